What follows belongs to an exercise in optimizing a design on an open flow for small area; a production flow would make more cautious choices. The RTL was checked by simulation tests, not by an equivalence proof against the original design. Order is by start time. A run may have started before the one above it ended, and the first run may already hold edits. Some runs may be left out. An edit can pass the tests and still lose a function that they never use. Power figures rest on the tool's default switching activity, not on a simulated workload.

### design.v
package cache_pkg;
  localparam int num_ways = 4;
  localparam int num_sets = 8;
  localparam int set_bits = 3;
  localparam int tag_bits = 10;
  localparam int addr_bits = set_bits + tag_bits;
  localparam int data_bits = 64;
  localparam int way_bits = 2;
  localparam int vb_depth = 4;
endpackage
import cache_pkg::*;
module tag_match (
  input  logic [num_ways-1:0][tag_bits-1:0] way_tags,
  input  logic [num_ways-1:0]               way_valid,
  input  logic [tag_bits-1:0]               tag,
  output logic                              hit,
  output logic [way_bits-1:0]               way
);
  logic [num_ways-1:0] match;
  always_comb begin
    for (int i = 0; i < num_ways; i++) begin
      match[i] = way_valid[i] && (way_tags[i] == tag);
    end
  end
  always_comb begin
    hit = |match;
    way = '0;
    for (int i = 0; i < num_ways; i++) begin
      if (match[i]) begin
        way = way | way_bits'(i);
      end
    end
  end
endmodule
import cache_pkg::*;
module plru_tree (
  input  logic                clock,
  input  logic                reset,
  input  logic                rd_touch,
  input  logic [set_bits-1:0] rd_set,
  input  logic [way_bits-1:0] rd_way,
  input  logic                wr_touch,
  input  logic [set_bits-1:0] wr_set,
  input  logic [way_bits-1:0] wr_way,
  input  logic [set_bits-1:0] victim_set,
  output logic [way_bits-1:0] victim_way
);
  logic [num_sets-1:0][num_ways-2:0] tree_bits;
  logic [num_sets-1:0][num_ways-2:0] tree_next;
  logic [num_ways-2:0]               victim_bits;
  function automatic logic [num_ways-2:0] touch(
    input logic [num_ways-2:0] bits,
    input logic [way_bits-1:0] way
  );
    logic [num_ways-2:0] result;
    result = bits;
    result[0] = ~way[1];
    if (way[1]) begin
      result[2] = ~way[0];
    end else begin
      result[1] = ~way[0];
    end
    touch = result;
  endfunction
  assign victim_bits = tree_bits[victim_set];
  assign victim_way = victim_bits[0] ? {1'b1, victim_bits[2]} : {1'b0, victim_bits[1]};
  always_comb begin
    tree_next = tree_bits;
    if (wr_touch) begin
      tree_next[wr_set] = touch(tree_next[wr_set], wr_way);
    end
    if (rd_touch) begin
      tree_next[rd_set] = touch(tree_next[rd_set], rd_way);
    end
  end
  always_ff @(posedge clock) begin
    if (reset) begin
      tree_bits <= '0;
    end else begin
      tree_bits <= tree_next;
    end
  end
endmodule
import cache_pkg::*;
module cache_mem (
  input  logic                 clock,
  input  logic                 reset,
  input  logic                 rd_en,
  input  logic [set_bits-1:0]  rd_set,
  input  logic [tag_bits-1:0]  rd_tag,
  input  logic                 wr_en,
  input  logic [set_bits-1:0]  wr_set,
  input  logic [tag_bits-1:0]  wr_tag,
  input  logic [data_bits-1:0] wr_data,
  input  logic                 wr_dirty,
  output logic                 cm_rd_hit,
  output logic [data_bits-1:0] cm_rd_data,
  output logic                 wr_miss,
  output logic                 evict_valid,
  output logic [addr_bits-1:0] evict_addr,
  output logic [data_bits-1:0] evict_data,
  output logic                 evict_dirty
);
  logic [num_ways-1:0][data_bits-1:0] line_data [num_sets];
  logic [num_ways-1:0][tag_bits-1:0]  line_tag [num_sets];
  logic [num_ways-1:0]                line_valid [num_sets];
  logic [num_ways-1:0]                line_dirty [num_sets];
  logic                rd_array_hit;
  logic [way_bits-1:0] rd_array_way;
  logic                rd_fwd;
  logic                wr_hit;
  logic [way_bits-1:0] wr_hit_way;
  logic [way_bits-1:0] victim_way;
  logic [way_bits-1:0] wr_way;
  tag_match u_rd_match (
    .way_tags  (line_tag[rd_set]),
    .way_valid (line_valid[rd_set]),
    .tag       (rd_tag),
    .hit       (rd_array_hit),
    .way       (rd_array_way)
  );
  tag_match u_wr_match (
    .way_tags  (line_tag[wr_set]),
    .way_valid (line_valid[wr_set]),
    .tag       (wr_tag),
    .hit       (wr_hit),
    .way       (wr_hit_way)
  );
  plru_tree u_plru_tree (
    .clock      (clock),
    .reset      (reset),
    .rd_touch   (rd_en && rd_array_hit),
    .rd_set     (rd_set),
    .rd_way     (rd_array_way),
    .wr_touch   (wr_en),
    .wr_set     (wr_set),
    .wr_way     (wr_way),
    .victim_set (wr_set),
    .victim_way (victim_way)
  );
  assign rd_fwd = rd_en && wr_en && (rd_set == wr_set) && (rd_tag == wr_tag);
  assign cm_rd_hit = rd_fwd || (rd_en && rd_array_hit);
  always_comb begin
    if (rd_fwd) begin
      cm_rd_data = wr_data;
    end else if (rd_en && rd_array_hit) begin
      cm_rd_data = line_data[rd_set][rd_array_way];
    end else begin
      cm_rd_data = '0;
    end
  end
  assign wr_miss = wr_en && !wr_hit;
  assign wr_way = wr_hit ? wr_hit_way : victim_way;
  assign evict_valid = wr_miss && line_valid[wr_set][victim_way];
  assign evict_addr = {line_tag[wr_set][victim_way], wr_set};
  assign evict_data = line_data[wr_set][victim_way];
  assign evict_dirty = line_dirty[wr_set][victim_way];
  always_ff @(posedge clock) begin
    if (reset) begin
      for (int s = 0; s < num_sets; s++) begin
        line_valid[s] <= '0;
        line_dirty[s] <= '0;
      end
    end else if (wr_en) begin
      line_valid[wr_set][wr_way] <= 1'b1;
      line_dirty[wr_set][wr_way] <= wr_dirty;
    end
  end
  always_ff @(posedge clock) begin
    if (wr_en) begin
      line_data[wr_set][wr_way] <= wr_data;
      line_tag[wr_set][wr_way] <= wr_tag;
    end
  end
endmodule
import cache_pkg::*;
module victim_buffer (
  input  logic                 clock,
  input  logic                 reset,
  input  logic                 rd_en,
  input  logic [addr_bits-1:0] rd_addr,
  input  logic                 inv_en,
  input  logic [addr_bits-1:0] inv_addr,
  input  logic                 evict_valid,
  input  logic [addr_bits-1:0] evict_addr,
  input  logic [data_bits-1:0] evict_data,
  input  logic                 evict_dirty,
  output logic                 vb_rd_hit,
  output logic [data_bits-1:0] vb_rd_data,
  output logic                 wb_valid,
  output logic [addr_bits-1:0] wb_addr,
  output logic [data_bits-1:0] wb_data
);
  logic [vb_depth-1:0]  vb_valid;
  logic [vb_depth-1:0]  vb_dirty;
  logic [vb_depth-1:0][addr_bits-1:0] vb_addr;
  logic [vb_depth-1:0][data_bits-1:0] vb_data;
  logic [vb_depth-1:0]  inv_match;
  logic [vb_depth-1:0]  s1_valid;
  logic [vb_depth-1:0]  s1_dirty;
  logic [vb_depth-1:0][addr_bits-1:0] s1_addr;
  logic [vb_depth-1:0][data_bits-1:0] s1_data;
  logic [vb_depth-1:0]  n_valid;
  logic [vb_depth-1:0]  n_dirty;
  logic [vb_depth-1:0][addr_bits-1:0] n_addr;
  logic [vb_depth-1:0][data_bits-1:0] n_data;
  logic full;
  logic wb_take;
  always_comb begin
    vb_rd_hit = 1'b0;
    vb_rd_data = '0;
    for (int i = 0; i < vb_depth; i++) begin
      inv_match[i] = inv_en && vb_valid[i] && (vb_addr[i] == inv_addr);
      if (rd_en && vb_valid[i] && (vb_addr[i] == rd_addr)) begin
        vb_rd_hit = 1'b1;
        vb_rd_data = vb_data[i];
      end
    end
  end
  always_comb begin
    logic gone;
    gone = 1'b0;
    for (int i = 0; i < vb_depth - 1; i++) begin
      gone = gone | inv_match[i];
      s1_valid[i] = gone ? vb_valid[i+1] : vb_valid[i];
      s1_dirty[i] = gone ? vb_dirty[i+1] : vb_dirty[i];
      s1_addr[i] = gone ? vb_addr[i+1] : vb_addr[i];
      s1_data[i] = gone ? vb_data[i+1] : vb_data[i];
    end
    gone = gone | inv_match[vb_depth-1];
    s1_valid[vb_depth-1] = vb_valid[vb_depth-1] && !gone;
    s1_dirty[vb_depth-1] = vb_dirty[vb_depth-1];
    s1_addr[vb_depth-1] = vb_addr[vb_depth-1];
    s1_data[vb_depth-1] = vb_data[vb_depth-1];
  end
  assign full = s1_valid[vb_depth-1];
  assign wb_take = evict_valid && full && s1_dirty[0];
  always_comb begin
    logic placed;
    placed = 1'b0;
    n_valid = s1_valid;
    n_dirty = s1_dirty;
    n_addr = s1_addr;
    n_data = s1_data;
    if (evict_valid && full) begin
      for (int i = 0; i < vb_depth - 1; i++) begin
        n_dirty[i] = s1_dirty[i+1];
        n_addr[i] = s1_addr[i+1];
        n_data[i] = s1_data[i+1];
      end
      n_dirty[vb_depth-1] = evict_dirty;
      n_addr[vb_depth-1] = evict_addr;
      n_data[vb_depth-1] = evict_data;
    end else if (evict_valid) begin
      for (int i = 0; i < vb_depth; i++) begin
        if (!s1_valid[i] && !placed) begin
          n_valid[i] = 1'b1;
          n_dirty[i] = evict_dirty;
          n_addr[i] = evict_addr;
          n_data[i] = evict_data;
          placed = 1'b1;
        end
      end
    end
  end
  always_ff @(posedge clock) begin
    if (reset) begin
      vb_valid <= '0;
      wb_valid <= 1'b0;
    end else begin
      vb_valid <= n_valid;
      wb_valid <= wb_take;
    end
  end
  always_ff @(posedge clock) begin
    vb_dirty <= n_dirty;
    vb_addr <= n_addr;
    vb_data <= n_data;
    if (wb_take) begin
      wb_addr <= s1_addr[0];
      wb_data <= s1_data[0];
    end
  end
endmodule
import cache_pkg::*;
module dcache_top (
  input  logic                 clock,
  input  logic                 reset,
  input  logic                 rd_en,
  input  logic [addr_bits-1:0] rd_addr,
  input  logic                 wr_en,
  input  logic [addr_bits-1:0] wr_addr,
  input  logic [data_bits-1:0] wr_data,
  input  logic                 wr_dirty,
  output logic                 rd_hit,
  output logic [data_bits-1:0] rd_data,
  output logic                 wr_miss,
  output logic                 wb_valid,
  output logic [addr_bits-1:0] wb_addr,
  output logic [data_bits-1:0] wb_data
);
  logic                 cm_rd_hit;
  logic [data_bits-1:0] cm_rd_data;
  logic                 vb_rd_hit;
  logic [data_bits-1:0] vb_rd_data;
  logic                 evict_valid;
  logic [addr_bits-1:0] evict_addr;
  logic [data_bits-1:0] evict_data;
  logic                 evict_dirty;
  cache_mem u_cache_mem (
    .clock       (clock),
    .reset       (reset),
    .rd_en       (rd_en),
    .rd_set      (rd_addr[set_bits-1:0]),
    .rd_tag      (rd_addr[addr_bits-1:set_bits]),
    .wr_en       (wr_en),
    .wr_set      (wr_addr[set_bits-1:0]),
    .wr_tag      (wr_addr[addr_bits-1:set_bits]),
    .wr_data     (wr_data),
    .wr_dirty    (wr_dirty),
    .cm_rd_hit   (cm_rd_hit),
    .cm_rd_data  (cm_rd_data),
    .wr_miss     (wr_miss),
    .evict_valid (evict_valid),
    .evict_addr  (evict_addr),
    .evict_data  (evict_data),
    .evict_dirty (evict_dirty)
  );
  victim_buffer u_victim_buffer (
    .clock       (clock),
    .reset       (reset),
    .rd_en       (rd_en),
    .rd_addr     (rd_addr),
    .inv_en      (wr_en),
    .inv_addr    (wr_addr),
    .evict_valid (evict_valid),
    .evict_addr  (evict_addr),
    .evict_data  (evict_data),
    .evict_dirty (evict_dirty),
    .vb_rd_hit   (vb_rd_hit),
    .vb_rd_data  (vb_rd_data),
    .wb_valid    (wb_valid),
    .wb_addr     (wb_addr),
    .wb_data     (wb_data)
  );
  assign rd_hit = cm_rd_hit || vb_rd_hit;
  assign rd_data = cm_rd_hit ? cm_rd_data : (vb_rd_hit ? vb_rd_data : '0);
endmodule
### config.mk
export PLATFORM = sky130hd
export DESIGN_NAME = dcache_top
export DESIGN_NICKNAME = dcache_top
export VERILOG_FILES = /design/flow/design.v
export SDC_FILE = /design/flow/constraint.sdc
export NUM_CORES = 4
export LEC_CHECK = 0
export CAP_MARGIN = 20
export CELL_PAD_IN_SITES_DETAIL_PLACEMENT = 1
export CELL_PAD_IN_SITES_GLOBAL_PLACEMENT = 1
export CORE_MARGIN = 2
export CORE_UTILIZATION = 25
export SLEW_MARGIN = 20
### run.sh
#!/bin/bash
# synth_recipe.tcl (not shown) runs the flow's synth.tcl, then flattens the netlist and writes it again
# the make line also repeats each setting of config.mk as NAME=value (left out here)
make -C /OpenROAD-flow-scripts/flow DESIGN_CONFIG=/design/flow/config.mk WORK_HOME=/design/flow/orfs CLKGATE_MAP_FILE= SYNTH_SCRIPT=/design/flow/synth_recipe.tcl finish
### constraint.sdc
create_clock -name core_clock -period 12.0 [get_ports {clock}]
set_input_delay 2.4000 -clock core_clock [delete_from_list [all_inputs] [get_ports {clock}]]
set_output_delay 2.4000 -clock core_clock [all_outputs]
set_load 0.01 [all_outputs]
==> flow_summary.toml, run 1 <==
[run_status]
run_status = "finished clean"

[worst_setup_path]
cp_slowest_cell = "sky130_fd_sc_hd__inv_8"
worstReg2RegEnd = "u_cache_mem.line_data[3][231]"
crit_path_end = "rd_data[25]"
critical_path.max_stage_delay_ns = 0.87
cp-startpoint = "rd_addr[2]"
category_of_the_worst_setup_path_capture_point = "output pin"
worstRegToRegCells = 12
cp_cell_sequence = "clkbuf_8 > inv_8 > mux2i_1 > xnor2_1 > nor4_1 > nand4b_4 > o31ai_4 > buf_8 > buf_12 > mux4_2 > o211ai_1 > o211ai_1 > o21a_1 > clkdlybuf4s50_1"
worstReg2RegStart = "u_cache_mem.line_tag[5][26]"
r2r_slack_ns = 5.49
crit_top_cell = "sky130_fd_sc_hd__o211ai_1"
criticalPathCategory = "input pin to output pin"
critPathMaxFanout = 60
worstSetupStartpointType = "input pin"
worst-endpoint-required_ns = 9.60
cp_data_arrival_time_ns = 8.22

[global_route]
grt_start_max_net_pins = 123
antenna_found_initial = 97
globalRouteTotalUtil_pct = 21.0
grt_pass1_vias = 95400
gr-total-overflow = 0
global_route_wire_length_before_repair_um = 813000

[timing]
tns_ns = 0
unrepaired_setup_endpoints_after_global_routing = "false"
skew_ns = 0.0680
report.final.slew_viol_count = 0
max_slew.worst_pin.slew_ns = 1.26
timing.final.ws_setup_ns = 1.38
setup_viol = 0
fmaxAchievable_mhz = 94.1
relSlewSlack_pct = 15.7
final_min_period_over_clock_period_pct = 88.5
final_hold_viol_count = 0
timing.final.crit_period_ns = 10.62

[power_and_ir_drop]
total_switching_power_mw = 6.83
p_leak_nw = 47.9
cellInternalPower_mw = 17.8
share_of_total_power_in_combinational_logic_pct = 14.0
seq_power_share_pct = 47.4
worst_ir_drop_vdd_v = 0.000125
switching_share_pct = 27.8
power.share.clock_pct = 38.7
totalPowerFinal_mw = 24.6
power_density_nw_per_um2 = 157

[clock_tree]
post_cts_resize_count = 0
clock_tree_from_tritoncts = "done"
cts.sink_count = 2850
ctsLongestPathBuffers = 4
htree_num_levels = 5
ctsRootBufferMaster = "sky130_fd_sc_hd__clkbuf_16"
clk_pin_slew_worst_paths_ns = 0.06
clock_insertion_delay_worst_skew_ns = 0.94
cts_hold_buf = 0
post_cts.repair.setup_buffers = 0
cts-buffers-inserted = 301

[placed_design]
setup_slack_placement_ns = 1.44
place.detailed.instances = 16000
port-buffer-count = 238
dp_hpwl_um = 363000
gp_routability_congestion = 0.845

[finish]
syn_to_final_growth_pct = 15.9
final_cells = 16600
numnets_final = 9228
final_core_utilization_pct = 29.1
post_route_cells_drive_above_1_share_pct = 18.8

[drt]
ant_nets = 0
via_count = 96900
wl_per_cell_um = 36.0
detailed_route_iter0_violations = 15300
via_per_inst = 5.82
postRouteWirelength_um = 599000
pre_repair_dr_iteration_count = 6
route.detailed.drc = 0

[floorplanning]
die_y_um = 740
die_width_um = 740
io_pins = 239
placement_rows = 270
floorplan.initialDensity_pct = 25.1
fp.coreArea_sq_um = 541000
fp.dieArea_sq_um = 548000

[synthesis]
synth_cells = 9105
synth_warnings = 4
synth_most_common_cell = "sky130_fd_sc_hd__edfxtp_1"
synth-seq-area-share_pct = 61.2
yosys_most_used_dff = "sky130_fd_sc_hd__edfxtp_1"
synth_enable_flop_cells = 2587
post-synth-top-area-fraction_pct = 57.3
synth_seq_cells = 2850
syn_nets = 9208
synth_area_sq_um = 136000
synthTopCellsByArea = "sky130_fd_sc_hd__edfxtp_1, sky130_fd_sc_hd__mux4_2, sky130_fd_sc_hd__dfxtp_1"
async_reset_ff_share_pct = 0
post_synth.cell_area_avg_sq_um = 14.9
netlist-cell-type-count = 98
post-synth-top-area-cell = "sky130_fd_sc_hd__edfxtp_1"
most_frequent_cells_after_synthesis = "sky130_fd_sc_hd__edfxtp_1, sky130_fd_sc_hd__mux4_2, sky130_fd_sc_hd__clkbuf_1, sky130_fd_sc_hd__mux2i_1, sky130_fd_sc_hd__a22oi_1"

[min_path]
cell_depth_of_the_worst_hold_path = 1
hp-class = "flip-flop to flip-flop"

[flow_run]
max_cap_viol_count = 0
## layout by cell type, fill, tap and decap left out, types with 66 or more instances in the layout
cell type | Yosys | layout
sky130_fd_sc_hd__xnor2_1 | 122 | 122
sky130_fd_sc_hd__and2_1 | 307 | 306
sky130_fd_sc_hd__a22oi_1 | 455 | 455
sky130_fd_sc_hd__o211ai_1 | 130 | 130
sky130_fd_sc_hd__mux2_2 | 164 | 164
sky130_fd_sc_hd__o22ai_1 | 81 | 81
sky130_fd_sc_hd__a31oi_1 | 70 | 67
sky130_fd_sc_hd__edfxtp_1 | 2587 | 2587
sky130_fd_sc_hd__nor2_1 | 363 | 334
sky130_fd_sc_hd__buf_12 | 0 | 72
sky130_fd_sc_hd__clkbuf_16 | 0 | 314
sky130_fd_sc_hd__mux4_2 | 725 | 725
sky130_fd_sc_hd__nand3_1 | 170 | 167
sky130_fd_sc_hd__buf_4 | 15 | 216
sky130_fd_sc_hd__inv_1 | 122 | 117
sky130_fd_sc_hd__mux2i_1 | 484 | 484
sky130_fd_sc_hd__a22o_1 | 257 | 257
sky130_fd_sc_hd__o21ai_0 | 123 | 122
sky130_fd_sc_hd__diode_2 | 0 | 80
sky130_fd_sc_hd__nand4_1 | 179 | 179
sky130_fd_sc_hd__and3_1 | 95 | 73
sky130_fd_sc_hd__a21oi_1 | 388 | 387
sky130_fd_sc_hd__o21ai_1 | 74 | 75
sky130_fd_sc_hd__nand2_1 | 307 | 303
sky130_fd_sc_hd__dfxtp_1 | 263 | 263
sky130_fd_sc_hd__a221oi_1 | 253 | 253
sky130_fd_sc_hd__xor2_1 | 66 | 66
sky130_fd_sc_hd__clkdlybuf4s50_1 | 0 | 228
## layer usage
layer  GRT usage, %  vias to the layer above  wire [um]
li1               -                    37400          -
met1           29.1                    51900     241000
met2           31.9                     6586     263000
met3           4.82                     1093      69200
met4           8.03                       20      24900
met5              0                        -        134
## registers in the layout (all words and copies together) (netlist names)
signal                             flops
u_cache_mem.line_data               2048
u_victim_buffer.vb_data              256
u_victim_buffer.wb_addr               13
u_victim_buffer.wb_data               64
u_victim_buffer.vb_valid               4
u_victim_buffer.wb_valid               1
u_cache_mem.line_dirty                32
u_victim_buffer.vb_addr               52
u_cache_mem.line_tag                 320
u_cache_mem.line_valid                32
u_victim_buffer.vb_dirty               4
u_cache_mem.u_plru_tree.tree_bits     24
## cell families (layout without fill, tap and decap cells)
logic type               count (synthesis)  in the layout  share of synthesized area, %
multiplexers                          1418           1418                          17.4
other                                    0             80                             0
flip-flops                            2850           2850                          61.2
AND/OR/NAND/NOR                       1557           1557                          5.85
AO/OA/AOI/OAI                         2145           2145                          11.4
adder cells (fa/ha/maj)                  8              8                        0.0738
XOR/XNOR                               188            188                          1.21
buffers and inverters                  939           1193                          2.90
## worst min-delay path by stage
stage	from	endpoint	slack, ns
final	u_victim_buffer.vb_data[200]	u_victim_buffer.vb_data[136]	0.48
after floorplan	u_victim_buffer.vb_dirty[3]	u_victim_buffer.vb_dirty[2]	0.44
after global routing	u_victim_buffer.vb_data[250]	u_victim_buffer.vb_data[186]	0.49
after global placement	u_victim_buffer.vb_data[216]	u_victim_buffer.vb_data[152]	0.46
after CTS	u_victim_buffer.vb_data[200]	u_victim_buffer.vb_data[136]	0.48
after detailed placement	u_victim_buffer.vb_data[200]	u_victim_buffer.vb_data[136]	0.47
## layout make-up
cell class | count | area (sq um)
Fill cell | 57300 | 383000
Sequential cell | 2850 | 82900
Multi-Input combinational cell | 5316 | 49300
Tap cell | 7208 | 9020
Clock buffer | 377 | 8190
Timing Repair Buffer | 528 | 5500
Clock inverter | 160 | 1430
Inverter | 128 | 517
Antenna cell | 80 | 200
## metrics by stage
step	hold WS [ns]	area, sq um
2_1_floorplan	0.442	136000
3_3_place_gp	0.455	147000
3_5_place_dp	0.465	147000
4_1_cts	0.479	157000
5_1_grt	0.485	157000
6_report	0.478	157000
## critical path: cells and delay by family
kind	cells	cell delay, ns
multiplexers	2	0.95
buffers and inverters	5	2.27
XOR/XNOR	1	0.15
AND/OR/NAND/NOR	2	0.96
AO/OA/AOI/OAI	4	1.17
## power groups by stage
stage / sequential, mW / clock, mW / combinational (mW)
finish: 11.7 / 9.52 / 3.45
global route: 11.7 / 9.92 / 3.59
CTS: 11.6 / 9.58 / 3.35
detailed placement: 11.9 / 0 / 3.34
global placement: 11.8 / 0 / 3.30
floorplan: 11.8 / 0 / 1.85
==> inputs of run 2 (changes only) <==
==> design.v (replaced) <==
package cache_pkg;
  localparam int num_ways = 4;
  localparam int num_sets = 8;
  localparam int set_bits = 3;
  localparam int tag_bits = 10;
  localparam int addr_bits = set_bits + tag_bits;
  localparam int data_bits = 64;
  localparam int way_bits = 2;
  localparam int vb_depth = 4;
endpackage
import cache_pkg::*;
module tag_match (
  input  logic [num_ways-1:0][tag_bits-1:0] way_tags,
  input  logic [num_ways-1:0]               way_valid,
  input  logic [tag_bits-1:0]               tag,
  output logic [num_ways-1:0]               match
);
  always_comb begin
    for (int i = 0; i < num_ways; i++) begin
      match[i] = way_valid[i] && (way_tags[i] == tag);
    end
  end
endmodule
import cache_pkg::*;
module plru_tree (
  input  logic                clock,
  input  logic                reset,
  input  logic                rd_touch,
  input  logic [num_sets-1:0] rd_dec,
  input  logic [way_bits-1:0] rd_way,
  input  logic                wr_touch,
  input  logic [num_sets-1:0] wr_dec,
  input  logic [way_bits-1:0] wr_way,
  output logic [num_ways-1:0] victim_oh
);
  logic [num_sets-1:0][num_ways-2:0] tree_bits;
  logic [num_sets-1:0][num_ways-2:0] tree_next;
  logic [num_ways-2:0]               vb;
  function automatic logic [num_ways-2:0] touch(
    input logic [num_ways-2:0] bits,
    input logic [way_bits-1:0] way
  );
    logic [num_ways-2:0] result;
    result = bits;
    result[0] = ~way[1];
    if (way[1]) begin
      result[2] = ~way[0];
    end else begin
      result[1] = ~way[0];
    end
    touch = result;
  endfunction
  always_comb begin
    vb = '0;
    for (int s = 0; s < num_sets; s++) begin
      vb = vb | (tree_bits[s] & {(num_ways-1){wr_dec[s]}});
    end
  end
  assign victim_oh[0] = ~vb[0] & ~vb[1];
  assign victim_oh[1] = ~vb[0] &  vb[1];
  assign victim_oh[2] =  vb[0] & ~vb[2];
  assign victim_oh[3] =  vb[0] &  vb[2];
  always_comb begin
    for (int s = 0; s < num_sets; s++) begin
      tree_next[s] = tree_bits[s];
      if (wr_touch && wr_dec[s]) begin
        tree_next[s] = touch(tree_next[s], wr_way);
      end
      if (rd_touch && rd_dec[s]) begin
        tree_next[s] = touch(tree_next[s], rd_way);
      end
    end
  end
  always_ff @(posedge clock) begin
    if (reset) begin
      tree_bits <= '0;
    end else begin
      tree_bits <= tree_next;
    end
  end
endmodule
import cache_pkg::*;
module cache_mem (
  input  logic                 clock,
  input  logic                 reset,
  input  logic                 rd_en,
  input  logic [set_bits-1:0]  rd_set,
  input  logic [tag_bits-1:0]  rd_tag,
  input  logic                 rd_fwd,
  input  logic                 wr_en,
  input  logic [set_bits-1:0]  wr_set,
  input  logic [tag_bits-1:0]  wr_tag,
  input  logic [data_bits-1:0] wr_data,
  input  logic                 wr_dirty,
  output logic                 cm_rd_hit,
  output logic [data_bits-1:0] cm_rd_data,
  output logic                 wr_miss,
  output logic                 evict_valid,
  output logic [addr_bits-1:0] evict_addr,
  output logic [data_bits-1:0] evict_data,
  output logic                 evict_dirty
);
  localparam int num_lines = num_sets * num_ways;
  logic [num_lines-1:0][data_bits-1:0] line_data;
  logic [num_lines-1:0][tag_bits-1:0]  line_tag;
  logic [num_lines-1:0]                line_valid;
  logic [num_lines-1:0]                line_dirty;
  logic [num_sets-1:0] rd_dec, wr_dec;
  logic [num_ways-1:0][tag_bits-1:0] rd_tags, wr_tags;
  logic [num_ways-1:0] rd_valid, wr_valid, wr_dirties;
  logic [num_ways-1:0] rd_match, wr_match;
  logic [num_ways-1:0] victim_oh, wr_way_oh;
  logic [way_bits-1:0] rd_way, wr_way;
  logic                rd_array_hit, wr_hit;
  logic [num_lines-1:0] rd_sel, ev_sel, line_we;
  always_comb begin
    for (int s = 0; s < num_sets; s++) begin
      rd_dec[s] = (rd_set == set_bits'(s));
      wr_dec[s] = (wr_set == set_bits'(s));
    end
  end
  always_comb begin
    rd_tags = '0;
    wr_tags = '0;
    rd_valid = '0;
    wr_valid = '0;
    wr_dirties = '0;
    for (int s = 0; s < num_sets; s++) begin
      for (int w = 0; w < num_ways; w++) begin
        rd_tags[w] = rd_tags[w] | (line_tag[s*num_ways+w] & {tag_bits{rd_dec[s]}});
        wr_tags[w] = wr_tags[w] | (line_tag[s*num_ways+w] & {tag_bits{wr_dec[s]}});
        rd_valid[w] = rd_valid[w] | (line_valid[s*num_ways+w] & rd_dec[s]);
        wr_valid[w] = wr_valid[w] | (line_valid[s*num_ways+w] & wr_dec[s]);
        wr_dirties[w] = wr_dirties[w] | (line_dirty[s*num_ways+w] & wr_dec[s]);
      end
    end
  end
  tag_match u_rd_match (
    .way_tags  (rd_tags),
    .way_valid (rd_valid),
    .tag       (rd_tag),
    .match     (rd_match)
  );
  tag_match u_wr_match (
    .way_tags  (wr_tags),
    .way_valid (wr_valid),
    .tag       (wr_tag),
    .match     (wr_match)
  );
  assign rd_array_hit = |rd_match;
  assign wr_hit = |wr_match;
  assign rd_way = {rd_match[3] | rd_match[2], rd_match[3] | rd_match[1]};
  plru_tree u_plru_tree (
    .clock     (clock),
    .reset     (reset),
    .rd_touch  (rd_en && rd_array_hit),
    .rd_dec    (rd_dec),
    .rd_way    (rd_way),
    .wr_touch  (wr_en),
    .wr_dec    (wr_dec),
    .wr_way    (wr_way),
    .victim_oh (victim_oh)
  );
  assign wr_miss = wr_en && !wr_hit;
  assign wr_way_oh = wr_hit ? wr_match : victim_oh;
  assign wr_way = {wr_way_oh[3] | wr_way_oh[2], wr_way_oh[3] | wr_way_oh[1]};
  assign cm_rd_hit = rd_en && rd_array_hit;
  always_comb begin
    for (int s = 0; s < num_sets; s++) begin
      for (int w = 0; w < num_ways; w++) begin
        rd_sel[s*num_ways+w] = rd_dec[s] && !rd_fwd && rd_match[w];
        ev_sel[s*num_ways+w] = wr_dec[s] && victim_oh[w];
        line_we[s*num_ways+w] = wr_en && wr_dec[s] && wr_way_oh[w];
      end
    end
  end
  always_comb begin
    cm_rd_data = '0;
    evict_data = '0;
    for (int i = 0; i < num_lines; i++) begin
      cm_rd_data = cm_rd_data | (line_data[i] & {data_bits{rd_sel[i]}});
      evict_data = evict_data | (line_data[i] & {data_bits{ev_sel[i]}});
    end
  end
  assign evict_valid = wr_miss && |(victim_oh & wr_valid);
  assign evict_dirty = |(victim_oh & wr_dirties);
  always_comb begin
    evict_addr = {{tag_bits{1'b0}}, wr_set};
    for (int w = 0; w < num_ways; w++) begin
      evict_addr[addr_bits-1:set_bits] = evict_addr[addr_bits-1:set_bits] | (wr_tags[w] & {tag_bits{victim_oh[w]}});
    end
  end
  always_ff @(posedge clock) begin
    if (reset) begin
      line_valid <= '0;
    end else begin
      line_valid <= line_valid | line_we;
    end
  end
  always_ff @(posedge clock) begin
    for (int i = 0; i < num_lines; i++) begin
      if (line_we[i]) begin
        line_data[i] <= wr_data;
        line_tag[i] <= wr_tag;
        line_dirty[i] <= wr_dirty;
      end
    end
  end
endmodule
import cache_pkg::*;
module victim_buffer (
  input  logic                 clock,
  input  logic                 reset,
  input  logic                 rd_en,
  input  logic [addr_bits-1:0] rd_addr,
  input  logic                 rd_fwd,
  input  logic                 inv_en,
  input  logic [addr_bits-1:0] inv_addr,
  input  logic                 evict_valid,
  input  logic [addr_bits-1:0] evict_addr,
  input  logic [data_bits-1:0] evict_data,
  input  logic                 evict_dirty,
  output logic                 vb_rd_hit,
  output logic [data_bits-1:0] vb_rd_data,
  output logic                 wb_valid,
  output logic [addr_bits-1:0] wb_addr,
  output logic [data_bits-1:0] wb_data
);
  logic [vb_depth-1:0]                vb_valid;
  logic [vb_depth-1:0]                vb_dirty;
  logic [vb_depth-1:0][addr_bits-1:0] vb_addr;
  logic [vb_depth-1:0][data_bits-1:0] vb_data;
  logic [vb_depth-1:0][vb_depth-1:0]  older;
  logic [vb_depth-1:0] rd_match, inv_match, s1_valid, oldest, free_first, alloc;
  logic full, wb_take;
  always_comb begin
    for (int i = 0; i < vb_depth; i++) begin
      rd_match[i] = vb_valid[i] && (vb_addr[i] == rd_addr);
      inv_match[i] = inv_en && vb_valid[i] && (vb_addr[i] == inv_addr);
    end
  end
  assign vb_rd_hit = rd_en && |rd_match;
  always_comb begin
    vb_rd_data = '0;
    for (int i = 0; i < vb_depth; i++) begin
      vb_rd_data = vb_rd_data | (vb_data[i] & {data_bits{rd_match[i] && !rd_fwd}});
    end
  end
  assign s1_valid = vb_valid & ~inv_match;
  assign full = &s1_valid;
  always_comb begin
    for (int i = 0; i < vb_depth; i++) begin
      oldest[i] = 1'b1;
      for (int j = 0; j < vb_depth; j++) begin
        if (j != i) oldest[i] = oldest[i] && older[i][j];
      end
    end
  end
  always_comb begin
    logic taken;
    taken = 1'b0;
    for (int i = 0; i < vb_depth; i++) begin
      free_first[i] = !s1_valid[i] && !taken;
      taken = taken || !s1_valid[i];
    end
  end
  assign alloc = full ? oldest : free_first;
  assign wb_take = evict_valid && full && |(oldest & vb_dirty);
  always_ff @(posedge clock) begin
    if (reset) begin
      vb_valid <= '0;
      wb_valid <= 1'b0;
    end else begin
      vb_valid <= s1_valid | (alloc & {vb_depth{evict_valid}});
      wb_valid <= wb_take;
    end
  end
  always_ff @(posedge clock) begin
    for (int i = 0; i < vb_depth; i++) begin
      if (evict_valid && alloc[i]) begin
        vb_dirty[i] <= evict_dirty;
        vb_addr[i] <= evict_addr;
        vb_data[i] <= evict_data;
        for (int j = 0; j < vb_depth; j++) begin
          if (j != i) begin
            older[i][j] <= 1'b0;
            older[j][i] <= 1'b1;
          end
        end
      end
    end
  end
  always_ff @(posedge clock) begin
    logic [addr_bits-1:0] a;
    logic [data_bits-1:0] d;
    a = '0;
    d = '0;
    for (int i = 0; i < vb_depth; i++) begin
      a = a | (vb_addr[i] & {addr_bits{oldest[i]}});
      d = d | (vb_data[i] & {data_bits{oldest[i]}});
    end
    wb_addr <= a;
    wb_data <= d;
  end
endmodule
import cache_pkg::*;
module dcache_top (
  input  logic                 clock,
  input  logic                 reset,
  input  logic                 rd_en,
  input  logic [addr_bits-1:0] rd_addr,
  input  logic                 wr_en,
  input  logic [addr_bits-1:0] wr_addr,
  input  logic [data_bits-1:0] wr_data,
  input  logic                 wr_dirty,
  output logic                 rd_hit,
  output logic [data_bits-1:0] rd_data,
  output logic                 wr_miss,
  output logic                 wb_valid,
  output logic [addr_bits-1:0] wb_addr,
  output logic [data_bits-1:0] wb_data
);
  logic                 rd_fwd;
  logic                 cm_rd_hit;
  logic [data_bits-1:0] cm_rd_data;
  logic                 vb_rd_hit;
  logic [data_bits-1:0] vb_rd_data;
  logic                 evict_valid;
  logic [addr_bits-1:0] evict_addr;
  logic [data_bits-1:0] evict_data;
  logic                 evict_dirty;
  assign rd_fwd = rd_en && wr_en && (rd_addr == wr_addr);
  cache_mem u_cache_mem (
    .clock       (clock),
    .reset       (reset),
    .rd_en       (rd_en),
    .rd_set      (rd_addr[set_bits-1:0]),
    .rd_tag      (rd_addr[addr_bits-1:set_bits]),
    .rd_fwd      (rd_fwd),
    .wr_en       (wr_en),
    .wr_set      (wr_addr[set_bits-1:0]),
    .wr_tag      (wr_addr[addr_bits-1:set_bits]),
    .wr_data     (wr_data),
    .wr_dirty    (wr_dirty),
    .cm_rd_hit   (cm_rd_hit),
    .cm_rd_data  (cm_rd_data),
    .wr_miss     (wr_miss),
    .evict_valid (evict_valid),
    .evict_addr  (evict_addr),
    .evict_data  (evict_data),
    .evict_dirty (evict_dirty)
  );
  victim_buffer u_victim_buffer (
    .clock       (clock),
    .reset       (reset),
    .rd_en       (rd_en),
    .rd_addr     (rd_addr),
    .rd_fwd      (rd_fwd),
    .inv_en      (wr_en),
    .inv_addr    (wr_addr),
    .evict_valid (evict_valid),
    .evict_addr  (evict_addr),
    .evict_data  (evict_data),
    .evict_dirty (evict_dirty),
    .vb_rd_hit   (vb_rd_hit),
    .vb_rd_data  (vb_rd_data),
    .wb_valid    (wb_valid),
    .wb_addr     (wb_addr),
    .wb_data     (wb_data)
  );
  assign rd_hit = rd_fwd || cm_rd_hit || vb_rd_hit;
  assign rd_data = cm_rd_data | vb_rd_data | (wr_data & {data_bits{rd_fwd}});
endmodule
==> run 2 against run 1 <==
  * Sequential power decreased by 5%
  * Design area decreased by 7.6%
  * Sequential share of layout area increased by 5.4 points
  * Clock power increased by 7%
  * Fmax decreased by 6.4%
  * Largest power group unchanged
==> flow_summary.toml, run 2 <==
[finish]
ff_latch_area_sq_um = 84400
post_route_cells_drive_above_1_share_pct = 14.4
largest_register_ffs = 2048
syn_to_final_growth_pct = 19.0
layout_common_cells = "sky130_fd_sc_hd__edfxtp_1, sky130_fd_sc_hd__a22oi_1, sky130_fd_sc_hd__a221oi_1"
final_core_utilization_pct = 29.9
registers.top_by_ff_count = "u_cache_mem.line_data"
area_taken_by_multi_input_logic_gates_sq_um = 35200
numnets_final = 8496
largest_registers = "u_cache_mem.line_data x2048, u_cache_mem.line_tag x320, u_victim_buffer.vb_data x256"
mostFrequentLayoutCell = "sky130_fd_sc_hd__edfxtp_1"
fillCellCount = 51000
postLayoutCellArea_sq_um = 145000

[floorplanning]
fp.dieArea_sq_um = 493000
fp.coreArea_sq_um = 486000
io_pins = 239
die_y_um = 702
die_width_um = 702
placement_rows = 256
floorplan.initialDensity_pct = 25.1

[power_and_ir_drop]
worst_ir_drop_vdd_v = 0.000115
totalPowerFinal_mw = 22.4
total_switching_power_mw = 5.21
power.share.clock_pct = 45.7
p_leak_nw = 45.2
power_density_nw_per_um2 = 155
cellInternalPower_mw = 17.2
seq_power_share_pct = 49.4
switching_share_pct = 23.2
share_of_total_power_in_combinational_logic_pct = 5.0

[drt]
via_count = 101000
postRouteWirelength_um = 687000
route.detailed.drc = 0
via_per_inst = 6.67
wl_per_cell_um = 45.2
ant_nets = 0
pre_repair_dr_iteration_count = 10
detailed_route_iter0_violations = 23300

[timing]
report.final.slew_viol_count = 0
skew_ns = 0.100
final_min_period_over_clock_period_pct = 94.6
timing.final.crit_period_ns = 11.35
tns_ns = 0
timing.final.ws_setup_ns = 0.645
max_slew.worst_pin.slew_ns = 1.28
setup_viol = 0
fmaxAchievable_mhz = 88.1
relSlewSlack_pct = 14.5
final_hold_viol_count = 0
unrepaired_setup_endpoints_after_global_routing = "false"

[clock_tree]
htree_num_levels = 5
clock_insertion_delay_worst_skew_ns = 1.01
post_cts.repair.setup_buffers = 0
post_cts_resize_count = 0
ctsLongestPathBuffers = 4
cts.sink_count = 2862
cts_hold_buf = 0
clk_pin_slew_worst_paths_ns = 0.06
clock_tree_from_tritoncts = "done"
ctsRootBufferMaster = "sky130_fd_sc_hd__clkbuf_16"
cts-buffers-inserted = 312

[synthesis]
post-synth-top-area-cell = "sky130_fd_sc_hd__edfxtp_1"
synth_enable_flop_cells = 2712
yosys_most_used_dff = "sky130_fd_sc_hd__edfxtp_1"
synth_warnings = 4
synth-seq-area-share_pct = 69.2
post-synth-top-area-fraction_pct = 66.8
post_synth.cell_area_avg_sq_um = 15.1
netlist-cell-type-count = 89
syn_nets = 8166
synth_seq_cells = 2862
synth_area_sq_um = 122000
most_frequent_cells_after_synthesis = "sky130_fd_sc_hd__edfxtp_1, sky130_fd_sc_hd__a22oi_1, sky130_fd_sc_hd__a221oi_1, sky130_fd_sc_hd__nand2_1, sky130_fd_sc_hd__a22o_1"
synth_cells = 8071
synth_most_common_cell = "sky130_fd_sc_hd__edfxtp_1"
synthTopCellsByArea = "sky130_fd_sc_hd__edfxtp_1, sky130_fd_sc_hd__a22oi_1, sky130_fd_sc_hd__a221oi_1"
async_reset_ff_share_pct = 0

[worst_setup_path]
category_of_the_worst_setup_path_capture_point = "output pin"
worstSetupStartpointType = "input pin"
worst-endpoint-required_ns = 9.60
worstRegToRegCells = 12
cp_data_arrival_time_ns = 8.95
critPathMaxFanout = 40
criticalPathCategory = "input pin to output pin"

[placed_design]
port-buffer-count = 238
dp_hpwl_um = 382000
placed_area_sq_um = 134000
gp_routability_congestion = 0.938
setup_slack_placement_ns = 1.02

[flow_run]
max_cap_viol_count = 0

[global_route]
grt_start_max_net_pins = 66
antenna_found_initial = 102
grt_pass1_vias = 96300
global_route_wire_length_before_repair_um = 896000
gr-total-overflow = 0
globalRouteTotalUtil_pct = 26.6

[min_path]
hp-class = "flip-flop to flip-flop"
cell_depth_of_the_worst_hold_path = 1

[run_status]
run_status = "finished clean"
-- run 2: power by group through the flow --
stage	logic, mW	registers [mW]	clock network, mW
detailed placement	1.06	11.3	0
global placement	1.04	11.3	0
floorplan	0.471	11.3	0
global route	1.11	11.1	10.6
finish	1.11	11.1	10.2
CTS	1.06	11.1	10.2
-- run 2: layout make-up --
class	instances	share of cell area [%]
Sequential cell	2862	58.2
Multi-Input combinational cell	4549	24.2
Clock buffer	387	5.74
Tap cell	6450	5.56
Timing Repair Buffer	660	4.56
Clock inverter	180	1.55
Antenna cell	74	0.128
Inverter	16	0.0517
-- run 2: worst paths after layout --
| path | startpoint | endpoint | slack (ns) |
|---|---|---|---|
| setup / recovery | rd_addr[2] | rd_data[20] | 0.65 |
| hold / removal | u_victim_buffer.older[6] | u_victim_buffer.older[6] | 0.46 |
| setup reg to reg | u_cache_mem.u_plru_tree.tree_bits[3] | u_victim_buffer.vb_data[154] | 6.13 |
| hold reg to reg | u_victim_buffer.older[6] | u_victim_buffer.older[6] | 0.46 |
-- run 2: logic make-up after synthesis --
kind of cell | share of synthesized area (%)
simple gates | 6.28
xor+xnor | 1.38
compound gates | 17.7
flops | 69.2
buf+inv | 2.56
mux | 2.82
-- run 2: critical path: stages --
cell and delay [ns]:
sky130_fd_sc_hd__buf_4 0.51, sky130_fd_sc_hd__buf_4 0.40, sky130_fd_sc_hd__nand2b_1 0.15, sky130_fd_sc_hd__nor2_1 0.87
sky130_fd_sc_hd__a222oi_1 0.33, sky130_fd_sc_hd__xnor2_1 0.34, sky130_fd_sc_hd__nand4_2 0.54, sky130_fd_sc_hd__buf_4 0.40
sky130_fd_sc_hd__nor4_4 0.40, sky130_fd_sc_hd__buf_4 0.46, sky130_fd_sc_hd__buf_4 0.49, sky130_fd_sc_hd__a22oi_1 0.17
sky130_fd_sc_hd__nand4_1 0.15, sky130_fd_sc_hd__or3_1 0.58, sky130_fd_sc_hd__clkdlybuf4s50_1 0.67
-- run 2: per-layer routing --
layer  GRT usage (%)  vias up  wire (um)
met5           0.196        -        568
met4            17.3       62      54500
met1            33.0    51300     237000
li1                -    35200          -
met3            10.3     3083     111000
met2            38.4    11600     283000
-- run 2: metrics by stage --
stage                     hold WS [ns]  cells
final                            0.458  15200
after global routing             0.480  15100
after CTS                        0.464  15100
after detailed placement         0.446  14500
after global placement           0.435  14500
after floorplan                  0.419   8071
==> inputs of run 3 (changes only) <==
--- a/config.mk
+++ b/config.mk
@@ -11,3 +11,5 @@
 export CORE_MARGIN = 2
-export CORE_UTILIZATION = 25
+export CORE_UTILIZATION = 40
+export CTS_CLUSTER_DIAMETER = 60
+export CTS_CLUSTER_SIZE = 30
 export SLEW_MARGIN = 20
==> run 3 against run 2 <==
  * Still clean on timing, DRC and antenna
  * Flip-flop and latch count unchanged
  * First-iteration DRC count rose by 2.5%
  * Final cell count fell by 17%
  * Global-route usage rose by 16 points
  * Design area fell by 3.4%
  * Via count hardly changed
  * Fmax increased by 0.58%
  * Count of clock-buffer cells in the layout fell by 139
  * Register-to-register slack worse by 0.13 ns
  * Synthesized cell count is the same
  * Critical endpoint is now rd_data[59]
  * Largest cell class unchanged
  * Highest routed layer unchanged
==> flow_summary.toml, run 3 <==
[worst_setup_path]
worstSetupStartpointType = "input pin"
worst-endpoint-required_ns = 9.60
critical_path.max_stage_delay_ns = 0.81
cp_cell_sequence = "buf_4 > buf_4 > mux2_1 > a221o_1 > a222oi_1 > xor2_1 > nand4_1 > nor2_2 > nand2_1 > buf_4 > nor2_1 > a2111oi_0 > nand4_1 > clkdlybuf4s50_1"
crit_top_cell = "sky130_fd_sc_hd__buf_4"
r2r_slack_ns = 6.00
cp_data_arrival_time_ns = 8.89
criticalPathCategory = "input pin to output pin"
crit_buf_inv = 4
critPathMaxFanout = 47
worstReg2RegEnd = "u_cache_mem.line_data[1840]"
category_of_the_worst_setup_path_capture_point = "output pin"
cp_slowest_cell = "sky130_fd_sc_hd__nand4_1"
worstReg2RegStart = "u_cache_mem.line_tag[198]"
worstRegToRegCells = 12
cp_top_family = "simple AND/OR/NAND/NOR gates"

[floorplanning]
floorplan.initialDensity_pct = 40.2
placement_rows = 202
fp.coreArea_sq_um = 303000
io_pins = 239
die_width_um = 556
die_y_um = 556
fp.dieArea_sq_um = 309000

[synthesis]
synth_seq_cells = 2862
synth_area_sq_um = 122000
yosys_most_used_dff = "sky130_fd_sc_hd__edfxtp_1"
synth_cells = 8071
post-synth-top-area-fraction_pct = 66.8
post-synth-top-area-cell = "sky130_fd_sc_hd__edfxtp_1"
synth-seq-area-share_pct = 69.2
most_frequent_cells_after_synthesis = "sky130_fd_sc_hd__edfxtp_1, sky130_fd_sc_hd__a22oi_1, sky130_fd_sc_hd__a221oi_1, sky130_fd_sc_hd__nand2_1, sky130_fd_sc_hd__a22o_1"
synth_enable_flop_cells = 2712
syn_nets = 8166
synthTopCellsByArea = "sky130_fd_sc_hd__edfxtp_1, sky130_fd_sc_hd__a22oi_1, sky130_fd_sc_hd__a221oi_1"
async_reset_ff_share_pct = 0
post_synth.cell_area_avg_sq_um = 15.1
synth_warnings = 4
netlist-cell-type-count = 89
synth_most_common_cell = "sky130_fd_sc_hd__edfxtp_1"

[finish]
numnets_final = 8446
layout_common_cells = "sky130_fd_sc_hd__edfxtp_1, sky130_fd_sc_hd__a22oi_1, sky130_fd_sc_hd__a221oi_1"
post_route_cells_drive_above_1_share_pct = 14.4
largest_register_ffs = 2048
largest_registers = "u_cache_mem.line_data x2048, u_cache_mem.line_tag x320, u_victim_buffer.vb_data x256"
mostFrequentLayoutCell = "sky130_fd_sc_hd__edfxtp_1"
registers.top_by_ff_count = "u_cache_mem.line_data"
syn_to_final_growth_pct = 15.0
fillCellCount = 29200

[power_and_ir_drop]
worst_ir_drop_vdd_v = 0.000133
power_density_nw_per_um2 = 149
totalPowerFinal_mw = 20.9
p_leak_nw = 44.3

[clock_tree]
clock_tree_from_tritoncts = "done"
htree_num_levels = 4
ctsLongestPathBuffers = 4
post_cts.repair.setup_buffers = 0
clock_insertion_delay_worst_skew_ns = 1.01
post_cts_resize_count = 0
cts.sink_count = 2862
clk_pin_slew_worst_paths_ns = 0.07
cts_hold_buf = 0
ctsRootBufferMaster = "sky130_fd_sc_hd__clkbuf_16"
cts-buffers-inserted = 237

[drt]
via_per_inst = 8.02
wl_per_cell_um = 53.5
ant_nets = 0
via_count = 101000
postRouteWirelength_um = 675000
route.detailed.drc = 0
detailed_route_iter0_violations = 23900
pre_repair_dr_iteration_count = 10

[min_path]
holdPathEnd = "u_victim_buffer.older[12]"
cell_depth_of_the_worst_hold_path = 1
hp-class = "flip-flop to flip-flop"
hold_path_startpoint = "u_victim_buffer.older[12]"

[global_route]
routing_usage_on_met2_pct = 58.8
globalRouteTotalUtil_pct = 42.3
grt_util_met1_pct = 53.9
grt_start_max_net_pins = 91
grt_most_used_layer = "met2"
global_route_wire_length_before_repair_um = 883000
gr-usage-met3_pct = 17.8
grt_pass1_vias = 95200
gr-total-overflow = 0
antenna_found_initial = 80

[placed_design]
port-buffer-count = 238
dp_hpwl_um = 378000
gp_routability_congestion = 0.952

[run_status]
run_status = "finished clean"

[timing]
hold-worst-slack_ns = 0.471
final_hold_viol_count = 0
unrepaired_setup_endpoints_after_global_routing = "false"
tns_ns = 0
relSlewSlack_pct = 9.33
skew_ns = 0.0915
fmaxAchievable_mhz = 88.6
max_slew.worst_pin.slew_ns = 1.36
final_min_period_over_clock_period_pct = 94.1
setup_viol = 0
timing.final.crit_period_ns = 11.29
report.final.slew_viol_count = 0

[flow_run]
max_cap_viol_count = 0
[run 3: cell counts after synthesis]
No cell type changed its count.
[run 3: power by group]
part | leakage, nW | switching (mW) | total, mW | internal, mW
clock | 4.12 | 4.48 | 8.70 | 4.22
sequential | 25.7 | 0.0411 | 11.1 | 11.0
combinational | 14.5 | 0.846 | 1.12 | 0.278
[run 3: metrics by stage]
stage	worst slack (ns)	util, %	std cells	area (sq um)
floorplan	3.34	-	8071	122000
global placement	0.952	43.3	12100	131000
detailed placement	1.31	43.4	12100	131000
CTS	1.25	46.2	12500	140000
global route	0.873	46.2	12500	140000
finish	0.710	46.3	12600	140000
[run 3: kinds of logic (layout without fill, tap and decap cells)]
kind of cell           count (synthesis)  count (layout)  share of synthesized area [%]
AND/OR/NAND/NOR                     1399            1399                           6.28
flip-flops                          2862            2862                           69.2
buffers and inverters                660            1146                           2.56
other                                  0              92                              0
AO/OA/AOI/OAI                       2705            2705                           17.7
XOR/XNOR                             192             192                           1.38
multiplexers                         253             253                           2.82
[run 3: area by class of cell]
class	instances	area, sq um	share of cell area [%]
timing repair buffer	685	6740	4.81
inverter	16	75.1	0.0536
tap	3978	4980	3.55
multi-input combinational	4549	35200	25.1
sequential	2862	84400	60.2
clock inverter	197	2500	1.78
clock buffer	248	6030	4.30
antenna	92	230	0.164
[run 3: layer usage]
layer / vias up / wire length (um)
li1: 35100 / -
met3: 2896 / 114000
met2: 11600 / 275000
met5: - / 460
met1: 51600 / 234000
met4: 50 / 51900
[run 3: how the worst max path moves through the flow]
stage | depth (start not counted) | slack, ns | end | start
3_3_place_gp | 15 | 0.95 | rd_data[62] | rd_addr[2]
3_5_place_dp | 14 | 1.31 | rd_data[59] | rd_addr[2]
5_1_grt | 14 | 0.87 | rd_data[59] | rd_addr[2]
6_report | 14 | 0.71 | rd_data[59] | rd_addr[2]
4_1_cts | 14 | 1.25 | rd_data[59] | rd_addr[2]
2_1_floorplan | 14 | 3.34 | u_cache_mem.line_data[100] | wr_addr[2]
==> inputs of run 4 (changes only) <==
==> flow/run.sh (new file) <==
#!/bin/bash
set -o pipefail
export CTS_ARGS="-sink_clustering_enable -repair_clock_nets -dont_use_dummy_load -buf_list {sky130_fd_sc_hd__clkbuf_8 sky130_fd_sc_hd__clkbuf_16} -root_buf sky130_fd_sc_hd__clkbuf_16 -sink_clustering_buffer sky130_fd_sc_hd__clkbuf_16 -sink_clustering_size 24 -sink_clustering_max_diameter 100"
bash standard.sh > standard.log 2>&1
==> standard.sh (new file) <==
#!/bin/bash
# synth_recipe.tcl (not shown) runs the flow's synth.tcl, then flattens the netlist and writes it again
# the make line also repeats each setting of config.mk as NAME=value (left out here)
make -C /OpenROAD-flow-scripts/flow DESIGN_CONFIG=/design/flow/config.mk WORK_HOME=/design/flow/orfs CLKGATE_MAP_FILE= SYNTH_SCRIPT=/design/flow/synth_recipe.tcl "${@:-finish}"
--- a/config.mk
+++ b/config.mk
@@ -11,5 +11,3 @@
 export CORE_MARGIN = 2
-export CORE_UTILIZATION = 40
-export CTS_CLUSTER_DIAMETER = 60
-export CTS_CLUSTER_SIZE = 30
+export CORE_UTILIZATION = 30
 export SLEW_MARGIN = 20
removed: run.sh
==> run 4 against run 3 <==
  * Sequential power is essentially flat
  * Utilization decreased by 12 points
  * First-iteration DRC count shrank 6.6%
  * Fmax is 0.42% higher
  * Count of clock-buffer cells in the layout shrank 101
  * Critical path depth did not move
  * Largest power group unchanged
==> flow_summary.toml, run 4 <==
[global_route]
global_route_wire_length_before_repair_um = 879000
grt_pass1_vias = 94200
globalRouteTotalUtil_pct = 31.4
grt_start_max_net_pins = 75
gr-total-overflow = 0
antenna_found_initial = 76

[clock_tree]
cts_hold_buf = 0
cts-buffers-inserted = 147
cts.sink_count = 2862
clk_pin_slew_worst_paths_ns = 0.07
htree_num_levels = 4
clock_insertion_delay_worst_skew_ns = 0.97
post_cts.repair.setup_buffers = 0
ctsRootBufferMaster = "sky130_fd_sc_hd__clkbuf_16"
ctsLongestPathBuffers = 4
post_cts_resize_count = 0
clock_tree_from_tritoncts = "done"

[worst_setup_path]
category_of_the_worst_setup_path_capture_point = "output pin"
crit_buf_inv = 5
cp_top_family = "buffers and inverters"
worst-endpoint-required_ns = 9.60
critPathMaxFanout = 41
critical_path.max_stage_delay_ns = 1.03
worstRegToRegCells = 11
cp_slowest_cell = "sky130_fd_sc_hd__nor2b_1"
criticalPathCategory = "input pin to output pin"
worstSetupStartpointType = "input pin"
cp_data_arrival_time_ns = 8.84
cp_cell_sequence = "buf_4 > nor2b_1 > a221oi_1 > a221o_1 > o211ai_1 > or4b_1 > buf_4 > nor3_4 > buf_4 > buf_4 > a22o_1 > a2111oi_0 > nand4_1 > clkdlybuf4s50_1"
crit_cells = 14
crit_top_cell = "sky130_fd_sc_hd__buf_4"

[floorplanning]
fp.coreArea_sq_um = 406000
floorplan.initialDensity_pct = 30.1
fp.dieArea_sq_um = 412000
io_pins = 239
die_width_um = 642
placement_rows = 234
die_y_um = 642

[drt]
wl_per_cell_um = 48.9
ant_nets = 0
pre_repair_dr_iteration_count = 9
postRouteWirelength_um = 674000
route.detailed.drc = 0
detailed_route_iter0_violations = 22300
via_per_inst = 7.22
via_count = 99500

[synthesis]
synthTopCellsByArea = "sky130_fd_sc_hd__edfxtp_1, sky130_fd_sc_hd__a22oi_1, sky130_fd_sc_hd__a221oi_1"
post-synth-top-area-cell = "sky130_fd_sc_hd__edfxtp_1"
netlist-cell-type-count = 89
yosys_most_used_dff = "sky130_fd_sc_hd__edfxtp_1"
most_frequent_cells_after_synthesis = "sky130_fd_sc_hd__edfxtp_1, sky130_fd_sc_hd__a22oi_1, sky130_fd_sc_hd__a221oi_1, sky130_fd_sc_hd__nand2_1, sky130_fd_sc_hd__a22o_1"
synth-seq-area-share_pct = 69.2
synth_seq_cells = 2862
syn_nets = 8166
synth_cells = 8071
synth_most_common_cell = "sky130_fd_sc_hd__edfxtp_1"
post-synth-top-area-fraction_pct = 66.8
synth_warnings = 4
post_synth.cell_area_avg_sq_um = 15.1
synth_enable_flop_cells = 2712
synth_area_sq_um = 122000
async_reset_ff_share_pct = 0

[timing]
relSlewSlack_pct = 10.8
timing.final.ws_setup_ns = 0.758
fmaxAchievable_mhz = 89.0
hold-worst-slack_ns = 0.473
final_min_period_over_clock_period_pct = 93.7
final_hold_viol_count = 0
timing.final.crit_period_ns = 11.24
max_slew.worst_pin.slew_ns = 1.34
unrepaired_setup_endpoints_after_global_routing = "false"
tns_ns = 0
setup_viol = 0
skew_ns = 0.139
report.final.slew_viol_count = 0

[finish]
numnets_final = 8397
largest_register_ffs = 2048
syn_to_final_growth_pct = 12.8
final_core_utilization_pct = 33.9
layout_common_cells = "sky130_fd_sc_hd__edfxtp_1, sky130_fd_sc_hd__a22oi_1, sky130_fd_sc_hd__a221oi_1"
mostFrequentLayoutCell = "sky130_fd_sc_hd__edfxtp_1"
registers.top_by_ff_count = "u_cache_mem.line_data"
post_route_cells_drive_above_1_share_pct = 11.8
largest_registers = "u_cache_mem.line_data x2048, u_cache_mem.line_tag x320, u_victim_buffer.vb_data x256"

[power_and_ir_drop]
cellInternalPower_mw = 13.5
seq_power_share_pct = 62.4
share_of_total_power_in_combinational_logic_pct = 6.5
p_leak_nw = 42.2
totalPowerFinal_mw = 17.7
power.share.clock_pct = 31.1
worst_ir_drop_vdd_v = 0.000108
power_density_nw_per_um2 = 129
total_switching_power_mw = 4.23
switching_share_pct = 23.9

[min_path]
hp-class = "flip-flop to flip-flop"
cell_depth_of_the_worst_hold_path = 1

[placed_design]
dp_hpwl_um = 394000
port-buffer-count = 238
gp_routability_congestion = 0.961
setup_slack_placement_ns = 1.06

[flow_run]
max_cap_viol_count = 0

[run_status]
run_status = "finished clean"
## run 4: cell counts after synthesis
No cell type changed its count.
## run 4: metal layers
layer / part of all wire [%] / wire length (um) / up-vias / GRT usage [%]
li1: - / - / 34700 / -
met4: 7.4 / 50200 / 51 / 19.3
met1: 35 / 239000 / 51100 / 39.9
met2: 41 / 279000 / 10900 / 45.2
met5: 0.083 / 557 / - / 0.449
met3: 16 / 105000 / 2737 / 11.8
## run 4: path summary, 6_finish.rpt
kind,startpoint,slack [ns],to
setup / recovery,rd_addr[1],0.76,rd_data[59]
hold / removal,u_victim_buffer.older[12],0.47,u_victim_buffer.older[12]
setup reg to reg,u_cache_mem.u_plru_tree.tree_bits[3],6.15,u_victim_buffer.vb_data[6]
hold reg to reg,u_victim_buffer.older[12],0.47,u_victim_buffer.older[12]
## run 4: power by group through the flow
stage                     Combinational, mW  Sequential (mW)  Clock [mW]
after floorplan                       0.471             11.3           0
after global placement                 1.07             11.3           0
after detailed placement               1.09             11.3           0
after CTS                              1.09             11.1        5.49
after global routing                   1.15             11.1        5.77
final                                  1.15             11.1        5.52
## run 4: metrics by stage
step / std cells / cell area [sq um]
final: 13800 / 138000
after global routing: 13700 / 137000
after CTS: 13700 / 137000
after detailed placement: 13600 / 134000
after global placement: 13600 / 134000
after floorplan: 8071 / 122000
## run 4: cell families after synthesis
kind of cell           share of synthesized area (%)
flip-flops                                      69.2
AO/OA/AOI/OAI                                   17.7
AND/OR/NAND/NOR                                 6.28
buffers and inverters                           2.56
multiplexers                                    2.82
XOR/XNOR                                        1.38
## run 4: worst reg2reg max path: stages, from the launching register on
cell and delay (ns):
sky130_fd_sc_hd__dfxtp_1 0.34, sky130_fd_sc_hd__or3b_2 0.44, sky130_fd_sc_hd__a21oi_1 0.24, sky130_fd_sc_hd__or4_1 0.15
sky130_fd_sc_hd__buf_4 0.37, sky130_fd_sc_hd__nand2b_1 0.96, sky130_fd_sc_hd__nor2_4 0.41, sky130_fd_sc_hd__buf_4 0.45
sky130_fd_sc_hd__a221oi_1 0.45, sky130_fd_sc_hd__nand3_1 0.14, sky130_fd_sc_hd__nor4_1 0.32, sky130_fd_sc_hd__nand4b_1 0.93
## run 4: layout make-up
cell class	count	area (sq um)
antenna	56	140
clock buffer	147	3680
fill	41700	268000
inverter	16	75.1
multi-input combinational	4549	35200
sequential	2862	84400
tap	5428	6790
timing repair buffer	726	7200
==> inputs of run 5 (changes only) <==
==> run.sh (new file) <==
#!/bin/bash
# synth_recipe.tcl (not shown) runs the flow's synth.tcl, then flattens the netlist and writes it again
# the make line also repeats each setting of config.mk as NAME=value (left out here)
make -C /OpenROAD-flow-scripts/flow DESIGN_CONFIG=/design/flow/config.mk WORK_HOME=/design/flow/orfs CLKGATE_MAP_FILE= SYNTH_SCRIPT=/design/flow/synth_recipe.tcl finish
--- a/config.mk
+++ b/config.mk
@@ -12,2 +12,5 @@
 export CORE_UTILIZATION = 30
+export CTS_BUF_LIST = sky130_fd_sc_hd__clkbuf_16
+export CTS_CLUSTER_DIAMETER = 100
+export CTS_CLUSTER_SIZE = 24
 export SLEW_MARGIN = 20
removed: flow/run.sh
removed: standard.sh
==> run 5 against run 4 <==
  * Clock power grew 5.4%
  * Count of clock-buffer cells in the layout is 1 higher
  * Design area is 0.38% higher
  * Via count is essentially flat
  * Fmax decreased by 1.2%
  * Flip-flop and latch count did not move
  * Die area did not move
  * Synthesized area unchanged
  * First-iteration DRC count decreased by 1.3%
  * Register-to-register slack better by 0.08 ns
  * Final cell count rose by 0.47%
  * Sequential power about the same
  * Largest cell class unchanged
==> flow_summary.toml, run 5 <==
[worst_setup_path]
cp-startpoint = "rd_addr[1]"
cp_slowest_cell = "sky130_fd_sc_hd__nor2b_1"
crit_buf_inv = 5
critPathMaxFanout = 41
cp_top_family = "buffers and inverters"
crit_top_cell = "sky130_fd_sc_hd__buf_4"
category_of_the_worst_setup_path_capture_point = "output pin"
criticalPathCategory = "input pin to output pin"
cp_cell_sequence = "buf_4 > nor2b_1 > a221oi_1 > a221o_1 > o211ai_1 > or4b_1 > buf_4 > nor3_4 > buf_4 > buf_4 > a22o_1 > a2111oi_0 > nand4_1 > clkdlybuf4s50_1"
worstReg2RegStart = "u_cache_mem.u_plru_tree.tree_bits[3]"
cp_data_arrival_time_ns = 8.98
worstRegToRegCells = 11
worstSetupStartpointType = "input pin"
crit_cells = 14
critical_path.max_stage_delay_ns = 0.97
worst-endpoint-required_ns = 9.60

[synthesis]
synth_warnings = 4
synth_enable_flop_cells = 2712
netlist-cell-type-count = 89
synth_area_sq_um = 122000
synthTopCellsByArea = "sky130_fd_sc_hd__edfxtp_1, sky130_fd_sc_hd__a22oi_1, sky130_fd_sc_hd__a221oi_1"
post-synth-top-area-cell = "sky130_fd_sc_hd__edfxtp_1"
syn_nets = 8166
post_synth.cell_area_avg_sq_um = 15.1
yosys_most_used_dff = "sky130_fd_sc_hd__edfxtp_1"
most_frequent_cells_after_synthesis = "sky130_fd_sc_hd__edfxtp_1, sky130_fd_sc_hd__a22oi_1, sky130_fd_sc_hd__a221oi_1, sky130_fd_sc_hd__nand2_1, sky130_fd_sc_hd__a22o_1"
synth-seq-area-share_pct = 69.2
post-synth-top-area-fraction_pct = 66.8
synth_seq_cells = 2862
synth_cells = 8071
synth_most_common_cell = "sky130_fd_sc_hd__edfxtp_1"
async_reset_ff_share_pct = 0

[global_route]
grt_pass1_vias = 94500
grt_start_max_net_pins = 75
globalRouteTotalUtil_pct = 31.5
global_route_wire_length_before_repair_um = 880000
antenna_found_initial = 69
gr-total-overflow = 0

[floorplanning]
placement_rows = 234
die_y_um = 642
fp.dieArea_sq_um = 412000
fp.coreArea_sq_um = 406000
io_pins = 239
floorplan.initialDensity_pct = 30.1
die_width_um = 642

[clock_tree]
cts-buffers-inserted = 147
clock_insertion_delay_worst_skew_ns = 0.97
cts.sink_count = 2862
cts_hold_buf = 0
post_cts_resize_count = 0
ctsRootBufferMaster = "sky130_fd_sc_hd__clkbuf_16"
ctsLongestPathBuffers = 4
post_cts.repair.setup_buffers = 0
clk_pin_slew_worst_paths_ns = 0.10
clock_tree_from_tritoncts = "done"
htree_num_levels = 4

[drt]
postRouteWirelength_um = 674000
detailed_route_iter0_violations = 22000
route.detailed.drc = 0
pre_repair_dr_iteration_count = 8
ant_nets = 0
via_count = 99500
via_per_inst = 7.19
wl_per_cell_um = 48.7

[finish]
layout_common_cells = "sky130_fd_sc_hd__edfxtp_1, sky130_fd_sc_hd__a22oi_1, sky130_fd_sc_hd__a221oi_1"
post_route_cells_drive_above_1_share_pct = 12.0
final_cells = 13800
largest_register_ffs = 2048
largest_registers = "u_cache_mem.line_data x2048, u_cache_mem.line_tag x320, u_victim_buffer.vb_data x256"
fillCellCount = 41800
numnets_final = 8396
registers.top_by_ff_count = "u_cache_mem.line_data"
syn_to_final_growth_pct = 13.2
final_core_utilization_pct = 34.0
mostFrequentLayoutCell = "sky130_fd_sc_hd__edfxtp_1"

[timing]
final_hold_viol_count = 0
timing.final.crit_period_ns = 11.38
setup_viol = 0
fmaxAchievable_mhz = 87.9
final_min_period_over_clock_period_pct = 94.8
tns_ns = 0
max_slew.worst_pin.slew_ns = 1.33
report.final.slew_viol_count = 0
unrepaired_setup_endpoints_after_global_routing = "false"
relSlewSlack_pct = 10.9
skew_ns = 0.114

[power_and_ir_drop]
seq_power_share_pct = 61.4
share_of_total_power_in_combinational_logic_pct = 6.4
cellInternalPower_mw = 13.6
p_leak_nw = 42.6
power.share.clock_pct = 32.3
total_switching_power_mw = 4.42
switching_share_pct = 24.5
power_density_nw_per_um2 = 131
totalPowerFinal_mw = 18.0
worst_ir_drop_vdd_v = 0.000111

[flow_run]
max_cap_viol_count = 0

[min_path]
hp-class = "flip-flop to flip-flop"
hold_path_startpoint = "u_victim_buffer.older[6]"
cell_depth_of_the_worst_hold_path = 1

[placed_design]
dp_hpwl_um = 394000
port-buffer-count = 238
gp_routability_congestion = 0.961
place.detailed.instances = 13600

[run_status]
run_status = "finished clean"
[run 5: cell counts after synthesis]
Identical to the previous run, type by type.
[run 5: cell families after synthesis]
family                    after synthesis  synth area share (%)
buffers and inverters                 660                  2.56
DFF                                  2862                  69.2
and+or+nand+nor                      1399                  6.28
xor gates and xnor gates              192                  1.38
muxes                                 253                  2.82
AOI/OAI and AO/OA                    2705                  17.7
[run 5: power groups by stage]
stage / combinational, mW / sequential (mW) / clock [mW]
floorplan: 0.471 / 11.3 / 0
global placement: 1.07 / 11.3 / 0
detailed placement: 1.09 / 11.3 / 0
CTS: 1.09 / 11.1 / 5.79
global route: 1.15 / 11.1 / 6.07
finish: 1.15 / 11.1 / 5.82
[run 5: through the flow]
| stage | cell area, sq um | setup slack (ns) | hold WS (ns) |
|---|---|---|---|
| floorplan | 122000 | 3.34 | 0.419 |
| global placement | 134000 | 1.05 | 0.434 |
| detailed placement | 134000 | 1.06 | 0.451 |
| CTS | 138000 | 1.05 | 0.476 |
| global route | 138000 | 0.752 | 0.493 |
| finish | 138000 | 0.624 | 0.471 |
[run 5: layout make-up]
cell class	instances	area [sq um]	share of cell area, %
Tap cell	5428	6790	4.92
Sequential cell	2862	84400	61.2
Clock buffer	148	3700	2.68
Clock inverter	77	549	0.398
Multi-Input combinational cell	4549	35200	25.5
Inverter	16	75.1	0.0544
Timing Repair Buffer	725	7180	5.20
Antenna cell	44	110	0.0798
[run 5: final timing paths]
kind / to / slack (ns)
hold / removal: u_victim_buffer.older[6] / 0.47
hold reg to reg: u_victim_buffer.older[6] / 0.47
setup reg to reg: u_victim_buffer.vb_data[70] / 6.23
setup / recovery: rd_data[59] / 0.62
[run 5: per-layer routing]
metal | part of all wire, % | up-vias | global-route usage, %
met4 | 7.5 | 44 | 19.6
met5 | 0.071 | - | 0.260
met1 | 35 | 51200 | 39.8
li1 | - | 34700 | -
met2 | 41 | 10900 | 45.0
met3 | 16 | 2688 | 12.2
==> inputs of run 6 (changes only) <==
--- a/design.v
+++ b/design.v
@@ -122,15 +122,8 @@
   always_comb begin
-    rd_tags = '0;
-    wr_tags = '0;
-    rd_valid = '0;
-    wr_valid = '0;
-    wr_dirties = '0;
-    for (int s = 0; s < num_sets; s++) begin
-      for (int w = 0; w < num_ways; w++) begin
-        rd_tags[w] = rd_tags[w] | (line_tag[s*num_ways+w] & {tag_bits{rd_dec[s]}});
-        wr_tags[w] = wr_tags[w] | (line_tag[s*num_ways+w] & {tag_bits{wr_dec[s]}});
-        rd_valid[w] = rd_valid[w] | (line_valid[s*num_ways+w] & rd_dec[s]);
-        wr_valid[w] = wr_valid[w] | (line_valid[s*num_ways+w] & wr_dec[s]);
-        wr_dirties[w] = wr_dirties[w] | (line_dirty[s*num_ways+w] & wr_dec[s]);
-      end
+    for (int w = 0; w < num_ways; w++) begin
+      rd_tags[w] = line_tag[{rd_set, way_bits'(w)}];
+      wr_tags[w] = line_tag[{wr_set, way_bits'(w)}];
+      rd_valid[w] = line_valid[{rd_set, way_bits'(w)}];
+      wr_valid[w] = line_valid[{wr_set, way_bits'(w)}];
+      wr_dirties[w] = line_dirty[{wr_set, way_bits'(w)}];
     end
==> run 6 against run 5 <==
  * Still clean
  * Worst setup slack worse by 0.11 ns
  * Worst hold slack improved by 0.0056 ns
  * Die area is 0.31% lower
  * Design area shrank 0.73%
  * Synthesized cell count is 1.8% lower
  * Power up 2.6%
  * Largest power group unchanged
==> flow_summary.toml, run 6 <==
[run_status]
run_status = "finished clean"

[timing]
skew_ns = 0.0939
setup_viol = 0
tns_ns = 0
final_min_period_over_clock_period_pct = 95.7
fmaxAchievable_mhz = 87.1
timing.final.crit_period_ns = 11.49
final_hold_viol_count = 0
relSlewSlack_pct = 10.9
unrepaired_setup_endpoints_after_global_routing = "false"
max_slew.worst_pin.slew_ns = 1.34
report.final.slew_viol_count = 0

[global_route]
gr-total-overflow = 0
grt_start_max_net_pins = 113
grt_pass1_vias = 92900
globalRouteTotalUtil_pct = 30.6
antenna_found_initial = 98
global_route_wire_length_before_repair_um = 856000

[drt]
ant_nets = 0
wl_per_cell_um = 47.7
route.detailed.drc = 0
pre_repair_dr_iteration_count = 10
detailed_route_iter0_violations = 22600
via_per_inst = 7.10
postRouteWirelength_um = 651000
via_count = 97100

[floorplanning]
io_pins = 239
floorplan.initialDensity_pct = 30.2
fp.coreArea_sq_um = 403000
fp.dieArea_sq_um = 410000
placement_rows = 233
die_y_um = 641
die_width_um = 641

[power_and_ir_drop]
seq_power_share_pct = 60.2
switching_share_pct = 25.3
totalPowerFinal_mw = 18.5
worst_ir_drop_vdd_v = 0.000105
power.share.clock_pct = 31.5
power_density_nw_per_um2 = 135
share_of_total_power_in_combinational_logic_pct = 8.3
total_switching_power_mw = 4.68
cellInternalPower_mw = 13.8
p_leak_nw = 41.4

[clock_tree]
ctsRootBufferMaster = "sky130_fd_sc_hd__clkbuf_16"
clock_tree_from_tritoncts = "done"
post_cts_resize_count = 0
cts-buffers-inserted = 148
post_cts.repair.setup_buffers = 0
ctsLongestPathBuffers = 4
cts.sink_count = 2862
htree_num_levels = 4
cts_hold_buf = 0
clk_pin_slew_worst_paths_ns = 0.09
clock_insertion_delay_worst_skew_ns = 0.97

[worst_setup_path]
category_of_the_worst_setup_path_capture_point = "output pin"
crit_buf_inv = 3
worst-endpoint-required_ns = 9.60
worstSetupStartpointType = "input pin"
cp_cell_sequence = "clkbuf_8 > buf_4 > mux4_2 > mux2i_1 > xnor2_1 > a2111oi_0 > and4_4 > a32oi_1 > nor2_1 > nor4_1 > nand4_1 > clkdlybuf4s50_1"
critPathMaxFanout = 85
criticalPathCategory = "input pin to output pin"
cp_slowest_cell = "sky130_fd_sc_hd__and4_4"
cp_data_arrival_time_ns = 9.09
cp_top_family = "simple AND/OR/NAND/NOR gates"
critical_path.max_stage_delay_ns = 1.04

[finish]
numnets_final = 8184
mostFrequentLayoutCell = "sky130_fd_sc_hd__edfxtp_1"
layout_common_cells = "sky130_fd_sc_hd__edfxtp_1, sky130_fd_sc_hd__a22oi_1, sky130_fd_sc_hd__buf_4"
largest_registers = "u_cache_mem.line_data x2048, u_cache_mem.line_tag x320, u_victim_buffer.vb_data x256"
fillCellCount = 41400
syn_to_final_growth_pct = 12.7
post_route_cells_drive_above_1_share_pct = 11.7
final_core_utilization_pct = 34.0
final_cells = 13700
registers.top_by_ff_count = "u_cache_mem.line_data"
largest_register_ffs = 2048

[synthesis]
synth_area_sq_um = 122000
async_reset_ff_share_pct = 0
synth_most_common_cell = "sky130_fd_sc_hd__edfxtp_1"
post_synth.cell_area_avg_sq_um = 15.3
synth_seq_cells = 2862
post-synth-top-area-cell = "sky130_fd_sc_hd__edfxtp_1"
synth-seq-area-share_pct = 69.5
netlist-cell-type-count = 90
post-synth-top-area-fraction_pct = 67.0
synth_warnings = 4
synth_cells = 7926
synthTopCellsByArea = "sky130_fd_sc_hd__edfxtp_1, sky130_fd_sc_hd__a22oi_1, sky130_fd_sc_hd__dfxtp_1"
syn_nets = 8021
synth_enable_flop_cells = 2712
most_frequent_cells_after_synthesis = "sky130_fd_sc_hd__edfxtp_1, sky130_fd_sc_hd__a22oi_1, sky130_fd_sc_hd__clkbuf_1, sky130_fd_sc_hd__nand4_1, sky130_fd_sc_hd__a22o_1"
yosys_most_used_dff = "sky130_fd_sc_hd__edfxtp_1"

[flow_run]
max_cap_viol_count = 0

[min_path]
hp-class = "flip-flop to flip-flop"

[placed_design]
dp_hpwl_um = 372000
port-buffer-count = 238
place.detailed.instances = 13300
gp_routability_congestion = 0.932
[run 6: path summary, 6_finish.rpt]
check        cells after the start                          end  slack, ns                      start
max reg2reg                     11  u_cache_mem.line_data[1751]       6.32  u_cache_mem.line_tag[184]
min                              1     u_victim_buffer.older[6]       0.48   u_victim_buffer.older[6]
max                             12                  rd_data[57]       0.51                 rd_addr[1]
min reg2reg                      1     u_victim_buffer.older[6]       0.48   u_victim_buffer.older[6]
[run 6: area by class of cell]
| class | count | area (sq um) | share of cell area, % |
|---|---|---|---|
| diodes | 99 | 248 | 0.181 |
| clock buffers | 151 | 3780 | 2.76 |
| clock inverters | 73 | 507 | 0.370 |
| inverters | 31 | 131 | 0.0959 |
| multi-input cells | 4405 | 34900 | 25.5 |
| flip-flops and latches | 2862 | 84400 | 61.6 |
| well taps | 5405 | 6760 | 4.94 |
| repair buffers | 641 | 6250 | 4.56 |
[run 6: stage by stage]
step                setup slack (ns)  hold slack [ns]  instance area (sq um)
floorplan                       3.58            0.431                 122000
global placement               0.684            0.448                 132000
detailed placement             0.877            0.459                 133000
CTS                            0.866            0.481                 137000
global route                   0.676            0.507                 137000
finish                         0.514            0.477                 137000
[run 6: worst register-to-register path, cell delays in order (launching register included)]
cell and delay (ns):
sky130_fd_sc_hd__edfxtp_1 0.42, sky130_fd_sc_hd__mux4_2 0.47, sky130_fd_sc_hd__mux2i_1 0.51, sky130_fd_sc_hd__xor2_1 0.20, sky130_fd_sc_hd__o221ai_1 0.15, sky130_fd_sc_hd__nor4b_1 0.10
sky130_fd_sc_hd__buf_4 0.18, sky130_fd_sc_hd__a21oi_1 0.34, sky130_fd_sc_hd__a41oi_2 0.59, sky130_fd_sc_hd__nor2_4 0.98, sky130_fd_sc_hd__buf_4 0.55, sky130_fd_sc_hd__buf_4 0.80
[run 6: per-layer routing]
metal	track usage, %	vias to the layer above	wire length [um]
met4	17.9	80	45100
met5	0.260	-	690
met3	12.5	2307	105000
met2	43.5	10200	269000
li1	-	34200	-
met1	38.9	50300	231000
[run 6: kinds of logic (layout without fill, tap and decap cells)]
kind of cell              after synthesis  after routing  synth area share (%)
DFF                                  2862           2862                  69.5
AOI/OAI and AO/OA                    2777           2777                  17.9
and+or+nand+nor                      1131           1131                  5.01
buffers and inverters                 659            896                  2.41
muxes                                 316            316                  3.95
xor gates and xnor gates              181            181                  1.31
other                                   0             99                     0
[run 6: power groups by stage]
stage	Sequential [mW]	Clock [mW]	Combinational (mW)
finish	11.1	5.82	1.55
detailed placement	11.4	0	1.47
floorplan	11.4	0	0.604
global placement	11.4	0	1.44
CTS	11.1	5.81	1.47
global route	11.1	6.10	1.56
==> inputs of run 7 (changes only) <==
--- a/config.mk
+++ b/config.mk
@@ -12,5 +12,5 @@
 export CORE_UTILIZATION = 30
-export CTS_BUF_LIST = sky130_fd_sc_hd__clkbuf_16
-export CTS_CLUSTER_DIAMETER = 100
-export CTS_CLUSTER_SIZE = 24
+export CTS_BUF_LIST = sky130_fd_sc_hd__clkbuf_8
+export CTS_CLUSTER_DIAMETER = 50
+export CTS_CLUSTER_SIZE = 12
 export SLEW_MARGIN = 20
==> run 7 against run 6 <==
  * Critical path depth increased by 3
  * Register-to-register slack is essentially flat
  * First-iteration DRC count rose by 1.8%
  * Utilization is 0.57 points higher
  * Sequential power about the same
  * Critical path type unchanged
==> flow_summary.toml, run 7 <==
[run_status]
run_status = "finished clean"

[global_route]
gr-usage-met3_pct = 13.0
gr-total-overflow = 0
grt_util_met1_pct = 39.0
grt_most_used_layer = "met2"
grt_start_max_net_pins = 113
routing_usage_on_met2_pct = 43.6
antenna_found_initial = 99
globalRouteTotalUtil_pct = 30.8
global_route_wire_length_before_repair_um = 863000
grt_pass1_vias = 94800

[floorplanning]
die_y_um = 641
floorplan.initialDensity_pct = 30.2
placement_rows = 233
fp.dieArea_sq_um = 410000
die_width_um = 641
fp.coreArea_sq_um = 403000
io_pins = 239

[clock_tree]
ctsRootBufferMaster = "sky130_fd_sc_hd__clkbuf_8"
clock_tree_from_tritoncts = "done"
post_cts.repair.setup_buffers = 0
post_cts_resize_count = 0
clock_insertion_delay_worst_skew_ns = 1.19
cts-buffers-inserted = 324
clk_pin_slew_worst_paths_ns = 0.08
ctsLongestPathBuffers = 4
cts_hold_buf = 0
htree_num_levels = 5
cts.sink_count = 2862

[finish]
postLayoutCellArea_sq_um = 139000
syn_to_final_growth_pct = 14.6
post_route_cells_drive_above_1_share_pct = 14.6
mostFrequentLayoutCell = "sky130_fd_sc_hd__edfxtp_1"
largest_register_ffs = 2048
fillCellCount = 41400
largest_registers = "u_cache_mem.line_data x2048, u_cache_mem.line_tag x320, u_victim_buffer.vb_data x256"
final_core_utilization_pct = 34.6
layout_common_cells = "sky130_fd_sc_hd__edfxtp_1, sky130_fd_sc_hd__a22oi_1, sky130_fd_sc_hd__clkbuf_8"
registers.top_by_ff_count = "u_cache_mem.line_data"
numnets_final = 8364

[timing]
relSlewSlack_pct = 14.9
setup_viol = 0
skew_ns = 0.109
report.final.slew_viol_count = 0
fmaxAchievable_mhz = 85.9
unrepaired_setup_endpoints_after_global_routing = "false"
timing.final.crit_period_ns = 11.64
final_min_period_over_clock_period_pct = 97.0
timing.final.ws_setup_ns = 0.365
tns_ns = 0
final_hold_viol_count = 0
max_slew.worst_pin.slew_ns = 1.27

[worst_setup_path]
critPathMaxFanout = 20
criticalPathCategory = "input pin to output pin"
worst-endpoint-required_ns = 9.60
worstSetupStartpointType = "input pin"
category_of_the_worst_setup_path_capture_point = "output pin"
cp_data_arrival_time_ns = 9.24

[synthesis]
post-synth-top-area-cell = "sky130_fd_sc_hd__edfxtp_1"
post_synth.cell_area_avg_sq_um = 15.3
netlist-cell-type-count = 90
async_reset_ff_share_pct = 0
synth_seq_cells = 2862
yosys_most_used_dff = "sky130_fd_sc_hd__edfxtp_1"
syn_nets = 8021
synth_cells = 7926
post-synth-top-area-fraction_pct = 67.0
synth_most_common_cell = "sky130_fd_sc_hd__edfxtp_1"
most_frequent_cells_after_synthesis = "sky130_fd_sc_hd__edfxtp_1, sky130_fd_sc_hd__a22oi_1, sky130_fd_sc_hd__clkbuf_1, sky130_fd_sc_hd__nand4_1, sky130_fd_sc_hd__a22o_1"
synth_area_sq_um = 122000
synth_warnings = 4
synthTopCellsByArea = "sky130_fd_sc_hd__edfxtp_1, sky130_fd_sc_hd__a22oi_1, sky130_fd_sc_hd__dfxtp_1"
synth-seq-area-share_pct = 69.5
synth_enable_flop_cells = 2712

[power_and_ir_drop]
share_of_total_power_in_combinational_logic_pct = 7.8
switching_share_pct = 25.9
seq_power_share_pct = 55.9
power_density_nw_per_um2 = 143
power.share.clock_pct = 36.3
worst_ir_drop_vdd_v = 0.0000896
totalPowerFinal_mw = 19.9
cellInternalPower_mw = 14.8
total_switching_power_mw = 5.15
p_leak_nw = 42.7

[min_path]
hp-class = "flip-flop to flip-flop"

[drt]
via_count = 98500
detailed_route_iter0_violations = 23000
pre_repair_dr_iteration_count = 10
route.detailed.drc = 0
postRouteWirelength_um = 657000
ant_nets = 0
via_per_inst = 7.05
wl_per_cell_um = 47.0

[placed_design]
dp_hpwl_um = 372000
setup_slack_placement_ns = 0.877
placed_area_sq_um = 133000
gp_routability_congestion = 0.932
port-buffer-count = 238

[flow_run]
max_cap_viol_count = 0
[run 7: cell count changes in the layout (fill, tap and decap cells not counted), moves of 4 or more]
cell / change
sky130_fd_sc_hd__bufinv_16: +30
sky130_fd_sc_hd__clkbuf_16: -151
sky130_fd_sc_hd__clkbuf_8: +335
sky130_fd_sc_hd__clkinv_1: +28
sky130_fd_sc_hd__clkinv_2: +24
sky130_fd_sc_hd__clkinv_4: +13
sky130_fd_sc_hd__clkinv_8: -4
sky130_fd_sc_hd__clkinvlp_4: +18
sky130_fd_sc_hd__diode_2: -6
sky130_fd_sc_hd__inv_6: +14
[run 7: area by class of cell]
cell class	count	area (sq um)	share of cell area, %
clock buffers	335	4610	3.31
clock inverters	196	1900	1.36
diodes	93	233	0.167
repair buffers	645	6330	4.54
flip-flops and latches	2862	84400	60.6
inverters	31	131	0.0943
multi-input cells	4405	34900	25.1
well taps	5405	6760	4.85
[run 7: worst max-delay path, cell delays in order]
cell,delay [ns]
sky130_fd_sc_hd__clkdlybuf4s50_1,1.09
sky130_fd_sc_hd__xnor2_1,0.20
sky130_fd_sc_hd__nand4_1,0.27
sky130_fd_sc_hd__nor4_2,0.49
sky130_fd_sc_hd__buf_4,0.52
sky130_fd_sc_hd__nor3_2,0.19
sky130_fd_sc_hd__buf_6,0.24
sky130_fd_sc_hd__buf_4,0.22
sky130_fd_sc_hd__buf_4,0.25
sky130_fd_sc_hd__a22oi_1,0.17
sky130_fd_sc_hd__nand3_1,0.13
sky130_fd_sc_hd__a221oi_1,1.04
sky130_fd_sc_hd__o21ai_0,0.77
sky130_fd_sc_hd__or3_1,0.68
sky130_fd_sc_hd__clkdlybuf4s50_1,0.53
[run 7: power groups by stage]
| stage | logic (mW) | clock network (mW) | registers [mW] |
|---|---|---|---|
| after floorplan | 0.604 | 0 | 11.4 |
| after global placement | 1.44 | 0 | 11.4 |
| after detailed placement | 1.47 | 0 | 11.4 |
| after CTS | 1.47 | 7.22 | 11.1 |
| after global routing | 1.56 | 7.56 | 11.1 |
| final | 1.55 | 7.24 | 11.1 |
[run 7: routing by layer]
metal  vias up  routed length, um
li1      34700                  -
met1     50900             234000
met2     10400             271000
met3      2540             105000
met4        72              46400
met5         -                553
[run 7: logic make-up (layout without fill, tap and decap cells)]
kind of cell	count (synthesis)	count (layout)	synth area share, %
flip-flops	2862	2862	69.5
AO/OA/AOI/OAI	2777	2777	17.9
AND/OR/NAND/NOR	1131	1131	5.01
buffers and inverters	659	1207	2.41
multiplexers	316	316	3.95
XOR/XNOR	181	181	1.31
other	0	93	0
[run 7: through the flow]
| stage | instances | hold WS (ns) |
|---|---|---|
| floorplan | 7926 | 0.431 |
| global placement | 13300 | 0.448 |
| detailed placement | 13300 | 0.459 |
| CTS | 13900 | 0.470 |
| global route | 13900 | 0.504 |
| finish | 14000 | 0.468 |
[run 7: worst paths after layout]
| path | startpoint | endpoint | slack (ns) | cells after the start |
|---|---|---|---|---|
| max | rd_addr[4] | rd_data[42] | 0.36 | 15 |
| min | u_victim_buffer.older[9] | u_victim_buffer.older[9] | 0.47 | 2 |
| max reg2reg | u_cache_mem.line_tag[29] | u_cache_mem.line_data[1751] | 6.31 | 11 |
| min reg2reg | u_victim_buffer.older[9] | u_victim_buffer.older[9] | 0.47 | 2 |
==> inputs of run 8 (changes only) <==
==> flow/run.sh (new file) <==
#!/bin/bash
set -o pipefail
export CTS_ARGS="-sink_clustering_enable -repair_clock_nets -dont_use_dummy_load -buf_list {sky130_fd_sc_hd__clkbuf_8 sky130_fd_sc_hd__clkbuf_16} -root_buf sky130_fd_sc_hd__clkbuf_16 -sink_clustering_buffer sky130_fd_sc_hd__clkbuf_16 -sink_clustering_size 24 -sink_clustering_max_diameter 100"
bash standard.sh > standard.log 2>&1
==> standard.sh (new file) <==
#!/bin/bash
# synth_recipe.tcl (not shown) runs the flow's synth.tcl, then flattens the netlist and writes it again
# the make line also repeats each setting of config.mk as NAME=value (left out here)
make -C /OpenROAD-flow-scripts/flow DESIGN_CONFIG=/design/flow/config.mk WORK_HOME=/design/flow/orfs CLKGATE_MAP_FILE= SYNTH_SCRIPT=/design/flow/synth_recipe.tcl "${@:-finish}"
--- a/config.mk
+++ b/config.mk
@@ -12,5 +12,2 @@
 export CORE_UTILIZATION = 30
-export CTS_BUF_LIST = sky130_fd_sc_hd__clkbuf_8
-export CTS_CLUSTER_DIAMETER = 50
-export CTS_CLUSTER_SIZE = 12
 export SLEW_MARGIN = 20
removed: run.sh
==> run 8 against run 7 <==
  * Still clean
  * Design area fell by 2.1%
  * Sequential power about the same
  * Die area unchanged
  * Non-clock buffer count shrank 3
  * Flip-flop and latch count stayed put
  * Count of clock-buffer cells in the layout down 187
  * Via count down 1.4%
  * First-iteration DRC count down 0.53%
  * Critical endpoint is now rd_data[57]
  * Largest power group unchanged
==> flow_summary.toml, run 8 <==
[run_status]
run_status = "finished clean"

[timing]
max_slew.worst_pin.slew_ns = 1.32
skew_ns = 0.114
final_hold_viol_count = 0
hold-worst-slack_ns = 0.473
final_min_period_over_clock_period_pct = 95.8
setup_viol = 0
timing.final.crit_period_ns = 11.49
fmaxAchievable_mhz = 87.0
tns_ns = 0
unrepaired_setup_endpoints_after_global_routing = "false"
relSlewSlack_pct = 11.9
report.final.slew_viol_count = 0

[finish]
numnets_final = 8185
final_core_utilization_pct = 33.8
postLayoutCellArea_sq_um = 136000
fillCellCount = 41400
largest_register_ffs = 2048
largest_registers = "u_cache_mem.line_data x2048, u_cache_mem.line_tag x320, u_victim_buffer.vb_data x256"
post_route_cells_drive_above_1_share_pct = 11.5
mostFrequentLayoutCell = "sky130_fd_sc_hd__edfxtp_1"
syn_to_final_growth_pct = 12.2
registers.top_by_ff_count = "u_cache_mem.line_data"
layout_common_cells = "sky130_fd_sc_hd__edfxtp_1, sky130_fd_sc_hd__a22oi_1, sky130_fd_sc_hd__buf_4"

[floorplanning]
die_width_um = 641
placement_rows = 233
fp.dieArea_sq_um = 410000
floorplan.initialDensity_pct = 30.2
fp.coreArea_sq_um = 403000
die_y_um = 641
io_pins = 239

[global_route]
global_route_wire_length_before_repair_um = 854000
grt_pass1_vias = 92900
gr-total-overflow = 0
grt_start_max_net_pins = 113
antenna_found_initial = 97
globalRouteTotalUtil_pct = 30.6

[clock_tree]
cts.sink_count = 2862
htree_num_levels = 4
clk_pin_slew_worst_paths_ns = 0.09
clock_insertion_delay_worst_skew_ns = 0.97
ctsLongestPathBuffers = 4
cts_hold_buf = 0
ctsRootBufferMaster = "sky130_fd_sc_hd__clkbuf_16"
post_cts.repair.setup_buffers = 0
cts-buffers-inserted = 148
clock_tree_from_tritoncts = "done"
post_cts_resize_count = 0

[drt]
pre_repair_dr_iteration_count = 10
ant_nets = 0
route.detailed.drc = 0
via_count = 97100
detailed_route_iter0_violations = 22800
postRouteWirelength_um = 651000
via_per_inst = 7.15
wl_per_cell_um = 48.0

[min_path]
hold_path_startpoint = "u_victim_buffer.vb_data[29]"
cell_depth_of_the_worst_hold_path = 2
holdPathEnd = "u_victim_buffer.wb_data[29]"
hp-class = "flip-flop to flip-flop"

[synthesis]
synth_cells = 7926
syn_nets = 8021
post_synth.cell_area_avg_sq_um = 15.3
synth_warnings = 4
netlist-cell-type-count = 90
yosys_most_used_dff = "sky130_fd_sc_hd__edfxtp_1"
async_reset_ff_share_pct = 0
synth_enable_flop_cells = 2712
most_frequent_cells_after_synthesis = "sky130_fd_sc_hd__edfxtp_1, sky130_fd_sc_hd__a22oi_1, sky130_fd_sc_hd__clkbuf_1, sky130_fd_sc_hd__nand4_1, sky130_fd_sc_hd__a22o_1"
post-synth-top-area-fraction_pct = 67.0
synth_area_sq_um = 122000
synthTopCellsByArea = "sky130_fd_sc_hd__edfxtp_1, sky130_fd_sc_hd__a22oi_1, sky130_fd_sc_hd__dfxtp_1"
synth_seq_cells = 2862
post-synth-top-area-cell = "sky130_fd_sc_hd__edfxtp_1"
synth-seq-area-share_pct = 69.5
synth_most_common_cell = "sky130_fd_sc_hd__edfxtp_1"

[worst_setup_path]
worst-endpoint-required_ns = 9.60
worstReg2RegEnd = "u_cache_mem.line_data[1775]"
cp_data_arrival_time_ns = 9.09
worstReg2RegStart = "u_cache_mem.line_tag[261]"
category_of_the_worst_setup_path_capture_point = "output pin"
critPathMaxFanout = 85
worstRegToRegCells = 11
criticalPathCategory = "input pin to output pin"
worstSetupStartpointType = "input pin"
r2r_slack_ns = 6.29

[power_and_ir_drop]
p_leak_nw = 41.0
worst_ir_drop_vdd_v = 0.000109
power_density_nw_per_um2 = 133

[flow_run]
max_cap_viol_count = 0

[placed_design]
port-buffer-count = 238
dp_hpwl_um = 372000
placed_area_sq_um = 133000
gp_routability_congestion = 0.932
[run 8: cell counts after synthesis]
Identical to the previous run, type by type.
[run 8: per-layer routing]
layer / vias up / global-route usage [%] / wire length, um / part of all wire (%)
met5: - / 0.603 / 698 / 0.11
met1: 50300 / 39.0 / 232000 / 36
met4: 76 / 18.1 / 44800 / 6.9
met3: 2324 / 12.2 / 105000 / 16
met2: 10300 / 43.4 / 269000 / 41
li1: 34100 / - / - / -
[run 8: worst max path at each step]
stage,to,cells past startpoint,slack [ns],start
after floorplan,u_victim_buffer.vb_addr[0],12,3.58,wr_addr[1]
after global placement,rd_data[42],14,0.68,rd_addr[4]
after detailed placement,rd_data[57],12,0.88,rd_addr[1]
after CTS,rd_data[47],12,0.87,rd_addr[0]
after global routing,rd_data[47],13,0.69,rd_addr[0]
final,rd_data[57],12,0.51,rd_addr[1]
[run 8: cell type report]
class	count	area, sq um	area share, %
clock buffer	148	3700	2.71
inverter	31	131	0.0963
antenna	83	208	0.152
multi-input combinational	4405	34900	25.6
tap	5405	6760	4.96
sequential	2862	84400	61.9
timing repair buffer	642	6270	4.59
[run 8: through the flow]
| stage | worst slack (ns) | instances | total power, mW |
|---|---|---|---|
| detailed placement | 0.877 | 13300 | 12.8 |
| global placement | 0.684 | 13300 | 12.8 |
| finish | 0.510 | 13600 | 18.2 |
| floorplan | 3.58 | 7926 | 12.0 |
| global route | 0.687 | 13500 | 18.5 |
| CTS | 0.866 | 13500 | 18.1 |
[run 8: logic make-up after synthesis]
logic type             Yosys count  synth area share, %
AO/OA/AOI/OAI                 2777                 17.9
multiplexers                   316                 3.95
buffers and inverters          659                 2.41
AND/OR/NAND/NOR               1131                 5.01
flip-flops                    2862                 69.5
XOR/XNOR                       181                 1.31
[run 8: power breakdown]
group | switching (mW) | internal, mW
combinational | 1.13 | 0.414
clock | 3.31 | 2.22
sequential | 0.0648 | 11.1
[run 8: worst max-delay path: stages]
cell	delay (ns)
sky130_fd_sc_hd__clkbuf_8	0.73
sky130_fd_sc_hd__buf_4	0.56
sky130_fd_sc_hd__mux4_2	0.40
sky130_fd_sc_hd__mux2i_1	0.31
sky130_fd_sc_hd__xnor2_1	0.16
sky130_fd_sc_hd__a2111oi_0	0.54
sky130_fd_sc_hd__and4_4	1.02
sky130_fd_sc_hd__a32oi_1	0.56
sky130_fd_sc_hd__nor2_1	0.92
sky130_fd_sc_hd__nor4_1	0.18
sky130_fd_sc_hd__nand4_1	0.45
sky130_fd_sc_hd__clkdlybuf4s50_1	0.65

-- what the ideal ports hide --
The results above use ideal ports. As a check the final layouts listed here were re-extracted and re-timed, cells and wires unchanged. Step 1 (the two cells are an assumption about what drives the block):
set clk [get_ports {clock}]
set_driving_cell -lib_cell sky130_fd_sc_hd__clkbuf_16 $clk
set_driving_cell -lib_cell sky130_fd_sc_hd__buf_2 [delete_from_list [all_inputs] $clk]
Step 2 also shifts input and output timing later by t, the mid clock arrival at the registers, as if the neighbouring blocks saw the same clock. Three values: ideal, step 1, step 2; two values: the first two.
run | t, ns | setup slack, ns | worst hold slack (ns) | cell pins on the clock port's net
run 1 | 1.028 | 1.377 / 1.341 / 1.341 | 0.478 / 0.478 / 0.478 | 1
run 2 | 1.068 | 0.645 / 0.592 / 0.592 | 0.458 / 0.458 / 0.458 | 1
run 3 | 1.080 | 0.710 / 0.684 / 0.684 | 0.471 / 0.471 / 0.471 | 1
run 4 | 1.009 | 0.758 / 0.727 / 0.727 | 0.473 / 0.473 / 0.473 | 1
run 5 | 1.044 | 0.624 / 0.592 / 0.592 | 0.471 / 0.471 / 0.471 | 1
run 6 | 1.027 | 0.514 / 0.475 / 0.475 | 0.477 / 0.477 / 0.477 | 1
run 7 | 1.233 | 0.365 / 0.292 / 0.292 | 0.468 / 0.468 / 0.468 | 1
run 8 | 1.010 | 0.510 / 0.461 / 0.461 | 0.473 / 0.473 / 0.473 | 1
After both steps setup and hold are still met in every run listed. The setup slack of run 7, which loses most, moves by -0.073 ns with the drivers and by -0.073 ns with both steps.
